Source: an optimization exercise on an open RTL-to-GDS flow (aim: small area, a short achievable clock period and few clock cycles per item). Production flows keep margins and buffers that such runs may drop.
Only simulation tests tie the RTL to the original design; equivalence was not proved.
Runs are listed by start time; runs that overlapped did not see each other's results, and the first one shown may already differ from the original design.
Some runs may be left out. An edit can pass the tests and still lose a function that they never use.
Power figures rest on the tool's default switching activity, not on a simulated workload.

`config.mk`:
```
export PLATFORM = sky130hd
export DESIGN_NAME = iob_top
export DESIGN_NICKNAME = iob_top
export VERILOG_FILES = /design/flow/design.v
export SDC_FILE = /design/flow/constraint.sdc
export NUM_CORES = 4
export LEC_CHECK = 0
export CAP_MARGIN = 20
export CORE_MARGIN = 2
export CORE_UTILIZATION = 50
export SLEW_MARGIN = 20
export SYNTH_MEMORY_MAX_BITS = 8192
```
`constraint.sdc`:
```
create_clock -name core_clock -period 6.0 [get_ports {clk_sys}]
set_input_delay 1.2000 -clock core_clock [delete_from_list [all_inputs] [get_ports {clk_sys}]]
set_output_delay 1.2000 -clock core_clock [all_outputs]
set_load 0.01 [all_outputs]
```
`design.v`:
```
`timescale 1ns/1ps
`default_nettype none
module bus_mem (
	input  logic        clk_sys,
	input  logic        we,
	input  logic [7:0]  addr,
	input  logic [15:0] wdata,
	output logic [15:0] rdata
);
	logic [15:0] mem [256];
	always_ff @(posedge clk_sys)
		if (we)
			mem[addr] <= wdata;
	assign rdata = mem[addr];
endmodule
`default_nettype wire
`timescale 1ns/1ps
`default_nettype none
module iob_top #(
	parameter int MEM_WORDS = 256
) (
	input  logic        clk_sys,
	input  logic        reset,
	input  logic        rx_req,
	input  logic [7:0]  rx_byte,
	output logic        rx_ack,
	output logic        tx_req,
	output logic [7:0]  tx_byte,
	input  logic        tx_ack,
	input  logic        loc_req,
	input  logic        loc_we,
	input  logic [15:0] loc_addr,
	input  logic [15:0] loc_wdata,
	output logic        loc_ack,
	output logic [15:0] loc_rdata,
	output logic [1:0]  loc_status
);
	logic [2:0]  rx_pos;     
	logic        c_ok;       
	logic        c_wr;       
	logic [7:0]  b_a1, b_ahi, b_alo;
	logic [15:0] b_d;        
	logic        fr_rdy;     
	logic [2:0]  tx_pos;     
	logic        t_ok;       
	logic        acc_link, acc_loc, acc_wen, acc_inr;
	logic [7:0]  acc_addr;
	logic [15:0] acc_wd;
	logic [15:0] mem_rdata;
	logic        loc_inr;
	logic [15:0] loc_rd;
	logic slot_free, take, take_last, tx_done_byte, loc_load;
	assign tx_done_byte = tx_req && tx_ack;
	assign slot_free = !fr_rdy || (tx_pos > rx_pos) || (tx_pos == rx_pos && tx_done_byte);
	assign take = rx_req && !rx_ack && slot_free;
	assign take_last = take && (rx_pos == 3'd5);
	assign loc_load = loc_req && !loc_ack && !acc_loc && !take_last;
	always_ff @(posedge clk_sys) begin
		if (reset) begin
			rx_ack <= 1'b0;
			rx_pos <= 3'd0;
			tx_req <= 1'b0;
			tx_pos <= 3'd0;
			fr_rdy <= 1'b0;
			loc_ack <= 1'b0;
			acc_link <= 1'b0;
			acc_loc <= 1'b0;
		end else begin
			if (take) begin
				rx_ack <= 1'b1;
				rx_pos <= take_last ? 3'd0 : rx_pos + 3'd1;
			end else if (rx_ack && !rx_req)
				rx_ack <= 1'b0;
			if (tx_req) begin
				if (tx_ack) begin
					tx_req <= 1'b0;
					if (tx_pos == 3'd5) begin
						tx_pos <= 3'd0;
						fr_rdy <= 1'b0;
					end else
						tx_pos <= tx_pos + 3'd1;
				end
			end else if (fr_rdy && !tx_ack)
				tx_req <= 1'b1;
			if (take_last)
				fr_rdy <= 1'b1;
			acc_link <= take_last;
			acc_loc <= loc_load;
			if (acc_loc)
				loc_ack <= 1'b1;
			else if (loc_ack && !loc_req)
				loc_ack <= 1'b0;
		end
	end
	always_ff @(posedge clk_sys) begin
		if (take) begin
			case (rx_pos)
				3'd0: begin
					c_ok <= rx_byte[7] && (rx_byte[3:0] == 4'h2 || rx_byte[3:0] == 4'h3);
					c_wr <= rx_byte[3:0] == 4'h2;
				end
				3'd1: b_a1 <= rx_byte;
				3'd2: b_ahi <= rx_byte;
				3'd3: b_alo <= rx_byte;
				3'd4: b_d[15:8] <= rx_byte;
				default: b_d[7:0] <= rx_byte;
			endcase
		end else if (acc_link && !acc_wen)
			b_d <= mem_rdata;  
		if (take_last)
			t_ok <= c_ok && (b_ahi == 8'h00);
	end
	always_ff @(posedge clk_sys) begin
		if (take_last) begin
			acc_addr <= b_alo;
			acc_wd <= {b_d[15:8], rx_byte};
			acc_wen <= c_ok && c_wr && (b_ahi == 8'h00);
			acc_inr <= 1'b1;
		end else if (loc_load) begin
			acc_addr <= loc_addr[7:0];
			acc_wd <= loc_wdata;
			acc_wen <= loc_we && (loc_addr[15:8] == 8'h00);
			acc_inr <= loc_addr[15:8] == 8'h00;
		end
		if (!take_last && !loc_load)
			acc_wen <= 1'b0;  
	end
	always_ff @(posedge clk_sys) begin
		if (acc_loc) begin
			loc_rd <= mem_rdata;
			loc_inr <= acc_inr;
		end
	end
	assign loc_rdata = loc_inr ? loc_rd : 16'h0000;
	assign loc_status = {!loc_inr, loc_inr};
	bus_mem bus_mem_inst (
		.clk_sys,
		.we(acc_wen),
		.addr(acc_addr),
		.wdata(acc_wd),
		.rdata(mem_rdata)
	);
	always_comb begin
		case (tx_pos)
			3'd0: tx_byte = {6'b000000, c_ok, !t_ok};
			3'd1: tx_byte = b_a1;
			3'd2: tx_byte = b_ahi;
			3'd3: tx_byte = b_alo;
			3'd4: tx_byte = t_ok ? b_d[15:8] : 8'h00;
			default: tx_byte = t_ok ? b_d[7:0] : 8'h00;
		endcase
	end
endmodule
`default_nettype wire
```
`run.sh`:
```
#!/bin/bash
# synth_recipe.tcl (not shown) runs the flow's synth.tcl, then flattens the netlist and writes it again
# the make line also repeats each setting of config.mk as NAME=value (left out here)
make -C /OpenROAD-flow-scripts/flow DESIGN_CONFIG=/design/flow/config.mk WORK_HOME=/design/flow/orfs CLKGATE_MAP_FILE= SYNTH_SCRIPT=/design/flow/synth_recipe.tcl finish
```
==> reports/qor.txt, run 1 <==
CP Launch Type: register
Drt pass-1 iters: 6
Register area: 126000 um^2
Period utilization: 0.8608
Total track usage: 0.2817
Worst-path clk slew: 0.06 ns
Post-layout util: 0.5703
Main combinational cell family by area after synthesis: multiplexers
Max Root-Sink Buffers: 4
Adder-cell share of the synthesized area: 0.0007524
Area after DPL: 170800 um^2
Hold WC Path Type: reg -> reg
Area grow syn2layout: 13.47%
Req. time, crit path: 6.85 ns
Wire length per cell: 36.41 um
Synth Instances: 7601
Num ports: 75
Antenna viol nets, final: 0
Placed wire-length estimate: 285.9 mm
Warnings from Yosys: 2
H-tree depth: 5
LEAKAGE: 58.47 nW
Fraction of layout cells with a size suffix above 1: 0.2638
Final Setup Violations: 0
CTS Hold Bufs: 0
Final setup TNS: 0 ns
Drt initial violations: 11980
Worst relative slew slack: 0.07519
Die height: 574.9 um
Worst path arrival time: 6.02 ns
Resized Gates After CTS: 0
Placed cell count: 12046
Setup bufs post-CTS: 0
Hold_ws: 0.4428 ns
Rows: 209
Ys async rst share: 0
Post-Syn Area: 163000 um^2
Seq/Total Area, Yosys: 0.7729
Largest net degree at the start of global routing: 225
Final hold vios: 0
Drc violations: 0
Finished Layout Cells: 12855
Routed vias: 83048
Post-route cell area: 184900 um^2
Starting Density: 0.5026
Top FF cell, synth: edfxtp_1
Status: complete, no violations
Quantity of I/O buffers inserted on ports: 74
# nets final: 8217
Number of global-route vias before repair: 81317
Net count after synthesis: 7656
Clk root buf: clkbuf_16
Compound-cell area share of the yosys netlist: 0.03016
Global-route wire length before repair: 650.8 mm
Placer Congestion: 0.9435
Cts bufs inserted: 426
Slew Limit Fails: 0
Antenna violations before repair: 39
Grt ovf: 0
Pwr Density: 348.6 nW/um^2
Total of max-cap violations: 0
CP max FO: 38
Area of the core: 324300 um^2
Fillers: 23884
Maximum clock frequency: 0.1936 GHz
Via density: 6.460
Die Area: 330500 um^2
Simple-gate share of the synthesized area: 0.02351
Worst vdd ir: 289.4 uV
Setup CP Type: reg -> reg
Post-synthesis mux area share: 0.1541
Min cycle time layout: 5.165 ns
DIE WIDTH: 574.9 um
Syn_area_per_cell: 21.44 um^2
CTS tree: built
RSZ-0062 raised after global routing: no
EDFF count, synth: 4180
Crit end category: register
XOR/XNOR Fraction of Synth Area: 0.00005374
Clk Latency, worst-skew pair: 0.99 ns
Seq cells post-synth: 4202
Worst-Margin Slew: 1.375 ns
WL final: 468.1 mm
Distinct cells, synth: 81
Layout Skew: 0.07848 ns
Clock Sinks: 4202
Area of the multi-input gates: 34440 um^2
## cells in the final DEF (no fill, tap or decap), types with 19 or more instances in the layout
cell	instances
edfxtp_1	4180
mux4_2	891
buf_4	443
clkbuf_16	432
mux2i_1	363
nor2_1	279
nand2_1	207
o22ai_1	134
mux2_2	123
a22oi_1	111
a21oi_1	111
clkinv_1	110
clkinv_2	81
clkbuf_1	74
clkdlybuf4s50_1	74
o21ai_0	63
nor2_2	59
a211oi_1	55
and2_1	45
nor3_1	44
bufinv_16	44
buf_12	44
nand3_1	36
a221oi_1	33
nor2b_1	32
o211ai_1	27
a22o_1	25
or3_1	24
clkinvlp_4	19
## registers in the layout (all words and copies together), names as in the netlist, 8 cells and up, named ones only
signal,cells
b_a1,8
loc_rd,16
b_d,16
acc_wd,16
acc_addr,8
bus_mem_inst.mem,4096
b_ahi,8
b_alo,8
## worst paths after layout
path                            slack (ns)       to     start  cells after the start
worst max-delay path                  0.84   b_d[4]  register                      8
worst min-delay path                  0.44  loc_inr   acc_inr                      0
worst max register to register        0.84   b_d[4]  register                      8
worst min register to register        0.44  loc_inr   acc_inr                      0
## area by class of cell
class,instances,share of cell area
clock buffers,506,0.05996
inverters,17,0.0003789
well taps,4325,0.02926
repair buffers,575,0.02814
multi-input cells,2940,0.1862
diodes,15,0.0002030
flip-flops and latches,4202,0.6812
clock inverters,275,0.01460
## where the power goes
part | switching [mW] | internal (mW) | total (mW)
sequential | 0.148 | 32.4 | 32.6
clock | 11.2 | 15.1 | 26.3
combinational | 3.64 | 1.96 | 5.60
total | 15.0 | 49.5 | 64.5
## critical path: stages, from the launching register on
cell	delay [ns]
dfxtp_4	0.84
buf_4	0.71
or3b_1	0.66
o22ai_1	0.25
a211oi_1	0.14
a211oi_2	0.77
o211ai_1	0.39
a311oi_1	0.96
mux2_2	0.30
## Yosys cell counts, types with 25 or more instances
master,count,share of area
a221oi_1,33,0.0018
o21ai_0,63,0.0019
mux2i_1,363,0.022
nor3_1,46,0.0014
o22ai_1,134,0.0051
nand2_1,208,0.0048
mux4_2,891,0.12
buf_6,92,0.0064
a22o_1,25,0.0013
buf_4,78,0.0036
edfxtp_1,4180,0.77
nand3_1,46,0.0014
nor2_1,351,0.0081
a211oi_1,64,0.0029
o211ai_1,27,0.0012
buf_2,114,0.0035
a22oi_1,111,0.0051
a21oi_1,111,0.0034
nor2b_1,40,0.0015
mux2_2,123,0.0085
and2_1,45,0.0017
clkbuf_1,125,0.0029
## logic make-up (layout without fill, tap and decap cells)
kind of cell | after synthesis | count (layout)
multiplexers | 1379 | 1379
AND/OR/NAND/NOR | 845 | 845
AO/OA/AOI/OAI | 705 | 705
flip-flops | 4202 | 4202
adder cells (fa/ha/maj) | 10 | 10
XOR/XNOR | 1 | 1
other | 0 | 15
buffers and inverters | 459 | 1373
## per-stage QoR
step / setup slack [ns] / power, mW
floorplan: 1.954 / 36.51
global placement: 1.144 / 38.68
detailed placement: 1.093 / 38.74
CTS: 0.8891 / 64.75
global route: 0.6606 / 66.06
finish: 0.8354 / 64.47
## per-layer routing
layer,up-vias,GRT usage,share of wire
met4,18,0.1159,0.048
met5,-,0,0.00044
li1,33045,-,-
met3,898,0.06213,0.10
met2,4462,0.4316,0.46
met1,44625,0.3958,0.39
Testbench counts, summed over its fixed seeds: cycles 7,856, items 1,408.
==> run 2, diff against run 1 <==
--- a/design.v
+++ b/design.v
@@ -4,4 +4,5 @@
 	input  logic        clk_sys,
-	input  logic        we,
-	input  logic [7:0]  addr,
+	input  logic [15:0] hi,
+	input  logic [15:0] hiw,
+	input  logic [15:0] lo,
 	input  logic [15:0] wdata,
@@ -10,6 +11,18 @@
 	logic [15:0] mem [256];
-	always_ff @(posedge clk_sys)
-		if (we)
-			mem[addr] <= wdata;
-	assign rdata = mem[addr];
+	logic [15:0] row [16];
+	for (genvar w = 0; w < 256; w++) begin : g_word
+		always_ff @(posedge clk_sys)
+			if (hiw[w / 16] && lo[w % 16])
+				mem[w] <= wdata;
+	end
+	always_comb begin
+		for (int r = 0; r < 16; r++) begin
+			row[r] = 16'h0000;
+			for (int c = 0; c < 16; c++)
+				row[r] = row[r] | (mem[16 * r + c] & {16{lo[c]}});
+		end
+		rdata = 16'h0000;
+		for (int r = 0; r < 16; r++)
+			rdata = rdata | (row[r] & {16{hi[r]}});
+	end
 endmodule
@@ -46,10 +59,9 @@
 	logic        acc_link, acc_loc, acc_wen, acc_inr;
-	logic [7:0]  acc_addr;
+	logic [15:0] acc_hi, acc_hiw, acc_lo;
 	logic [15:0] acc_wd;
 	logic [15:0] mem_rdata;
-	logic        loc_inr;
-	logic [15:0] loc_rd;
-	logic slot_free, take, take_last, tx_done_byte, loc_load;
-	assign tx_done_byte = tx_req && tx_ack;
-	assign slot_free = !fr_rdy || (tx_pos > rx_pos) || (tx_pos == rx_pos && tx_done_byte);
+	logic slot_free, take, take_last, loc_load;
+	logic f_inr, f_ok, l_inr;
+	logic [7:0] a_sel;
+	assign slot_free = !fr_rdy || (tx_pos > rx_pos) || (tx_pos == rx_pos && tx_req && tx_ack);
 	assign take = rx_req && !rx_ack && slot_free;
@@ -57,2 +69,6 @@
 	assign loc_load = loc_req && !loc_ack && !acc_loc && !take_last;
+	assign f_inr = (b_ahi == 8'h00);
+	assign f_ok = c_ok && f_inr;
+	assign l_inr = (loc_addr[15:8] == 8'h00);
+	assign a_sel = take_last ? b_alo : loc_addr[7:0];
 	always_ff @(posedge clk_sys) begin
@@ -110,18 +126,21 @@
 		if (take_last)
-			t_ok <= c_ok && (b_ahi == 8'h00);
+			t_ok <= f_ok;
 	end
 	always_ff @(posedge clk_sys) begin
+		acc_lo <= 16'(1) << a_sel[3:0];
+		acc_wd <= take_last ? {b_d[15:8], rx_byte} : loc_wdata;
+		acc_inr <= l_inr;
 		if (take_last) begin
-			acc_addr <= b_alo;
-			acc_wd <= {b_d[15:8], rx_byte};
-			acc_wen <= c_ok && c_wr && (b_ahi == 8'h00);
-			acc_inr <= 1'b1;
+			acc_hi <= f_ok ? 16'(1) << a_sel[7:4] : 16'h0000;
+			acc_hiw <= (f_ok && c_wr) ? 16'(1) << a_sel[7:4] : 16'h0000;
+			acc_wen <= f_ok && c_wr;
 		end else if (loc_load) begin
-			acc_addr <= loc_addr[7:0];
-			acc_wd <= loc_wdata;
-			acc_wen <= loc_we && (loc_addr[15:8] == 8'h00);
-			acc_inr <= loc_addr[15:8] == 8'h00;
+			acc_hi <= l_inr ? 16'(1) << a_sel[7:4] : 16'h0000;
+			acc_hiw <= (l_inr && loc_we) ? 16'(1) << a_sel[7:4] : 16'h0000;
+			acc_wen <= l_inr && loc_we;
+		end else begin
+			acc_hi <= 16'h0000;
+			acc_hiw <= 16'h0000;
+			acc_wen <= 1'b0;
 		end
-		if (!take_last && !loc_load)
-			acc_wen <= 1'b0;  
 	end
@@ -129,12 +148,11 @@
 		if (acc_loc) begin
-			loc_rd <= mem_rdata;
-			loc_inr <= acc_inr;
+			loc_rdata <= mem_rdata;  
+			loc_status <= {!acc_inr, acc_inr};
 		end
 	end
-	assign loc_rdata = loc_inr ? loc_rd : 16'h0000;
-	assign loc_status = {!loc_inr, loc_inr};
 	bus_mem bus_mem_inst (
 		.clk_sys,
-		.we(acc_wen),
-		.addr(acc_addr),
+		.hi(acc_hi),
+		.hiw(acc_hiw),
+		.lo(acc_lo),
 		.wdata(acc_wd),
@@ -142,11 +160,13 @@
 	);
-	always_comb begin
-		case (tx_pos)
-			3'd0: tx_byte = {6'b000000, c_ok, !t_ok};
-			3'd1: tx_byte = b_a1;
-			3'd2: tx_byte = b_ahi;
-			3'd3: tx_byte = b_alo;
-			3'd4: tx_byte = t_ok ? b_d[15:8] : 8'h00;
-			default: tx_byte = t_ok ? b_d[7:0] : 8'h00;
-		endcase
+	always_ff @(posedge clk_sys) begin
+		if (!tx_req) begin
+			case (tx_pos)
+				3'd0: tx_byte <= {6'b000000, c_ok, !t_ok};
+				3'd1: tx_byte <= b_a1;
+				3'd2: tx_byte <= b_ahi;
+				3'd3: tx_byte <= b_alo;
+				3'd4: tx_byte <= b_d[15:8];
+				default: tx_byte <= b_d[7:0];
+			endcase
+		end
 	end
--- a/config.mk
+++ b/config.mk
@@ -9,3 +9,4 @@
 export CORE_MARGIN = 2
-export CORE_UTILIZATION = 50
+export CORE_UTILIZATION = 55
+export SETUP_SLACK_MARGIN = 3.0
 export SLEW_MARGIN = 20
==> reports/qor.txt, run 2 <==
Worst setup margin: 2.910 ns (was 0.8354 ns)
Top FF cell, synth: edfxtp_1 (unchanged)
Final setup TNS: 0 ns (unchanged)
Antenna violations before repair: 28 (was 39)
Period utilization: 0.5151 (was 0.8608)
DP Worst Slack: 1.827 ns (was 1.093 ns)
Largest net degree at the start of global routing: 209 (was 225)
Commonest cells post-synth: edfxtp_1, a221oi_1, a22o_1 (was edfxtp_1, mux4_2, mux2i_1)
LEAKAGE: 54.68 nW (was 58.47 nW)
Die height: 531.7 um (was 574.9 um)
Fraction of layout cells with a size suffix above 1: 0.1482 (was 0.2638)
Quantity of I/O buffers inserted on ports: 74 (unchanged)
Count leader, synth: edfxtp_1 (unchanged)
Antenna viol nets, final: 0 (unchanged)
CTS tree: built (unchanged)
Maximum clock frequency: 0.3236 GHz (was 0.1936 GHz)
Status: complete, no violations (unchanged)
Cell at the slowest stage of the critical path: a22oi_2 (was a311oi_1)
Clk root buf: clkbuf_16 (unchanged)
Placed cell count: 11317 (was 12046)
Finished Layout Cells: 12212 (was 12855)
Reg with most FFs: bus_mem_inst.mem (unchanged)
Drc violations: 0 (unchanged)
CTS Hold Bufs: 0 (unchanged)
Crit end category: register (unchanged)
Reg2Reg Setup Slack: 2.91 ns (was 0.84 ns)
Worst-Margin Slew: 1.316 ns (was 1.375 ns)
Worst relative slew slack: 0.1224 (was 0.07519)
Net count after synthesis: 7882 (was 7656)
CP Launch Type: register (unchanged)
H-tree depth: 5 (unchanged)
Warnings from Yosys: 4 (was 2)
Req. time, crit path: 6.69 ns (was 6.85 ns)
Ys async rst share: 0 (unchanged)
Critical path origin: acc_lo[0]
Max Root-Sink Buffers: 4 (unchanged)
Hold WC Path Type: reg -> reg (unchanged)
WL final: 477.1 mm (was 468.1 mm)
Total of max-cap violations: 0 (unchanged)
Routed vias: 86621 (was 83048)
Pwr Density: 344.3 nW/um^2 (was 348.6 nW/um^2)
Final hold vios: 0 (unchanged)
RSZ-0062 raised after global routing: yes (was no)
Layout Skew: 0.05445 ns (was 0.07848 ns)
Drt pass-1 iters: 6 (unchanged)
Slew Limit Fails: 0 (unchanged)
Top cell type's share of synthesized area: 0.8166 (was 0.7702)
Worst-path clk slew: 0.06 ns (about the same)
Distinct cells, synth: 48 (was 81)
Area of the core: 276700 um^2 (was 324300 um^2)
Rows: 193 (was 209)
DIE WIDTH: 531.7 um (was 574.9 um)
Hold path endpoint: loc_status[0] (was loc_inr)
Cell Chain, Critical Path: buf_12 -> a22o_1 -> a221oi_1 -> nand4_1 -> a22oi_2 -> and4_4 -> a31oi_1 (was buf_4 -> or3b_1 -> o22ai_1 -> a211oi_1 -> a211oi_2 -> o211ai_1 -> a311oi_1 -> mux2_2)
CP max stage delay: 0.56 ns (was 0.96 ns)
Wire length per cell: 39.07 um (was 36.41 um)
Clock Sinks: 4243 (was 4202)
EDFF count, synth: 4165 (was 4180)
Dominant cell type by area after synthesis: edfxtp_1 (unchanged)
Most frequent cells in the layout: edfxtp_1, a22o_1, a221oi_1 (was edfxtp_1, mux4_2, buf_4)
Grt ovf: 0 (unchanged)
Overall power: 60.32 mW (was 64.47 mW)
Drt initial violations: 12634 (was 11980)
Via density: 7.093 (was 6.460)
Seq/Total Area, Yosys: 0.8268 (was 0.7729)
Synth Instances: 7827 (was 7601)
Setup CP Type: reg -> reg (unchanged)
Ranking of synthesized cells by area: edfxtp_1, a221oi_1, a22o_1 (was edfxtp_1, mux4_2, mux2i_1)
Final Setup Violations: 0 (unchanged)
Number of global-route vias before repair: 82368 (was 81317)
Fillers: 19098 (was 23884)
Reg2Reg Depth: 7 (was 8)
Placer Congestion: 0.8798 (was 0.9435)
Commonest non-fill, non-tap cell in the layout: edfxtp_1 (unchanged)
Placed wire-length estimate: 245.8 mm (was 285.9 mm)
Seq cells post-synth: 4243 (was 4202)
Worst path arrival time: 3.78 ns (was 6.02 ns)
Die Area: 282700 um^2 (was 330500 um^2)
Area grow syn2layout: 14.41% (was 13.47%)
Total track usage: 0.3294 (was 0.2817)
Syn_area_per_cell: 19.57 um^2 (was 21.44 um^2)
Num ports: 75 (unchanged)
Cts bufs inserted: 417 (was 426)
Worst vdd ir: 248.7 uV (was 289.4 uV)
Area of the multi-input gates: 25270 um^2 (was 34440 um^2)
Hold_ws: 0.4333 ns (was 0.4428 ns)
# nets final: 8196 (was 8217)
Reg2reg end: b_d[1] (was b_d[4])
Global-route wire length before repair: 656.2 mm (was 650.8 mm)
CP max FO: 35 (was 38)
Hold path cells: 0 (unchanged)
Post-Syn Area: 153200 um^2 (was 163000 um^2)
Hold path startpoint: acc_inr (unchanged)
Min cycle time layout: 3.090 ns (was 5.165 ns)
Register area: 126800 um^2 (was 126000 um^2)
Number of flip-flops in the largest register: 4096 (unchanged)
Reg2reg start: acc_lo[0]
Starting Density: 0.5535 (was 0.5026)
Clk Latency, worst-skew pair: 0.99 ns (about the same)
[run 2: changes by cell type after synthesis, moves of 91 or more]
cell,change
clkbuf_1,+251
mux2i_1,-346
buf_6,-91
a221oi_1,+998
mux4_2,-891
and2_1,+214
o22ai_1,-128
nand4_1,+243
nand2_1,-167
mux2_2,-100
nor2_1,-294
a22o_1,+999
[run 2: critical path, delay by kind of cell (launching register included)]
kind                   cells  cell delay, ns
flip-flops                 1            0.51
AO/OA/AOI/OAI              4            1.24
buffers and inverters      1            0.29
AND/OR/NAND/NOR            2            0.75
[run 2: area by class of cell]
type | instances | share of cell area
Antenna cell | 19 | 0.0002713
Sequential cell | 4243 | 0.7234
Timing Repair Buffer | 443 | 0.02956
Inverter | 10 | 0.0003642
Clock buffer | 519 | 0.06294
Clock inverter | 247 | 0.01279
Tap cell | 3705 | 0.02646
Multi-Input combinational cell | 3026 | 0.1442
[run 2: worst max path at each step]
| stage | endpoint | depth (start not counted) |
|---|---|---|
| 2_1_floorplan | b_d[10] | 5 |
| 3_3_place_gp | acc_hi[9] | 8 |
| 3_5_place_dp | acc_hi[2] | 8 |
| 4_1_cts | b_d[15] | 8 |
| 5_1_grt | b_d[11] | 7 |
| 6_report | b_d[1] | 7 |
[run 2: through the flow]
stage | util | instance area, um^2
floorplan | - | 153200
global placement | 0.5742 | 158900
detailed placement | 0.5748 | 159100
CTS | 0.6299 | 174300
global route | 0.6331 | 175200
finish | 0.6332 | 175200
[run 2: kinds of logic after synthesis]
| group | after synthesis | share of synthesized area |
|---|---|---|
| multiplexers | 40 | 0.002802 |
| AO/OA/AOI/OAI | 2242 | 0.1261 |
| adder cells (fa/ha/maj) | 9 | 0.0007352 |
| flip-flops | 4243 | 0.8268 |
| AND/OR/NAND/NOR | 734 | 0.02882 |
| buffers and inverters | 558 | 0.01472 |
| XOR/XNOR | 1 | 0.00005719 |
[run 2: what timing repair did]
action	CTS	global route
setup buffers	71	18
cloned	9	6
pin swaps	64	85
gates resized for setup	247	82
setup endpoints to repair	369	76
[run 2: layer usage]
layer | wire length, um | GRT usage | share of wire | up-vias
met4 | 18720 | 0.1206 | 0.039 | 10
met1 | 185300 | 0.4687 | 0.39 | 45791
met5 | 69 | 0 | 0.00014 | -
li1 | - | - | - | 34591
met3 | 50880 | 0.06844 | 0.11 | 851
met2 | 222200 | 0.5080 | 0.47 | 5378
[run 2: power by group]
part / switching [mW] / internal (mW) / total (mW)
logic: 1.37 / 0.565 / 1.94
clock network: 11.2 / 14.5 / 25.7
registers: 0.164 / 32.6 / 32.7
total: 12.7 / 47.6 / 60.3
Testbench counts for the RTL of run 2, summed over its fixed seeds: cycles 7,856, items 1,408.
==> run 3, diff against run 2 <==
--- a/config.mk
+++ b/config.mk
@@ -9,3 +9,5 @@
 export CORE_MARGIN = 2
-export CORE_UTILIZATION = 55
+export CORE_UTILIZATION = 60
+export CTS_CLUSTER_DIAMETER = 50
+export CTS_CLUSTER_SIZE = 30
 export SETUP_SLACK_MARGIN = 3.0
==> reports/qor.txt, run 3 <==
Net count after synthesis: 7882 (unchanged)
Total of max-cap violations: 0 (unchanged)
# nets final: 8224 (was 8196)
Placer Congestion: 0.9121 (was 0.8798)
Reg2reg end: b_d[1] (unchanged)
Quantity of I/O buffers inserted on ports: 74 (unchanged)
Reg with most FFs: bus_mem_inst.mem (unchanged)
RSZ-0062 raised after global routing: yes (unchanged)
Total track usage: 0.3738 (was 0.3294)
Final hold vios: 0 (unchanged)
Number of global-route vias before repair: 81760 (was 82368)
Area of the core: 253900 um^2 (was 276700 um^2)
Ranking of synthesized cells by area: edfxtp_1, a221oi_1, a22o_1 (unchanged)
Sequential Power Share: 0.542 (about the same)
Drc violations: 0 (unchanged)
Req. time, crit path: 6.70 ns (was 6.69 ns)
Seq cells post-synth: 4243 (unchanged)
Distinct cells, synth: 48 (unchanged)
Largest net degree at the start of global routing: 209 (unchanged)
Rows: 185 (was 193)
Dominant cell type by area after synthesis: edfxtp_1 (unchanged)
Drt pass-1 iters: 6 (unchanged)
Int Pwr: 46.55 mW (was 47.62 mW)
DIE WIDTH: 509.2 um (was 531.7 um)
Period utilization: 0.5435 (was 0.5151)
Seq/Total Area, Yosys: 0.8268 (unchanged)
CTS Hold Bufs: 0 (unchanged)
Via density: 7.419 (was 7.093)
Drt initial violations: 13796 (was 12634)
Reg2Reg Setup Slack: 2.74 ns (was 2.91 ns)
Wire length per cell: 42.01 um (was 39.07 um)
Switching Power: 13.68 mW (was 12.71 mW)
Critical path origin: acc_lo[14] (was acc_lo[0])
Grt ovf: 0 (unchanged)
Commonest cells post-synth: edfxtp_1, a221oi_1, a22o_1 (unchanged)
Worst path arrival time: 3.96 ns (was 3.78 ns)
Final setup TNS: 0 ns (unchanged)
Max Root-Sink Buffers: 4 (unchanged)
Crit end category: register (unchanged)
Worst-path clk slew: 0.08 ns (was 0.06 ns)
Die Area: 259300 um^2 (was 282700 um^2)
Antenna violations before repair: 22 (was 28)
Hold WC Path Type: reg -> reg (unchanged)
Reg2Reg Depth: 7 (unchanged)
Clk root buf: clkbuf_16 (unchanged)
Commonest non-fill, non-tap cell in the layout: edfxtp_1 (unchanged)
Final Setup Violations: 0 (unchanged)
Warnings from Yosys: 4 (unchanged)
Critical Path Sink: b_d[1] (unchanged)
Area grow syn2layout: 15.48% (was 14.41%)
Post-Syn Area: 153200 um^2 (unchanged)
Layout Skew: 0.06398 ns (was 0.05445 ns)
Top cell type's share of synthesized area: 0.8166 (unchanged)
CP max FO: 39 (was 35)
LEAKAGE: 55.44 nW (was 54.68 nW)
Reg2reg start: acc_lo[14] (was acc_lo[0])
Min cycle time layout: 3.261 ns (was 3.090 ns)
Logic pwr share: 0.036 (was 0.032)
CTS tree: built (unchanged)
Ys async rst share: 0 (unchanged)
Syn_area_per_cell: 19.57 um^2 (unchanged)
Post-route cell area: 176900 um^2 (was 175200 um^2)
Starting Density: 0.6032 (was 0.5535)
Worst vdd ir: 333.9 uV (was 248.7 uV)
Routed vias: 87903 (was 86621)
Worst-Margin Slew: 1.329 ns (was 1.316 ns)
Placed wire-length estimate: 252.2 mm (was 245.8 mm)
Count leader, synth: edfxtp_1 (unchanged)
Fraction of layout cells with a size suffix above 1: 0.1736 (was 0.1482)
Die height: 509.2 um (was 531.7 um)
Slew Limit Fails: 0 (unchanged)
WL final: 497.8 mm (was 477.1 mm)
CP Launch Type: register (unchanged)
Setup CP Type: reg -> reg (unchanged)
Number of flip-flops in the largest register: 4096 (unchanged)
Area after DPL: 158600 um^2 (was 159100 um^2)
Clock network power share: 0.422 (was 0.425)
Num ports: 75 (unchanged)
Pwr Density: 340.6 nW/um^2 (was 344.3 nW/um^2)
Clock Sinks: 4243 (unchanged)
Worst relative slew slack: 0.1128 (was 0.1224)
Cts bufs inserted: 373 (was 417)
Fillers: 15789 (was 19098)
Maximum clock frequency: 0.3066 GHz (was 0.3236 GHz)
Antenna viol nets, final: 0 (unchanged)
Global-route wire length before repair: 665.5 mm (was 656.2 mm)
Most frequent cells in the layout: edfxtp_1, a22o_1, a221oi_1 (unchanged)
Status: complete, no violations (unchanged)
Sw frac: 0.2272 (was 0.2106)
H-tree depth: 5 (unchanged)
EDFF count, synth: 4165 (unchanged)
Synth Instances: 7827 (unchanged)
Top FF cell, synth: edfxtp_1 (unchanged)
Clk Latency, worst-skew pair: 1.00 ns (was 0.99 ns)
run 3: cell counts after synthesis:
Identical to the previous run, type by type.
run 3: routing by layer:
metal,track usage,wire length [um]
met1,0.5328,183700
met2,0.5676,228300
met3,0.08182,61020
met4,0.1540,24790
met5,0,25
run 3: kinds of logic (layout without fill, tap and decap cells):
kind of cell	after synthesis	count (layout)	share of synthesized area
flops	4243	4243	0.8268
compound gates	2242	2242	0.1261
simple gates	734	734	0.02882
buf+inv	558	1199	0.01472
mux	40	40	0.002802
fa+ha+maj	9	9	0.0007352
xor+xnor	1	1	0.00005719
other cells	0	15	0
run 3: worst max-delay path, cell delays in order, from the launching register on:
cell and delay, ns:
dfxtp_4 0.47, buf_12 0.23, a22o_1 0.27, a221oi_1 0.25
nand4_1 0.35, a22oi_2 0.73, and4_4 0.41, a31oi_1 0.10
run 3: what timing repair did:
action,CTS,global route
gates resized for setup,395,149
setup buffers,99,46
setup endpoints to repair,587,65
pin swaps,115,104
gates cloned,24,22
run 3: worst min path at each step:
stage / startpoint / cells after the start / endpoint
floorplan: acc_inr / 0 / loc_status[0]
global placement: acc_inr / 0 / loc_status[0]
detailed placement: acc_inr / 0 / loc_status[0]
CTS: acc_inr / 0 / loc_status[0]
global route: acc_inr / 0 / loc_status[0]
finish: acc_inr / 0 / loc_status[0]
run 3: power groups by stage:
stage	registers, mW	logic (mW)	clock network [mW]
2_1_floorplan	33.5	0.747	0
3_3_place_gp	33.4	1.74	0
3_5_place_dp	33.4	1.77	0
4_1_cts	32.7	2.01	25.5
5_1_grt	32.7	2.23	26.5
6_report	32.7	2.17	25.4
run 3: cell type report:
| cell class | instances | area (um^2) | area share |
|---|---|---|---|
| flip-flops and latches | 4243 | 126800 | 0.7167 |
| multi-input cells | 3026 | 25840 | 0.1461 |
| clock buffers | 391 | 9487 | 0.05364 |
| repair buffers | 515 | 6968 | 0.03940 |
| well taps | 3366 | 4212 | 0.02381 |
| clock inverters | 283 | 3507 | 0.01983 |
| inverters | 10 | 53.80 | 0.0003042 |
| diodes | 15 | 37.54 | 0.0002122 |
run 3: stage by stage:
step,utilization,setup WS [ns],total power [mW],hold slack (ns),std cells
3_5_place_dp,0.6248,1.828,35.14,0.4187,10965
5_1_grt,0.6964,2.865,61.42,0.4625,11838
6_report,0.6965,2.739,60.23,0.4501,11849
4_1_cts,0.6890,2.921,60.15,0.4651,11762
3_3_place_gp,0.6240,1.812,35.11,0.4127,10955
2_1_floorplan,-,3.055,34.20,0.4082,7827
==> run 4, diff against run 3 <==
--- a/design.v
+++ b/design.v
@@ -11,3 +11,2 @@
 	logic [15:0] mem [256];
-	logic [15:0] row [16];
 	for (genvar w = 0; w < 256; w++) begin : g_word
@@ -17,12 +16,68 @@
 	end
-	always_comb begin
-		for (int r = 0; r < 16; r++) begin
-			row[r] = 16'h0000;
-			for (int c = 0; c < 16; c++)
-				row[r] = row[r] | (mem[16 * r + c] & {16{lo[c]}});
-		end
-		rdata = 16'h0000;
-		for (int r = 0; r < 16; r++)
-			rdata = rdata | (row[r] & {16{hi[r]}});
-	end
+	for (genvar b = 0; b < 16; b++) begin : g_bit
+		logic [15:0] row_n;  
+		logic [3:0] quad;    
+		logic [1:0] half_n;
+		for (genvar r = 0; r < 16; r++) begin : g_row
+			logic [5:0] t_n;
+			logic [1:0] part;
+			for (genvar j = 0; j < 5; j++) begin : g_tri
+				rd_aoi222 u_tri (
+					.a(lo[3 * j]), .b(mem[16 * r + 3 * j][b]),
+					.c(lo[3 * j + 1]), .d(mem[16 * r + 3 * j + 1][b]),
+					.e(lo[3 * j + 2]), .f(mem[16 * r + 3 * j + 2][b]),
+					.y(t_n[j])
+				);
+			end
+			rd_nand2 u_last (.a(lo[15]), .b(mem[16 * r + 15][b]), .y(t_n[5]));
+			rd_nand3 u_part0 (.a(t_n[0]), .b(t_n[1]), .c(t_n[2]), .y(part[0]));
+			rd_nand3 u_part1 (.a(t_n[3]), .b(t_n[4]), .c(t_n[5]), .y(part[1]));
+			rd_oai21 u_row (.a(part[0]), .b(part[1]), .c(hi[r]), .y(row_n[r]));
+		end
+		for (genvar q = 0; q < 4; q++) begin : g_quad
+			rd_nand4 u_quad (
+				.a(row_n[4 * q]), .b(row_n[4 * q + 1]), .c(row_n[4 * q + 2]), .d(row_n[4 * q + 3]),
+				.y(quad[q])
+			);
+		end
+		rd_nor2 u_half0 (.a(quad[0]), .b(quad[1]), .y(half_n[0]));
+		rd_nor2 u_half1 (.a(quad[2]), .b(quad[3]), .y(half_n[1]));
+		rd_nand2 u_out (.a(half_n[0]), .b(half_n[1]), .y(rdata[b]));
+	end
+endmodule
+module rd_aoi222 (
+	input  logic a, b, c, d, e, f,
+	output logic y
+);
+	assign y = !((a && b) || (c && d) || (e && f));
+endmodule
+module rd_nand3 (
+	input  logic a, b, c,
+	output logic y
+);
+	assign y = !(a && b && c);
+endmodule
+module rd_nand4 (
+	input  logic a, b, c, d,
+	output logic y
+);
+	assign y = !(a && b && c && d);
+endmodule
+module rd_oai21 (
+	input  logic a, b, c,
+	output logic y
+);
+	assign y = !((a || b) && c);
+endmodule
+module rd_nor2 (
+	input  logic a, b,
+	output logic y
+);
+	assign y = !(a || b);
+endmodule
+module rd_nand2 (
+	input  logic a, b,
+	output logic y
+);
+	assign y = !(a && b);
 endmodule
@@ -61,10 +116,17 @@
 	logic [15:0] acc_wd;
-	logic [15:0] mem_rdata;
-	logic slot_free, take, take_last, loc_load;
+	logic [15:0] mem_rdata, rd;
+	logic        lk_rd;       
+	logic        wgo;         
+	logic [15:0] hiw_go;
+	logic slot_free, take, take_last, loc_load, link5, ld_ok;
 	logic f_inr, f_ok, l_inr;
 	logic [7:0] a_sel;
+	assign ld_ok = !acc_loc && !loc_ack;
+	assign link5 = rx_req && !rx_ack && (rx_pos == 3'd5);
 	assign slot_free = !fr_rdy || (tx_pos > rx_pos) || (tx_pos == rx_pos && tx_req && tx_ack);
-	assign take = rx_req && !rx_ack && slot_free;
+	assign take = rx_req && !rx_ack && slot_free && (rx_pos != 3'd5 || ld_ok);
 	assign take_last = take && (rx_pos == 3'd5);
-	assign loc_load = loc_req && !loc_ack && !acc_loc && !take_last;
+	assign loc_load = loc_req && ld_ok && !link5;
+	assign wgo = acc_wen && (acc_link || (loc_ack && !loc_req));
+	assign hiw_go = wgo ? acc_hiw : 16'h0000;
 	assign f_inr = (b_ahi == 8'h00);
@@ -72,3 +134,3 @@
 	assign l_inr = (loc_addr[15:8] == 8'h00);
-	assign a_sel = take_last ? b_alo : loc_addr[7:0];
+	assign a_sel = link5 ? b_alo : loc_addr[7:0];
 	always_ff @(posedge clk_sys) begin
@@ -120,7 +182,13 @@
 				3'd3: b_alo <= rx_byte;
-				3'd4: b_d[15:8] <= rx_byte;
-				default: b_d[7:0] <= rx_byte;
+				default: ;
 			endcase
-		end else if (acc_link && !acc_wen)
-			b_d <= mem_rdata;  
+		end
+		if (take && rx_pos == 3'd4)
+			b_d[15:8] <= rx_byte;
+		else if (lk_rd)
+			b_d[15:8] <= rd[15:8];  
+		if (take && rx_pos == 3'd5)
+			b_d[7:0] <= rx_byte;
+		else if (lk_rd)
+			b_d[7:0] <= rd[7:0];
 		if (take_last)
@@ -129,24 +197,24 @@
 	always_ff @(posedge clk_sys) begin
-		acc_lo <= 16'(1) << a_sel[3:0];
-		acc_wd <= take_last ? {b_d[15:8], rx_byte} : loc_wdata;
-		acc_inr <= l_inr;
 		if (take_last) begin
+			acc_lo <= 16'(1) << a_sel[3:0];
+			acc_wd <= {b_d[15:8], rx_byte};
 			acc_hi <= f_ok ? 16'(1) << a_sel[7:4] : 16'h0000;
-			acc_hiw <= (f_ok && c_wr) ? 16'(1) << a_sel[7:4] : 16'h0000;
+			acc_hiw <= 16'(1) << a_sel[7:4];
 			acc_wen <= f_ok && c_wr;
 		end else if (loc_load) begin
+			acc_lo <= 16'(1) << a_sel[3:0];
+			acc_wd <= loc_wdata;
 			acc_hi <= l_inr ? 16'(1) << a_sel[7:4] : 16'h0000;
-			acc_hiw <= (l_inr && loc_we) ? 16'(1) << a_sel[7:4] : 16'h0000;
+			acc_hiw <= 16'(1) << a_sel[7:4];
 			acc_wen <= l_inr && loc_we;
-		end else begin
-			acc_hi <= 16'h0000;
-			acc_hiw <= 16'h0000;
-			acc_wen <= 1'b0;
-		end
-	end
-	always_ff @(posedge clk_sys) begin
-		if (acc_loc) begin
-			loc_rdata <= mem_rdata;  
+			acc_inr <= l_inr;
+		end
+	end
+	always_ff @(posedge clk_sys)
+		rd <= mem_rdata;
+	assign loc_rdata = rd;
+	always_ff @(posedge clk_sys) begin
+		if (acc_loc)
 			loc_status <= {!acc_inr, acc_inr};
-		end
+		lk_rd <= acc_link && !acc_wen;
 	end
@@ -155,3 +223,3 @@
 		.hi(acc_hi),
-		.hiw(acc_hiw),
+		.hiw(hiw_go),
 		.lo(acc_lo),
--- a/config.mk
+++ b/config.mk
@@ -12,4 +12,5 @@
 export CTS_CLUSTER_SIZE = 30
-export SETUP_SLACK_MARGIN = 3.0
+export SETUP_SLACK_MARGIN = 3.3
 export SLEW_MARGIN = 20
+export SYNTH_HIERARCHICAL = 1
 export SYNTH_MEMORY_MAX_BITS = 8192
==> reports/qor.txt, run 4 <==
Maximum clock frequency: 0.3145 GHz (was 0.3066 GHz)
Crit end category: register (unchanged)
Top FF cell, synth: edfxtp_1 (unchanged)
Worst setup margin: 2.821 ns (was 2.739 ns)
CTS tree: built (unchanged)
CP max stage delay: 0.74 ns (was 0.73 ns)
Drc violations: 0 (unchanged)
Starting Density: 0.6022 (was 0.6032)
Via density: 7.242 (was 7.419)
Seq cells post-synth: 4244 (was 4243)
Synth Instances: 7263 (was 7827)
H-tree depth: 5 (unchanged)
CTS Hold Bufs: 0 (unchanged)
Seq/Total Area, Yosys: 0.8515 (was 0.8268)
Final hold vios: 0 (unchanged)
Pwr Density: 353.1 nW/um^2 (was 340.6 nW/um^2)
Largest net degree at the start of global routing: 154 (was 209)
Worst-path clk slew: 0.07 ns (was 0.08 ns)
Antenna violations before repair: 30 (was 22)
Routed vias: 83773 (was 87903)
Period utilization: 0.5299 (was 0.5435)
Warnings from Yosys: 10 (was 4)
Status: complete, no violations (unchanged)
Hold_ws: 0.4858 ns (was 0.4501 ns)
Ys async rst share: 0 (unchanged)
Overall power: 61.13 mW (was 60.23 mW)
Quantity of I/O buffers inserted on ports: 74 (unchanged)
Cts bufs inserted: 369 (was 373)
Total track usage: 0.3448 (was 0.3738)
LEAKAGE: 53.62 nW (was 55.44 nW)
Crit path max-delay family: simple AND/OR/NAND/NOR gates (was compound AO/OA/AOI/OAI gates)
Fraction of layout cells with a size suffix above 1: 0.1810 (was 0.1736)
Die Area: 252900 um^2 (was 259300 um^2)
Int Pwr: 46.57 mW (was 46.55 mW)
Dominant cell type by area after synthesis: edfxtp_1 (unchanged)
# nets final: 7981 (was 8224)
Slew Limit Fails: 0 (unchanged)
Final Setup Violations: 0 (unchanged)
Syn_area_per_cell: 20.56 um^2 (was 19.57 um^2)
Net count after synthesis: 7318 (was 7882)
Global-route wire length before repair: 604.5 mm (was 665.5 mm)
Post-layout util: 0.6982 (was 0.6965)
Setup CP Type: reg -> reg (unchanged)
Placer Congestion: 0.9136 (was 0.9121)
Cell Chain, Critical Path: buf_6 -> buf_12 -> buf_16 -> a222oi_1 -> nand3_1 -> o21ai_2 -> nand4_1 -> nor2_4 -> nand2_1 (was buf_12 -> a22o_1 -> a221oi_1 -> nand4_1 -> a22oi_2 -> and4_4 -> a31oi_1)
Worst relative slew slack: 0.1530 (was 0.1128)
Worst vdd ir: 343.4 uV (was 333.9 uV)
Num ports: 75 (unchanged)
Clock network power share: 0.409 (was 0.422)
Die height: 502.9 um (was 509.2 um)
Final setup TNS: 0 ns (unchanged)
Switching Power: 14.57 mW (was 13.68 mW)
Number of global-route vias before repair: 77486 (was 81760)
Register area: 127200 um^2 (was 126800 um^2)
Cell at the slowest stage of the critical path: a222oi_1 (was a22oi_2)
Drt initial violations: 19173 (was 13796)
Post-Syn Area: 149300 um^2 (was 153200 um^2)
Clk Latency, worst-skew pair: 0.99 ns (was 1.00 ns)
Rows: 183 (was 185)
Worst path arrival time: 4.01 ns (was 3.96 ns)
Reg with most FFs: bus_mem_inst.mem (unchanged)
Most frequent cells in the layout: edfxtp_1, a222oi_1, nand3_1 (was edfxtp_1, a22o_1, a221oi_1)
Wire length per cell: 38.44 um (was 42.01 um)
Ranking of synthesized cells by area: edfxtp_1, a222oi_1, nand3_1 (was edfxtp_1, a221oi_1, a22o_1)
Drt pass-1 iters: 10 (was 6)
Number of flip-flops in the largest register: 4096 (unchanged)
Commonest cells post-synth: edfxtp_1, a222oi_1, nand3_1 (was edfxtp_1, a221oi_1, a22o_1)
EDFF count, synth: 4215 (was 4165)
Placed cell count: 10740 (was 10965)
Total of max-cap violations: 0 (unchanged)
Finished Layout Cells: 11567 (was 11849)
Top cell type's share of synthesized area: 0.8476 (was 0.8166)
Sw frac: 0.2383 (was 0.2272)
RSZ-0062 raised after global routing: yes (unchanged)
Fillers: 15424 (was 15789)
Logic pwr share: 0.054 (was 0.036)
Clk root buf: clkbuf_16 (unchanged)
CP max FO: 5 (was 39)
Area after DPL: 156000 um^2 (was 158600 um^2)
Clock Sinks: 4244 (was 4243)
Min cycle time layout: 3.179 ns (was 3.261 ns)
Commonest non-fill, non-tap cell in the layout: edfxtp_1 (unchanged)
Distinct cells, synth: 54 (was 48)
Area of the multi-input gates: 23580 um^2 (was 25840 um^2)
Placed wire-length estimate: 231.1 mm (was 252.2 mm)
DP Worst Slack: 1.638 ns (was 1.828 ns)
Worst-Margin Slew: 1.270 ns (was 1.329 ns)
Max Root-Sink Buffers: 4 (unchanged)
DIE WIDTH: 502.9 um (was 509.2 um)
CP Launch Type: register (unchanged)
Sequential Power Share: 0.537 (was 0.542)
WL final: 444.7 mm (was 497.8 mm)
Area grow syn2layout: 15.95% (was 15.48%)
Antenna viol nets, final: 0 (unchanged)
Area of the core: 248000 um^2 (was 253900 um^2)
Layout Skew: 0.06216 ns (was 0.06398 ns)
Count leader, synth: edfxtp_1 (unchanged)
Hold WC Path Type: reg -> reg (unchanged)
Post-route cell area: 173100 um^2 (was 176900 um^2)
Crit path buffers/inverters: 3 (was 1)
Grt ovf: 0 (unchanged)
Req. time, crit path: 6.83 ns (was 6.70 ns)
-- run 4: changes by cell type in the layout (fill, tap and decap cells not counted), moves of 50 or more --
| cell | previous run | this run |
|---|---|---|
| nand2_1 | 41 | 286 |
| buf_4 | 217 | 96 |
| edfxtp_1 | 4165 | 4215 |
| a222oi_1 | 0 | 1280 |
| and2_1 | 216 | 4 |
| a221oi_1 | 906 | 6 |
| a22o_1 | 1024 | 0 |
| a22oi_2 | 105 | 0 |
| nand4_1 | 256 | 65 |
| and2_4 | 0 | 247 |
| o21ai_2 | 0 | 122 |
| a221oi_2 | 119 | 0 |
| nand3_1 | 7 | 511 |
| o21ai_1 | 2 | 110 |
-- run 4: worst reg2reg max path: stages (launching register included) --
cell and delay (ns):
edfxtp_1 0.44, buf_6 0.19, buf_12 0.14, buf_16 0.15
a222oi_1 0.77, nand3_1 0.31, o21ai_2 0.25, nand4_1 0.37
nor2_4 0.37, nand2_1 0.08
-- run 4: logic make-up after synthesis --
logic type      Yosys count  synth area share
fa+ha+maj                 9         0.0007541
compound gates         1607           0.09758
buf+inv                  65          0.003209
xor+xnor                  1        0.00005866
flops                  4244            0.8515
simple gates           1302           0.04427
mux                      35          0.002648
-- run 4: repair_timing --
action	in CTS	in global routing
setup buffers	67	16
endpoints found under the setup margin	3465	1654
pin swaps	286	149
gates resized for setup	622	107
gates cloned	48	8
-- run 4: path summary, 6_finish.rpt --
path / slack (ns) / cells past startpoint / startpoint / end
max: 2.82 / 9 / acc_lo[6] / rd[5]
max reg2reg: 2.82 / 9 / acc_lo[6] / rd[5]
min: 0.49 / 0 / acc_inr / loc_status[0]
min reg2reg: 0.49 / 0 / acc_inr / loc_status[0]
-- run 4: per-module statistics from Yosys, one instance, submodules excluded --
module | cells | times used
bus_mem | 4384 | 1
iob_top | 463 | 1
rd_aoi222 | 1 | 1280
rd_nand4 | 1 | 64
rd_nand3 | 1 | 512
rd_oai21 | 1 | 256
rd_nand2 | 1 | 272
rd_nor2 | 1 | 32
-- run 4: layout make-up --
cell class,count,area share
Clock inverter,279,0.02006
Sequential cell,4244,0.7348
Timing Repair Buffer,340,0.03002
Inverter,15,0.0004625
Clock buffer,388,0.05417
Multi-Input combinational cell,2955,0.1362
Antenna cell,15,0.0002168
Tap cell,3330,0.02406
Timing Repair inverter,1,0.00005058
-- run 4: power by group through the flow --
| stage | sequential, mW | combinational, mW | clock [mW] |
|---|---|---|---|
| CTS | 32.8 | 3.17 | 25.1 |
| floorplan | 34.1 | 0.799 | 0 |
| detailed placement | 33.5 | 2.70 | 0 |
| finish | 32.8 | 3.31 | 25.0 |
| global placement | 33.5 | 2.65 | 0 |
| global route | 32.8 | 3.38 | 26.2 |
-- run 4: metal layers --
layer  vias to the layer above  track usage  share of wire
li1                      34170            -              -
met1                     42898       0.5080           0.37
met2                      5944       0.5275           0.46
met3                       757      0.06144           0.12
met4                         4       0.1202          0.043
met5                         -            0       0.000047
Testbench counts for the RTL of run 4, summed over its fixed seeds: cycles 7,960, items 1,408.
==> run 5, diff against run 4 <==
==> design.v (replaced) <==
`timescale 1ns/1ps
`default_nettype none
module bus_mem (
	input  logic        clk_sys,
	input  logic [15:0] hi,
	input  logic [15:0] hiw,
	input  logic [15:0] lo,
	input  logic [15:0] wdata,
	output logic [15:0] rdata
);
	logic [15:0] mem [256];
	logic [15:0] row [16];
	for (genvar w = 0; w < 256; w++) begin : g_word
		always_ff @(posedge clk_sys)
			if (hiw[w / 16] && lo[w % 16])
				mem[w] <= wdata;
	end
	always_comb begin
		for (int r = 0; r < 16; r++) begin
			row[r] = 16'h0000;
			for (int c = 0; c < 16; c++)
				row[r] = row[r] | (mem[16 * r + c] & {16{lo[c]}});
		end
		rdata = 16'h0000;
		for (int r = 0; r < 16; r++)
			rdata = rdata | (row[r] & {16{hi[r]}});
	end
endmodule
`default_nettype wire
`timescale 1ns/1ps
`default_nettype none
module iob_top #(
	parameter int MEM_WORDS = 256
) (
	input  logic        clk_sys,
	input  logic        reset,
	input  logic        rx_req,
	input  logic [7:0]  rx_byte,
	output logic        rx_ack,
	output logic        tx_req,
	output logic [7:0]  tx_byte,
	input  logic        tx_ack,
	input  logic        loc_req,
	input  logic        loc_we,
	input  logic [15:0] loc_addr,
	input  logic [15:0] loc_wdata,
	output logic        loc_ack,
	output logic [15:0] loc_rdata,
	output logic [1:0]  loc_status
);
	logic [2:0]  rx_pos;     
	logic        c_ok;       
	logic        c_wr;       
	logic [7:0]  b_a1, b_ahi, b_alo;
	logic [15:0] b_d;        
	logic        fr_rdy;     
	logic [2:0]  tx_pos;     
	logic        t_ok;       
	logic        acc_link, acc_loc, acc_wen, acc_inr;
	logic [15:0] acc_hi, acc_hiw, acc_lo;
	logic [15:0] acc_wd;
	logic [15:0] mem_rdata;
	logic [15:0] rd_link;     
	logic        lk_rd;       
	logic slot_free, take, take_last, loc_load;
	logic f_inr, f_ok, l_inr;
	logic [7:0] a_sel;
	assign slot_free = !fr_rdy || (tx_pos > rx_pos) || (tx_pos == rx_pos && tx_req && tx_ack);
	assign take = rx_req && !rx_ack && slot_free;
	assign take_last = take && (rx_pos == 3'd5);
	assign loc_load = loc_req && !loc_ack && !acc_loc && !take_last;
	assign f_inr = (b_ahi == 8'h00);
	assign f_ok = c_ok && f_inr;
	assign l_inr = (loc_addr[15:8] == 8'h00);
	assign a_sel = take_last ? b_alo : loc_addr[7:0];
	always_ff @(posedge clk_sys) begin
		if (reset) begin
			rx_ack <= 1'b0;
			rx_pos <= 3'd0;
			tx_req <= 1'b0;
			tx_pos <= 3'd0;
			fr_rdy <= 1'b0;
			loc_ack <= 1'b0;
			acc_link <= 1'b0;
			acc_loc <= 1'b0;
		end else begin
			if (take) begin
				rx_ack <= 1'b1;
				rx_pos <= take_last ? 3'd0 : rx_pos + 3'd1;
			end else if (rx_ack && !rx_req)
				rx_ack <= 1'b0;
			if (tx_req) begin
				if (tx_ack) begin
					tx_req <= 1'b0;
					if (tx_pos == 3'd5) begin
						tx_pos <= 3'd0;
						fr_rdy <= 1'b0;
					end else
						tx_pos <= tx_pos + 3'd1;
				end
			end else if (fr_rdy && !tx_ack)
				tx_req <= 1'b1;
			if (take_last)
				fr_rdy <= 1'b1;
			acc_link <= take_last;
			acc_loc <= loc_load;
			if (acc_loc)
				loc_ack <= 1'b1;
			else if (loc_ack && !loc_req)
				loc_ack <= 1'b0;
		end
	end
	always_ff @(posedge clk_sys) begin
		if (take) begin
			case (rx_pos)
				3'd0: begin
					c_ok <= rx_byte[7] && (rx_byte[3:0] == 4'h2 || rx_byte[3:0] == 4'h3);
					c_wr <= rx_byte[3:0] == 4'h2;
				end
				3'd1: b_a1 <= rx_byte;
				3'd2: b_ahi <= rx_byte;
				3'd3: b_alo <= rx_byte;
				default: ;
			endcase
		end
		if (take && rx_pos == 3'd4)
			b_d[15:8] <= rx_byte;
		else if (lk_rd)
			b_d[15:8] <= rd_link[15:8];  
		if (take && rx_pos == 3'd5)
			b_d[7:0] <= rx_byte;
		else if (lk_rd)
			b_d[7:0] <= rd_link[7:0];
		if (take_last)
			t_ok <= f_ok;
	end
	always_ff @(posedge clk_sys) begin
		acc_lo <= 16'(1) << a_sel[3:0];
		acc_wd <= take_last ? {b_d[15:8], rx_byte} : loc_wdata;
		acc_inr <= l_inr;
		if (take_last) begin
			acc_hi <= f_ok ? 16'(1) << a_sel[7:4] : 16'h0000;
			acc_hiw <= (f_ok && c_wr) ? 16'(1) << a_sel[7:4] : 16'h0000;
			acc_wen <= f_ok && c_wr;
		end else if (loc_load) begin
			acc_hi <= l_inr ? 16'(1) << a_sel[7:4] : 16'h0000;
			acc_hiw <= (l_inr && loc_we) ? 16'(1) << a_sel[7:4] : 16'h0000;
			acc_wen <= l_inr && loc_we;
		end else begin
			acc_hi <= 16'h0000;
			acc_hiw <= 16'h0000;
			acc_wen <= 1'b0;
		end
	end
	always_ff @(posedge clk_sys) begin
		if (acc_link)
			rd_link <= mem_rdata;
		lk_rd <= acc_link && !acc_wen;
	end
	always_ff @(posedge clk_sys) begin
		if (acc_loc) begin
			loc_rdata <= mem_rdata;  
			loc_status <= {!acc_inr, acc_inr};
		end
	end
	bus_mem bus_mem_inst (
		.clk_sys,
		.hi(acc_hi),
		.hiw(acc_hiw),
		.lo(acc_lo),
		.wdata(acc_wd),
		.rdata(mem_rdata)
	);
	always_ff @(posedge clk_sys) begin
		if (!tx_req) begin
			case (tx_pos)
				3'd0: tx_byte <= {6'b000000, c_ok, !t_ok};
				3'd1: tx_byte <= b_a1;
				3'd2: tx_byte <= b_ahi;
				3'd3: tx_byte <= b_alo;
				3'd4: tx_byte <= b_d[15:8];
				default: tx_byte <= b_d[7:0];
			endcase
		end
	end
endmodule
`default_nettype wire
--- a/config.mk
+++ b/config.mk
@@ -12,5 +12,4 @@
 export CTS_CLUSTER_SIZE = 30
-export SETUP_SLACK_MARGIN = 3.3
+export SETUP_SLACK_MARGIN = 3.0
 export SLEW_MARGIN = 20
-export SYNTH_HIERARCHICAL = 1
 export SYNTH_MEMORY_MAX_BITS = 8192
==> reports/qor.txt, run 5 <==
EDFF count, synth: 4181 (was 4215)
Rows: 185 (was 183)
Req. time, crit path: 6.69 ns (was 6.83 ns)
Die height: 510.0 um (was 502.9 um)
Commonest cells post-synth: edfxtp_1, a22oi_1, a221oi_1 (was edfxtp_1, a222oi_1, nand3_1)
Clock Sinks: 4260 (was 4244)
Drt pass-1 iters: 6 (was 10)
Antenna viol nets, final: 0 (unchanged)
Reg with most FFs: bus_mem_inst.mem (unchanged)
Finished Layout Cells: 12317 (was 11567)
Crit end category: register (unchanged)
Drt initial violations: 13942 (was 19173)
Final setup TNS: 0 ns (unchanged)
Most frequent cells in the layout: edfxtp_1, a22oi_1, a22o_1 (was edfxtp_1, a222oi_1, nand3_1)
Quantity of I/O buffers inserted on ports: 74 (unchanged)
Clk root buf: clkbuf_16 (unchanged)
CP max FO: 5 (unchanged)
Dominant cell type by area after synthesis: edfxtp_1 (unchanged)
Placed wire-length estimate: 265.7 mm (was 231.1 mm)
Area of the core: 254400 um^2 (was 248000 um^2)
Hold WC Path Type: reg -> reg (unchanged)
Layout Skew: 0.06477 ns (was 0.06216 ns)
Clk Latency, worst-skew pair: 1.00 ns (was 0.99 ns)
Post-Syn Area: 153600 um^2 (was 149300 um^2)
LEAKAGE: 56.49 nW (was 53.62 nW)
Global-route wire length before repair: 674.5 mm (was 604.5 mm)
Starting Density: 0.6038 (was 0.6022)
Drc violations: 0 (unchanged)
Worst vdd ir: 314.0 uV (was 343.4 uV)
Num ports: 75 (unchanged)
Grt ovf: 0 (unchanged)
Worst path arrival time: 4.11 ns (was 4.01 ns)
Synth Instances: 8203 (was 7263)
Number of flip-flops in the largest register: 4096 (unchanged)
Met3 Track Usage GR: 0.08564 (was 0.06144)
Maximum clock frequency: 0.2918 GHz (was 0.3145 GHz)
DP Worst Slack: 1.430 ns (was 1.638 ns)
Wire length per cell: 40.07 um (was 38.44 um)
Ranking of synthesized cells by area: edfxtp_1, a22oi_1, a221oi_1 (was edfxtp_1, a222oi_1, nand3_1)
GR Util met1: 0.5390 (was 0.5080)
Worst-Margin Slew: 1.321 ns (was 1.270 ns)
# nets final: 8688 (was 7981)
Top cell type's share of synthesized area: 0.8174 (was 0.8476)
Seq/Total Area, Yosys: 0.8277 (was 0.8515)
Cts bufs inserted: 375 (was 369)
H-tree depth: 5 (unchanged)
GRT busiest layer: met2 (unchanged)
Final Setup Violations: 0 (unchanged)
DIE WIDTH: 510.0 um (was 502.9 um)
CP Launch Type: register (unchanged)
Status: complete, no violations (unchanged)
Commonest non-fill, non-tap cell in the layout: edfxtp_1 (unchanged)
Via density: 7.247 (was 7.242)
Seq cells post-synth: 4260 (was 4244)
Net count after synthesis: 8258 (was 7318)
Worst-path clk slew: 0.08 ns (was 0.07 ns)
Pwr Density: 335.6 nW/um^2 (was 353.1 nW/um^2)
Placer Congestion: 0.8631 (was 0.9136)
RSZ-0062 raised after global routing: yes (unchanged)
WL final: 493.6 mm (was 444.7 mm)
Warnings from Yosys: 4 (was 10)
CTS Hold Bufs: 0 (unchanged)
Top FF cell, synth: edfxtp_1 (unchanged)
Count leader, synth: edfxtp_1 (unchanged)
Final hold vios: 0 (unchanged)
Ys async rst share: 0 (unchanged)
Period utilization: 0.5712 (was 0.5299)
Number of global-route vias before repair: 83340 (was 77486)
Worst relative slew slack: 0.1180 (was 0.1530)
Slew Limit Fails: 0 (unchanged)
Die Area: 260100 um^2 (was 252900 um^2)
Max Root-Sink Buffers: 4 (unchanged)
Area grow syn2layout: 16.52% (was 15.95%)
CTS tree: built (unchanged)
Syn_area_per_cell: 18.72 um^2 (was 20.56 um^2)
Min cycle time layout: 3.427 ns (was 3.179 ns)
Total track usage: 0.3767 (was 0.3448)
Routed vias: 89265 (was 83773)
Largest net degree at the start of global routing: 177 (was 154)
Worst setup margin: 2.573 ns (was 2.821 ns)
Distinct cells, synth: 56 (was 54)
Setup CP Type: reg -> reg (unchanged)
Antenna violations before repair: 31 (was 30)
M2 GR Usage: 0.5579 (was 0.5275)
Placed cell count: 11366 (was 10740)
Fraction of layout cells with a size suffix above 1: 0.1770 (was 0.1810)
Total of max-cap violations: 0 (unchanged)
==> run 5: cell types whose count changed after synthesis, moves of 220 or more <==
cell      change
a222oi_1   -1280
a22oi_1    +1210
a221oi_1    +428
a22o_1      +428
o21ai_1     -252
clkbuf_1    +243
nand3_1     -220
==> run 5: per-layer routing <==
| metal | wire [um] | share of wire |
|---|---|---|
| met1 | 185900 | 0.38 |
| met5 | 107 | 0.00022 |
| met3 | 58130 | 0.12 |
| met2 | 223400 | 0.45 |
| met4 | 26120 | 0.053 |
==> run 5: final cells by class <==
type                            instances  area [um^2]
Clock buffer                          383         9457
Multi-Input combinational cell       3403        26280
Tap cell                             3366         4212
Fill cell                           15769        75420
Antenna cell                           15        37.54
Timing Repair Buffer                  581         8029
Timing Repair inverter                  1        5.005
Inverter                               11        46.29
Clock inverter                        297         3631
Sequential cell                      4260       127300
==> run 5: worst paths after layout <==
path              cells after the start  slack [ns]      start      endpoint
setup / recovery                     10        2.57  acc_lo[0]  loc_rdata[9]
hold / removal                        1        0.38    acc_wen         lk_rd
setup reg to reg                     10        2.57  acc_lo[0]  loc_rdata[9]
hold reg to reg                       1        0.38    acc_wen         lk_rd
==> run 5: cells by family after synthesis <==
logic type               Yosys count  share of synthesized area
adder cells (fa/ha/maj)            9                  0.0007332
AO/OA/AOI/OAI                   2352                     0.1181
multiplexers                      16                   0.001149
flip-flops                      4260                     0.8277
AND/OR/NAND/NOR                 1025                    0.03727
buffers and inverters            540                    0.01497
XOR/XNOR                           1                 0.00005703
==> run 5: metrics by stage <==
stage	util	area [um^2]	hold slack, ns	total power [mW]
2_1_floorplan	-	153600	0.3674	34.19
3_3_place_gp	0.6249	159000	0.3812	34.94
3_5_place_dp	0.6257	159200	0.3776	34.98
4_1_cts	0.6984	177700	0.3885	60.00
5_1_grt	0.7034	178900	0.3893	61.28
6_report	0.7035	179000	0.3807	60.06
==> run 5: critical path, cell delays in order, from the launching register on <==
cell and delay (ns):
dfxtp_4 0.43, buf_6 0.15, buf_12 0.14, buf_12 0.13, clkbuf_16 0.15, a22o_1 0.24, a221oi_4 0.26, nand3_1 0.15
o21ai_1 0.15, nand4_1 0.58, or4_4 0.73
==> run 5: power breakdown <==
| group | switching (mW) | leakage [nW] | total [mW] | internal (mW) |
|---|---|---|---|---|
| clock | 12.3 | 6.34 | 25.4 | 13.1 |
| sequential | 0.142 | 38.3 | 32.8 | 32.6 |
| combinational | 1.34 | 11.9 | 1.93 | 0.588 |
==> run 5: timing repair <==
action	in CTS	in global routing
endpoints found under the setup margin	466	84
hold endpoints to repair	0	0
gates resized for setup	686	125
pin swaps	193	109
gates cloned	43	6
setup buffers	163	37
Testbench counts for the RTL of run 5, summed over its fixed seeds: cycles 7,856, items 1,408.
==> run 6, diff against run 5 <==
--- a/design.v
+++ b/design.v
@@ -62,4 +62,2 @@
 	logic [15:0] mem_rdata;
-	logic [15:0] rd_link;     
-	logic        lk_rd;       
 	logic slot_free, take, take_last, loc_load;
@@ -122,13 +120,7 @@
 				3'd3: b_alo <= rx_byte;
-				default: ;
+				3'd4: b_d[15:8] <= rx_byte;
+				default: b_d[7:0] <= rx_byte;
 			endcase
-		end
-		if (take && rx_pos == 3'd4)
-			b_d[15:8] <= rx_byte;
-		else if (lk_rd)
-			b_d[15:8] <= rd_link[15:8];  
-		if (take && rx_pos == 3'd5)
-			b_d[7:0] <= rx_byte;
-		else if (lk_rd)
-			b_d[7:0] <= rd_link[7:0];
+		end else if (acc_link && !acc_wen)
+			b_d <= mem_rdata;  
 		if (take_last)
@@ -153,7 +145,2 @@
 		end
-	end
-	always_ff @(posedge clk_sys) begin
-		if (acc_link)
-			rd_link <= mem_rdata;
-		lk_rd <= acc_link && !acc_wen;
 	end
--- a/config.mk
+++ b/config.mk
@@ -9,5 +9,3 @@
 export CORE_MARGIN = 2
-export CORE_UTILIZATION = 60
-export CTS_CLUSTER_DIAMETER = 50
-export CTS_CLUSTER_SIZE = 30
+export CORE_UTILIZATION = 65
 export SETUP_SLACK_MARGIN = 3.0
==> reports/qor.txt, run 6 <==
Status: complete, no violations (unchanged)
Total track usage: 0.3754 (was 0.3767)
Sequential Power Share: 0.551 (was 0.545)
CP max FO: 31 (was 5)
CTS Hold Bufs: 0 (unchanged)
CP Launch Type: register (unchanged)
Grt ovf: 0 (unchanged)
Cell at the slowest stage of the critical path: a22oi_2 (was or4_4)
Most frequent cells in the layout: edfxtp_1, a22o_1, a221oi_1 (was edfxtp_1, a22oi_1, a22o_1)
DIE WIDTH: 489.4 um (was 510.0 um)
Synth Instances: 7827 (was 8203)
Clk root buf: clkbuf_16 (unchanged)
Dominant cell type by area after synthesis: edfxtp_1 (unchanged)
Cell Chain, Critical Path: buf_6 -> a22o_1 -> a221oi_1 -> nand4_1 -> a22oi_2 -> and4_4 -> a31oi_1 (was buf_6 -> buf_12 -> buf_12 -> clkbuf_16 -> a22o_1 -> a221oi_4 -> nand3_1 -> o21ai_1 -> nand4_1 -> or4_4)
Setup CP Type: reg -> reg (unchanged)
Quantity of I/O buffers inserted on ports: 74 (unchanged)
Period utilization: 0.5184 (was 0.5712)
Drc violations: 0 (unchanged)
Total of max-cap violations: 0 (unchanged)
# nets final: 8114 (was 8688)
Worst-Margin Slew: 1.237 ns (was 1.321 ns)
Clk Latency, worst-skew pair: 1.01 ns (was 1.00 ns)
Worst path arrival time: 3.80 ns (was 4.11 ns)
Warnings from Yosys: 4 (unchanged)
Seq cells post-synth: 4243 (was 4260)
Routed vias: 86009 (was 89265)
Commonest non-fill, non-tap cell in the layout: edfxtp_1 (unchanged)
Worst relative slew slack: 0.1751 (was 0.1180)
Switching Power: 12.18 mW (was 13.74 mW)
Area of the core: 234700 um^2 (was 254400 um^2)
Die height: 489.4 um (was 510.0 um)
Fillers: 13852 (was 15769)
Die Area: 239500 um^2 (was 260100 um^2)
Largest net degree at the start of global routing: 223 (was 177)
Starting Density: 0.6525 (was 0.6038)
Commonest cells post-synth: edfxtp_1, a221oi_1, a22o_1 (was edfxtp_1, a22oi_1, a221oi_1)
Ys async rst share: 0 (unchanged)
Area grow syn2layout: 12.90% (was 16.52%)
Area of the multi-input gates: 25010 um^2 (was 26280 um^2)
Placed wire-length estimate: 234.6 mm (was 265.7 mm)
Placer Congestion: 0.8664 (was 0.8631)
Global-route wire length before repair: 626.3 mm (was 674.5 mm)
Number of flip-flops in the largest register: 4096 (unchanged)
Drt pass-1 iters: 9 (was 6)
Maximum clock frequency: 0.3215 GHz (was 0.2918 GHz)
Req. time, crit path: 6.69 ns (about the same)
LEAKAGE: 53.86 nW (was 56.49 nW)
Count leader, synth: edfxtp_1 (unchanged)
Crit path buffers/inverters: 1 (was 4)
Sw frac: 0.2052 (was 0.2288)
Worst vdd ir: 311.9 uV (was 314.0 uV)
Fraction of layout cells with a size suffix above 1: 0.1326 (was 0.1770)
Rows: 178 (was 185)
Antenna violations before repair: 13 (was 31)
Crit end category: register (unchanged)
Post-layout util: 0.7367 (was 0.7035)
Logic pwr share: 0.032 (about the same)
Layout Skew: 0.05158 ns (was 0.06477 ns)
Antenna viol nets, final: 0 (unchanged)
Final setup TNS: 0 ns (unchanged)
EDFF count, synth: 4165 (was 4181)
Ranking of synthesized cells by area: edfxtp_1, a221oi_1, a22o_1 (was edfxtp_1, a22oi_1, a221oi_1)
Top cell type's share of synthesized area: 0.8166 (was 0.8174)
Worst-path clk slew: 0.06 ns (was 0.08 ns)
Seq/Total Area, Yosys: 0.8268 (was 0.8277)
Hold WC Path Type: reg -> reg (unchanged)
Pwr Density: 343.4 nW/um^2 (was 335.6 nW/um^2)
Register area: 126800 um^2 (was 127300 um^2)
Final hold vios: 0 (unchanged)
Top FF cell, synth: edfxtp_1 (unchanged)
Max Root-Sink Buffers: 4 (unchanged)
Clock Sinks: 4243 (was 4260)
Int Pwr: 47.19 mW (was 46.31 mW)
Net count after synthesis: 7882 (was 8258)
WL final: 452.8 mm (was 493.6 mm)
Final Setup Violations: 0 (unchanged)
Distinct cells, synth: 48 (was 56)
Num ports: 75 (unchanged)
H-tree depth: 5 (unchanged)
Min cycle time layout: 3.111 ns (was 3.427 ns)
Post-Syn Area: 153200 um^2 (was 153600 um^2)
RSZ-0062 raised after global routing: yes (unchanged)
Reg with most FFs: bus_mem_inst.mem (unchanged)
Syn_area_per_cell: 19.57 um^2 (was 18.72 um^2)
Clock network power share: 0.417 (was 0.422)
CTS tree: built (unchanged)
Cts bufs inserted: 417 (was 375)
Crit path max-delay family: compound AO/OA/AOI/OAI gates (was simple AND/OR/NAND/NOR gates)
Number of global-route vias before repair: 82096 (was 83340)
Drt initial violations: 12235 (was 13942)
Via density: 7.454 (was 7.247)
Slew Limit Fails: 0 (unchanged)
Wire length per cell: 39.24 um (was 40.07 um)
CP max stage delay: 0.61 ns (was 0.73 ns)
[run 6: final cells by class]
| cell class | instances | share of cell area |
|---|---|---|
| flip-flops and latches | 4243 | 0.7330 |
| multi-input cells | 3026 | 0.1446 |
| clock buffers | 525 | 0.06408 |
| repair buffers | 361 | 0.02546 |
| well taps | 3150 | 0.02279 |
| clock inverters | 213 | 0.009529 |
| inverters | 10 | 0.0003111 |
| diodes | 11 | 0.0001592 |
[run 6: logic make-up after synthesis]
kind of cell / synth area share
compound gates: 0.1261
buf+inv: 0.01472
mux: 0.002802
simple gates: 0.02882
fa+ha+maj: 0.0007352
flops: 0.8268
xor+xnor: 0.00005719
[run 6: worst paths after layout]
path              startpoint       endpoint  slack (ns)  depth (start not counted)
setup / recovery  acc_lo[13]         b_d[5]        2.89                          7
hold / removal       acc_inr  loc_status[0]        0.44                          0
setup reg to reg  acc_lo[13]         b_d[5]        2.89                          7
hold reg to reg      acc_inr  loc_status[0]        0.44                          0
[run 6: what timing repair did]
item | 4_1_cts | 5_1_grt
endpoints found under the setup margin | 219 | 61
setup buffers | 46 | 22
gates resized for setup | 256 | 36
pin swaps | 53 | 46
cloned | 5 | 4
[run 6: per-layer routing]
metal / track usage / share of wire / wire [um] / vias up
met5: 0 / 0.000046 / 21 / -
met4: 0.1742 / 0.052 / 23340 / 4
met3: 0.06595 / 0.11 / 50800 / 945
met2: 0.5854 / 0.47 / 214200 / 5910
met1: 0.5263 / 0.36 / 164400 / 44802
li1: - / - / - / 34348
[run 6: power by group through the flow]
stage | registers (mW) | clock network [mW] | logic, mW
floorplan | 33.5 | 0 | 0.747
global placement | 33.4 | 0 | 1.63
detailed placement | 33.4 | 0 | 1.68
CTS | 32.7 | 24.8 | 1.79
global route | 32.7 | 25.9 | 1.94
finish | 32.7 | 24.8 | 1.88
[run 6: worst register-to-register path, cell delays in order, from the launching register on]
cell	delay [ns]
dfxtp_4	0.51
buf_6	0.30
a22o_1	0.35
a221oi_1	0.25
nand4_1	0.33
a22oi_2	0.61
and4_4	0.38
a31oi_1	0.11
[run 6: per-stage QoR]
| stage | instances | total power [mW] | cell area [um^2] | hold WS [ns] | setup slack, ns |
|---|---|---|---|---|---|
| final | 11539 | 59.38 | 172900 | 0.4422 | 2.889 |
| after global routing | 11532 | 60.57 | 172900 | 0.4566 | 2.952 |
| after CTS | 11492 | 59.32 | 172100 | 0.4456 | 2.854 |
| after detailed placement | 10703 | 35.05 | 157900 | 0.4197 | 1.810 |
| after global placement | 10693 | 35.01 | 157700 | 0.4136 | 1.911 |
| after floorplan | 7827 | 34.20 | 153200 | 0.4082 | 3.055 |
Testbench counts for the RTL of run 6, summed over its fixed seeds: cycles 7,856, items 1,408.
==> run 7, diff against run 6 <==
--- a/config.mk
+++ b/config.mk
@@ -10,2 +10,4 @@
 export CORE_UTILIZATION = 65
+export CTS_CLUSTER_DIAMETER = 55
+export CTS_CLUSTER_SIZE = 35
 export SETUP_SLACK_MARGIN = 3.0
==> reports/qor.txt, run 7 <==
Pwr Density: 325.5 nW/um^2 (was 343.4 nW/um^2)
Number of global-route vias before repair: 80738 (was 82096)
Worst relative slew slack: 0.1013 (was 0.1751)
CTS tree: built (unchanged)
Top layer in use: met5 (unchanged)
Die Area: 239500 um^2 (unchanged)
LEAKAGE: 52.29 nW (was 53.86 nW)
Placer Congestion: 0.8664 (unchanged)
Post-layout util: 0.7237 (was 0.7367)
Global-route wire length before repair: 620.8 mm (was 626.3 mm)
EDFF count, synth: 4165 (unchanged)
Clock Sinks: 4243 (unchanged)
Die height: 489.4 um (unchanged)
Seq cells post-synth: 4243 (unchanged)
Slew Limit Fails: 0 (unchanged)
Via density: 7.504 (was 7.454)
Ys async rst share: 0 (unchanged)
Commonest non-fill, non-tap cell in the layout: edfxtp_1 (unchanged)
Clk root buf: clkbuf_16 (unchanged)
Maximum clock frequency: 0.3233 GHz (was 0.3215 GHz)
XOR/XNOR Fraction of Synth Area: 0.00005718 (unchanged)
H-tree depth: 5 (unchanged)
Syn_area_per_cell: 19.57 um^2 (unchanged)
Drc violations: 0 (unchanged)
Total of max-cap violations: 0 (unchanged)
Min cycle time layout: 3.093 ns (was 3.111 ns)
DIE WIDTH: 489.4 um (unchanged)
Wire length per cell: 39.63 um (was 39.24 um)
Starting Density: 0.6525 (unchanged)
Grt ovf: 0 (unchanged)
Worst-path clk slew: 0.10 ns (was 0.06 ns)
Quantity of I/O buffers inserted on ports: 74 (unchanged)
Num ports: 75 (unchanged)
Number of flip-flops in the largest register: 4096 (unchanged)
Worst-Margin Slew: 1.348 ns (was 1.237 ns)
Largest net degree at the start of global routing: 223 (unchanged)
Synth Instances: 7827 (unchanged)
Req. time, crit path: 6.67 ns (was 6.69 ns)
Routed vias: 84822 (was 86009)
Ranking of synthesized cells by area: edfxtp_1, a221oi_1, a22o_1 (unchanged)
Placed wire-length estimate: 234.6 mm (unchanged)
Warnings from Yosys: 4 (unchanged)
Layout Skew: 0.04539 ns (was 0.05158 ns)
Hold WC Path Type: reg -> reg (unchanged)
Total track usage: 0.3728 (was 0.3754)
Rows: 178 (unchanged)
Distinct cells, synth: 48 (unchanged)
Fillers: 14083 (was 13852)
Setup CP Type: reg -> reg (unchanged)
Top FF cell, synth: edfxtp_1 (unchanged)
Commonest cells post-synth: edfxtp_1, a221oi_1, a22o_1 (unchanged)
Top cell type's share of synthesized area: 0.8166 (unchanged)
Compound-cell area share of the yosys netlist: 0.1261 (unchanged)
# nets final: 7988 (was 8114)
Area grow syn2layout: 10.91% (was 12.90%)
Simple-gate share of the synthesized area: 0.02882 (unchanged)
Hold_ws: 0.4471 ns (was 0.4422 ns)
Worst vdd ir: 325.9 uV (was 311.9 uV)
Antenna violations before repair: 21 (was 13)
Crit end category: register (unchanged)
CP max FO: 32 (was 31)
Met3 wire len: 50.00 mm (was 50.80 mm)
CP Launch Type: register (unchanged)
Final Setup Violations: 0 (unchanged)
Final setup TNS: 0 ns (unchanged)
WL final: 447.9 mm (was 452.8 mm)
Fraction of layout cells with a size suffix above 1: 0.1279 (was 0.1326)
Net count after synthesis: 7882 (unchanged)
Most frequent cells in the layout: edfxtp_1, a22o_1, a221oi_1 (unchanged)
Drt pass-1 iters: 10 (was 9)
Main combinational cell family by area after synthesis: compound AO/OA/AOI/OAI gates (unchanged)
Drt initial violations: 12187 (was 12235)
Status: complete, no violations (unchanged)
Antenna viol nets, final: 0 (unchanged)
Cell Chain, Critical Path: buf_12 -> buf_12 -> a22o_1 -> a221oi_1 -> nand4_1 -> a22oi_2 -> and4_4 -> a31oi_1 (was buf_6 -> a22o_1 -> a221oi_1 -> nand4_1 -> a22oi_2 -> and4_4 -> a31oi_1)
Met2 wire length: 210.9 mm (was 214.2 mm)
Period utilization: 0.5156 (was 0.5184)
Metal-1 WL: 162.7 mm (was 164.4 mm)
Cts bufs inserted: 286 (was 417)
RSZ-0062 raised after global routing: yes (unchanged)
Placed cell count: 10703 (unchanged)
Cell at the slowest stage of the critical path: a22oi_2 (unchanged)
Area of the core: 234700 um^2 (unchanged)
Dominant cell type by area after synthesis: edfxtp_1 (unchanged)
Register area: 126800 um^2 (unchanged)
Post-route cell area: 169900 um^2 (was 172900 um^2)
Post-synthesis mux area share: 0.002802 (unchanged)
Post-Syn Area: 153200 um^2 (unchanged)
Most frequent CP cell: buf_12
Max Root-Sink Buffers: 4 (unchanged)
CP max stage delay: 0.58 ns (was 0.61 ns)
Reg with most FFs: bus_mem_inst.mem (unchanged)
Clk Latency, worst-skew pair: 0.98 ns (was 1.01 ns)
Area of the multi-input gates: 25060 um^2 (was 25010 um^2)
Worst path arrival time: 3.77 ns (was 3.80 ns)
CTS Hold Bufs: 0 (unchanged)
Finished Layout Cells: 11304 (was 11539)
Adder-cell share of the synthesized area: 0.0007352 (unchanged)
Count leader, synth: edfxtp_1 (unchanged)
Seq/Total Area, Yosys: 0.8268 (unchanged)
Area after DPL: 157900 um^2 (unchanged)
Final hold vios: 0 (unchanged)
## run 7: logic make-up (layout without fill, tap and decap cells)
| family | Yosys count | count (layout) |
|---|---|---|
| AO/OA/AOI/OAI | 2242 | 2242 |
| XOR/XNOR | 1 | 1 |
| adder cells (fa/ha/maj) | 9 | 9 |
| buffers and inverters | 558 | 875 |
| flip-flops | 4243 | 4243 |
| multiplexers | 40 | 40 |
| other | 0 | 10 |
| AND/OR/NAND/NOR | 734 | 734 |
## run 7: per-stage QoR
stage	setup slack, ns	power [mW]
final	2.907	55.29
after global routing	2.936	56.40
after CTS	2.943	55.26
after detailed placement	1.810	35.05
after global placement	1.911	35.01
after floorplan	3.055	34.20
## run 7: what timing repair did
action,CTS,global route
cloned,5,1
setup buffers,67,8
setup endpoints to repair,253,74
pin swaps,59,51
resized for setup,242,52
## run 7: final cells by class
class	instances	area share
sequential	4243	0.7462
multi-input combinational	3026	0.1475
clock buffer	305	0.04305
timing repair buffer	366	0.02592
tap	3150	0.02320
clock inverter	194	0.01365
inverter	10	0.0002946
antenna	10	0.0001473
## run 7: metal layers
layer	vias up	track usage
li1	34022	-
met5	-	0
met3	947	0.06500
met2	5864	0.5802
met1	43981	0.5247
met4	8	0.1718
## run 7: where the power goes
| part | switching, mW | internal (mW) |
|---|---|---|
| combinational | 1.34 | 0.545 |
| sequential | 0.143 | 32.5 |
| clock | 10.7 | 10.0 |
## run 7: critical path: cells and delay by family (launching register included)
| kind | cells | cell delay, ns |
|---|---|---|
| and+or+nand+nor | 2 | 0.80 |
| buffers and inverters | 2 | 0.35 |
| DFF | 1 | 0.44 |
| AOI/OAI and AO/OA | 4 | 1.15 |
## run 7: path summary, 6_finish.rpt
check	start	end	slack, ns	depth (start not counted)
hold reg to reg	acc_inr	loc_status[0]	0.45	0
setup / recovery	acc_lo[0]	b_d[9]	2.91	8
hold / removal	acc_inr	loc_status[0]	0.45	0
setup reg to reg	acc_lo[0]	b_d[9]	2.91	8

## what the ideal ports hide
The results above use ideal ports. As a check the final layouts listed here were re-extracted and re-timed, cells and wires unchanged. Step 1 (the two cells are an assumption about what drives the block):
set clk [get_ports {clk_sys}]
set_driving_cell -lib_cell sky130_fd_sc_hd__clkbuf_16 $clk
set_driving_cell -lib_cell sky130_fd_sc_hd__buf_2 [delete_from_list [all_inputs] $clk]
Step 2, shift: input delay + t, output delay - t, t = (earliest + latest rising clock arrival at the registers) / 2. This alone moves slack from input paths to output paths. a / b / c = ideal ports / drivers / drivers and shift; a / b = the first two.
| run | t (ns) | setup WS [ns] | worst setup path after step 2 | cell pins on the clock port's net |
|---|---|---|---|---|
| run 1 | 1.060 | 0.835 / 0.754 / 0.835 | register to register | 1 |
| run 2 | 1.069 | 2.910 / 2.910 / 2.125 | input to register | 1 |
| run 3 | 1.069 | 2.739 / 2.739 / 2.357 | input to register | 1 |
| run 4 | 1.051 | 2.821 / 2.821 / 2.083 | input to register | 1 |
| run 5 | 1.076 | 2.573 / 2.573 / 2.145 | input to register | 1 |
| run 6 | 1.083 | 2.889 / 2.889 / 2.009 | input to register | 1 |
| run 7 | 1.054 | 2.907 / 2.907 / 2.157 | input to register | 1 |
After both steps setup and hold are still met in every run listed. The setup slack of run 6, which loses most, moves by 0.000 ns with the drivers and by -0.880 ns with both steps.
